Source: an optimization exercise on an open RTL-to-GDS flow (aim: small area and a short achievable clock period). Production flows keep margins and buffers that such runs may drop.
At most, simulation tests tie the RTL to the original design; equivalence was not proved.
Order is by start time. A run may have started before the one above it ended, and the first run may already hold edits.
The series may have gaps, and a smaller design here may also do less where the tests do not look.
For runs 2, 3, 5 and 7, only the layout was checked, not whether the RTL still works.
No activity file was given, so power comes from the tool's default toggle rates.

### config.mk
export PLATFORM = sky130hd
export DESIGN_NAME = panel_fb_arbiter
export DESIGN_NICKNAME = panel_fb_arbiter
export VERILOG_FILES = /design/flow/design.v
export SDC_FILE = /design/flow/constraint.sdc
export NUM_CORES = 4
export LEC_CHECK = 0
export CAP_MARGIN = 20
export CORE_MARGIN = 2
export CORE_UTILIZATION = 40
export SLEW_MARGIN = 20
### design.v
module panel_fb_arbiter #(
    parameter int COLOR_DEPTH = 1,
    parameter int ROWS        = 16,
    parameter int COLS        = 32
) (
    input  logic                                i_clock,
    input  logic                                i_reset,
    input  logic                                i_rd_req,
    input  logic [$clog2(ROWS):0]               i_rd_row,
    input  logic [$clog2(COLS):0]               i_rd_col,
    output logic                                o_rd_gnt,
    output logic                                o_rd_valid,
    output logic [3*COLOR_DEPTH-1:0]            o_rd_data,
    input  logic                                i_frame_end,
    input  logic                                i_wr_valid,
    input  logic [$clog2(COLS):0]               i_wr_x,
    input  logic [$clog2(ROWS):0]               i_wr_y,
    input  logic [3*COLOR_DEPTH-1:0]            i_wr_rgb,
    output logic                                o_wr_ready,
    output logic                                o_wr_err,
    input  logic                                i_swap_req,
    output logic                                o_swap_done,
    output logic                                o_display_bank
);
    localparam int PW        = 3 * COLOR_DEPTH;
    localparam int RB        = $clog2(ROWS);
    localparam int CB        = $clog2(COLS);
    localparam int RW        = RB + 1;
    localparam int CW        = CB + 1;
    localparam int AW        = 1 + RB + CB;
    localparam int MEM_DEPTH = 1 << AW;
    localparam logic [RW-1:0] ROW_LIM = RW'(ROWS);
    localparam logic [CW-1:0] COL_LIM = CW'(COLS);
    typedef enum logic [0:0] {
        ST_IDLE    = 1'b0,
        ST_PENDING = 1'b1
    } swap_state_t;
    swap_state_t   r_state;
    swap_state_t   w_state_next;
    logic          r_display_bank;
    logic [1:0]    r_starve_cnt;
    logic          r_rd_valid;
    logic [PW-1:0] r_rd_data;
    logic          r_wr_err;
    logic          r_swap_done;
    logic [PW-1:0] r_mem [0:MEM_DEPTH-1];
    logic          w_swap_pending;
    logic          w_wr_ready;
    logic          w_rd_gnt;
    logic          w_wr_fire;
    logic          w_flip;
    logic          w_rd_oob;
    logic          w_wr_oob;
    logic [AW-1:0] w_rd_addr;
    logic [AW-1:0] w_wr_addr;
    assign w_swap_pending = (r_state == ST_PENDING);
    assign w_wr_ready     = !w_swap_pending && (!i_rd_req || (r_starve_cnt == 2'd3));
    assign w_rd_gnt       = i_rd_req && !(w_wr_ready && i_wr_valid);
    assign w_wr_fire      = i_wr_valid && w_wr_ready;
    assign w_rd_oob       = (i_rd_row >= ROW_LIM) || (i_rd_col >= COL_LIM);
    assign w_wr_oob       = (i_wr_y >= ROW_LIM) || (i_wr_x >= COL_LIM);
    assign w_rd_addr      = {r_display_bank, i_rd_row[RB-1:0], i_rd_col[CB-1:0]};
    assign w_wr_addr      = {~r_display_bank, i_wr_y[RB-1:0], i_wr_x[CB-1:0]};
    assign o_rd_gnt       = w_rd_gnt;
    assign o_wr_ready     = w_wr_ready;
    assign o_rd_valid     = r_rd_valid;
    assign o_rd_data      = r_rd_data;
    assign o_wr_err       = r_wr_err;
    assign o_swap_done    = r_swap_done;
    assign o_display_bank = r_display_bank;
    always_comb begin
        w_state_next = r_state;
        w_flip       = 1'b0;
        case (r_state)
            ST_IDLE: begin
                if (i_swap_req && i_frame_end) begin
                    w_flip = 1'b1;
                end else if (i_swap_req) begin
                    w_state_next = ST_PENDING;
                end else begin
                    w_state_next = ST_IDLE;
                end
            end
            ST_PENDING: begin
                if (i_frame_end) begin
                    w_flip       = 1'b1;
                    w_state_next = ST_IDLE;
                end else begin
                    w_state_next = ST_PENDING;
                end
            end
            default: begin
                w_state_next = ST_IDLE;
            end
        endcase
    end
    always_ff @(posedge i_clock or posedge i_reset) begin
        if (i_reset) begin
            r_state        <= ST_IDLE;
            r_display_bank <= 1'b0;
            r_swap_done    <= 1'b0;
        end else begin
            r_state        <= w_state_next;
            r_display_bank <= r_display_bank ^ w_flip;
            r_swap_done    <= w_flip;
        end
    end
    always_ff @(posedge i_clock or posedge i_reset) begin
        if (i_reset) begin
            r_starve_cnt <= 2'd0;
            r_wr_err     <= 1'b0;
        end else begin
            r_wr_err <= w_wr_fire && w_wr_oob;
            if (w_wr_fire) begin
                r_starve_cnt <= 2'd0;
            end else if (i_wr_valid && !w_swap_pending && w_rd_gnt
                         && (r_starve_cnt != 2'd3)) begin
                r_starve_cnt <= r_starve_cnt + 2'd1;
            end
        end
    end
    always_ff @(posedge i_clock or posedge i_reset) begin
        if (i_reset) begin
            r_rd_valid <= 1'b0;
            r_rd_data  <= {PW{1'b0}};
        end else begin
            r_rd_valid <= w_rd_gnt;
            if (w_rd_gnt) begin
                r_rd_data <= w_rd_oob ? {PW{1'b0}} : r_mem[w_rd_addr];
            end
        end
    end
    always_ff @(posedge i_clock) begin
        if (w_wr_fire && !w_wr_oob) begin
            r_mem[w_wr_addr] <= i_wr_rgb;
        end
    end
endmodule
### run.sh
#!/bin/bash
# synth_recipe.tcl (not shown) runs the flow's synth.tcl, then flattens the netlist and writes it again
# the make line also repeats each setting of config.mk as NAME=value (left out here)
make -C /OpenROAD-flow-scripts/flow DESIGN_CONFIG=/design/flow/config.mk WORK_HOME=/design/flow/orfs CLKGATE_MAP_FILE= SYNTH_SCRIPT=/design/flow/synth_recipe.tcl finish
### constraint.sdc
create_clock -name core_clock -period 5.0 [get_ports {i_clock}]
set_input_delay 1.0000 -clock core_clock [delete_from_list [all_inputs] [get_ports {i_clock}]]
set_output_delay 1.0000 -clock core_clock [all_outputs]
set_load 0.01 [all_outputs]
==> results.sh, run 1 <==
export IMPL_detail_route_wl_per_cell_um=32.3
export IMPL_vias=65959
export IMPL_r2r_start="r_starve_cnt[0]$_DFFE_PP0P_"
export IMPL_post_cts_resized=0
export IMPL_yosys_area_top_type_share_pct=74.6
export IMPL_finalCriticalPeriod_ns=3.99
export IMPL_clk_pin_slew_ns=0.06
export IMPL_fin_hold_ws_ns=0.464
export IMPL_irDropWorstVdd_mv=0.308
export IMPL_htreeDepth=5
export IMPL_crit_type="input pin to flop"
export IMPL_finClkSkew_ns=0.0767
export IMPL_drt_antenna_violating_nets=0
export IMPL_drv_cap=0
export IMPL_grt_pass1_vias=66443
export IMPL_cp_max_fo=36
export IMPL_post_cts_setup_buffers=0
export IMPL_fill_cells=25900
export IMPL_grt_max_degree=194
export IMPL_synthTopCellsByArea="edfxtp_1 (75%), mux4_2 (12%), nor2_1 (3.3%)"
export IMPL_nNetsFinal=6774
export IMPL_setup_viol=0
export IMPL_hold_violations=0
export IMPL_synthCells=6522
export IMPL_max_slew_margin_pct=28.2
export IMPL_cts_buffers=321
export IMPL_port_buffers=39
export IMPL_cp_depth=13
export IMPL_synth_edf_count=3072
export IMPL_die_h_um=560
export IMPL_netlist_area_um2=124000
export IMPL_cts_hold_repair_buffers=0
export IMPL_area_growth_pct=13.7
export IMPL_max_clock_freq_mhz=250
export IMPL_finalNonFillerCells=11119
export IMPL_start_kind="input pin"
export IMPL_ys_ff_latch=3082
export IMPL_synthFlopType="edfxtp_1"
export IMPL_worstSetupEndpointType="flop"
export IMPL_arrival_ns=4.81
export IMPL_drive_gt1_share_pct=22.0
export IMPL_dieArea_um2=314000
export IMPL_final_area_um2=141000
export IMPL_slowest_delay_ns=0.73
export IMPL_finalCritPeriodShare_pct=79.9
export IMPL_power_density_nw_per_um2=394
export IMPL_rrSetupSlack_ns=1.67
export IMPL_place_area_um2=130000
export IMPL_crit_path_cell_trace="buf_8, buf_12, nand2_4, buf_12, o221ai_1, a21oi_1, nor3_1, nor4_1, buf_4, nor3_1, buf_4, o32ai_1, a21oi_1"
export IMPL_power_mw=55.4
export IMPL_antenna_found_initial=17
export IMPL_start_util_pct=40.1
export IMPL_hold_path_class="input pin to async pin"
export IMPL_gp_congestion=0.883
export IMPL_cp_num_buf_inv=5
export IMPL_slowest_stage="nor3_1"
export IMPL_dr_pass1_iters=6
export IMPL_avgSynthCellArea_um2=19.0
export IMPL_r2r_end="r_mem[825][2]$_DFFE_PP_"
export IMPL_rows=204
export IMPL_cts_sinks=3082
export IMPL_status="timing/DRC/antenna clean"
export IMPL_clk_latency_ns=0.89
export IMPL_grt_setup_unrepaired="false"
export IMPL_ys_types=68
export IMPL_die_w_um=560
export IMPL_synthArstFlopShare_pct=0.324
export IMPL_post_place_cells=10539
export IMPL_routed_wl_um=359000
export IMPL_grt_use_total_pct=22.5
export IMPL_yosys_area_top_type="edfxtp_1"
export IMPL_cts_root_buf="clkbuf_16"
export IMPL_worstMarginPinSlew_ns=1.08
export IMPL_yosysWarnings=1
export IMPL_critPathTopFamily="simple AND/OR/NAND/NOR gates"
export IMPL_synth_nets=6554
export IMPL_route_detailed_drc=0
export IMPL_seq_area_frac_synth_pct=74.8
export IMPL_hpwl_um=219000
export IMPL_clockBufferDepth=4
export IMPL_required_ns=5.81
export IMPL_maxSlewViolCount=0
export IMPL_drt_iter0_drc=8721
export IMPL_p_leak_nw=43.9
export IMPL_cts_tree="built"
export IMPL_gr_total_overflow=0
export IMPL_core_area_um2=308000
export IMPL_io_pins=40
export IMPL_r2r_cells=10
export IMPL_grt_pass1_wl_um=505000
export IMPL_viasPerCell=5.93
==> how the worst max path moves through the flow <==
| stage | from | endpoint |
|---|---|---|
| global placement | i_rd_col[0] | r_rd_data[1]$_DFFE_PP0N_ |
| detailed placement | i_rd_col[0] | r_rd_data[0]$_DFFE_PP0N_ |
| floorplan | i_rd_col[0] | r_rd_data[2]$_DFFE_PP0N_ |
| finish | i_rd_col[1] | r_rd_data[1]$_DFFE_PP0N_ |
| global route | i_rd_col[0] | r_rd_data[0]$_DFFE_PP0N_ |
| CTS | r_starve_cnt[0]$_DFFE_PP0P_ | o_rd_gnt |
==> synthesized netlist by cell type (5+ instances only) <==
| library cell | count |
|---|---|
| nor3_1 | 48 |
| and2_1 | 11 |
| a211o_1 | 7 |
| buf_8 | 24 |
| edfxtp_1 | 3072 |
| buf_6 | 51 |
| o22ai_1 | 105 |
| a2111oi_0 | 11 |
| and3b_1 | 7 |
| buf_12 | 15 |
| nor3b_1 | 9 |
| a31oi_1 | 11 |
| and3_1 | 7 |
| buf_4 | 38 |
| mux4_2 | 665 |
| nor4_1 | 14 |
| clkbuf_1 | 266 |
| buf_2 | 73 |
| a21oi_1 | 72 |
| dfrtp_1 | 10 |
| a221oi_1 | 11 |
| nand2_1 | 192 |
| a22o_1 | 9 |
| nor2b_1 | 20 |
| inv_1 | 7 |
| buf_1 | 19 |
| a22oi_1 | 11 |
| or3_1 | 7 |
| o221ai_1 | 102 |
| nor2_1 | 1075 |
| nand4_1 | 5 |
| a21o_1 | 6 |
| mux2_2 | 7 |
| nand2b_1 | 10 |
| mux2i_1 | 333 |
| nand3_1 | 27 |
| o21ai_0 | 54 |
| a211oi_1 | 28 |
| mux4_1 | 23 |
| o32ai_1 | 5 |
==> state kept, by name (all words and copies together), names as in the netlist <==
register	count
r_mem	3072
r_rd_data	3
r_starve_cnt	2
r_display_bank	1
r_rd_valid	1
r_state	1
r_swap_done	1
r_wr_err	1
==> per-layer routing <==
metal	wire length [um]	track usage, %	share of wire (%)
met1	141000	30.1	39
met2	173000	36.5	48
met3	30500	4.46	8.5
met4	14500	8.27	4.0
met5	37	0	0.010
==> placed cells by master (no fill, tap or decap), types with 28 or more instances in the layout <==
cell type,instances
a21oi_1,72
buf_12,81
buf_4,265
bufinv_16,39
clkbuf_1,58
clkbuf_16,325
clkdlybuf4s50_1,28
clkinv_1,59
clkinv_2,51
edfxtp_1,3072
mux2i_1,333
mux4_2,665
nand2_1,159
nand2_4,33
nor2_1,1075
nor3_1,48
o21ai_0,53
o221ai_1,102
o22ai_1,105
==> where the power goes <==
group | switching (mW) | total [mW] | internal (mW)
combinational | 1.94 | 2.98 | 1.04
clock | 10.0 | 24.0 | 14.0
sequential | 0.0354 | 28.5 | 28.4
==> cells by family (layout without fill, tap and decap cells) <==
| group | count (synthesis) | after routing | synth area share (%) |
|---|---|---|---|
| buf+inv | 497 | 960 | 2.42 |
| mux | 1028 | 1028 | 15.4 |
| simple gates | 1447 | 1447 | 4.73 |
| xor+xnor | 1 | 1 | 0.00709 |
| fa+ha+maj | 1 | 1 | 0.0101 |
| flops | 3082 | 3082 | 74.8 |
| other cells | 0 | 14 | 0 |
| compound gates | 466 | 466 | 2.65 |
==> stage by stage <==
step           util (%)  TNS (ns)  worst slack (ns)
3_3_place_gp       42.2    -0.135            -0.132
6_report           45.6         0              1.01
3_5_place_dp       42.2         0             0.220
2_1_floorplan         -         0              1.66
5_1_grt            45.6         0             0.997
4_1_cts            45.6         0              1.14
==> cell type report <==
cell class,count,area (um^2),share of cell area (%)
inverters,10,50.0,0.0356
repair buffers,384,4020,2.86
diodes,14,35.0,0.0249
flip-flops and latches,3082,92500,65.8
clock buffers,383,8350,5.94
well taps,4120,5150,3.67
multi-input cells,2943,28400,20.2
clock inverters,183,2030,1.45
==> run 2: changes to the inputs <==
==> design.v (replaced) <==
module panel_fb_arbiter (
    input  logic       i_clock,
    input  logic       i_reset,
    input  logic       i_rd_req,
    input  logic [4:0] i_rd_row,
    input  logic [5:0] i_rd_col,
    output logic       o_rd_gnt,
    output logic       o_rd_valid,
    output logic [2:0] o_rd_data,
    input  logic       i_frame_end,
    input  logic       i_wr_valid,
    input  logic [5:0] i_wr_x,
    input  logic [4:0] i_wr_y,
    input  logic [2:0] i_wr_rgb,
    output logic       o_wr_ready,
    output logic       o_wr_err,
    input  logic       i_swap_req,
    output logic       o_swap_done,
    output logic       o_display_bank
);
    logic       r_pending;
    logic       r_display_bank;
    logic       r_swap_done;
    logic [1:0] r_starve_cnt;
    logic       r_host_wins;
    logic       r_rd_valid;
    logic [2:0] r_rd_data;
    logic       r_wr_err;
    logic       w_pending_next;
    logic [1:0] w_starve_next;
    logic       w_wr_ready;
    logic       w_rd_gnt;
    logic       w_wr_fire;
    logic       w_flip;
    logic       w_rd_oob;
    logic       w_wr_oob;
    logic       w_wr_store;
    logic [1023:0] w_we;
    logic [2:0] w_mem [0:1023];
    logic [2:0] w_rd_pix;
    assign w_wr_ready = r_host_wins || (!r_pending && !i_rd_req);
    assign w_rd_gnt   = i_rd_req && !(i_wr_valid && r_host_wins);
    assign w_wr_fire  = i_wr_valid && w_wr_ready;
    assign w_flip     = i_frame_end && (i_swap_req || r_pending);
    assign w_rd_oob   = i_rd_row[4] || i_rd_col[5];
    assign w_wr_oob   = i_wr_y[4] || i_wr_x[5];
    assign w_wr_store = w_wr_fire && !w_wr_oob;
    assign o_rd_gnt       = w_rd_gnt;
    assign o_wr_ready     = w_wr_ready;
    assign o_rd_valid     = r_rd_valid;
    assign o_rd_data      = r_rd_data;
    assign o_wr_err       = r_wr_err;
    assign o_swap_done    = r_swap_done;
    assign o_display_bank = r_display_bank;
    always_ff @(posedge i_clock or posedge i_reset) begin
        if (i_reset) begin
            r_pending      <= 1'b0;
            r_display_bank <= 1'b0;
            r_swap_done    <= 1'b0;
        end else begin
            r_pending      <= w_pending_next;
            r_display_bank <= r_display_bank ^ w_flip;
            r_swap_done    <= w_flip;
        end
    end
    assign w_pending_next = (r_pending || i_swap_req) && !i_frame_end;
    always_comb begin
        w_starve_next = r_starve_cnt;
        if (w_wr_fire) begin
            w_starve_next = 2'd0;
        end else if (i_wr_valid && !r_pending && w_rd_gnt && (r_starve_cnt != 2'd3)) begin
            w_starve_next = r_starve_cnt + 2'd1;
        end
    end
    always_ff @(posedge i_clock or posedge i_reset) begin
        if (i_reset) begin
            r_starve_cnt <= 2'd0;
            r_host_wins  <= 1'b0;
            r_wr_err     <= 1'b0;
        end else begin
            r_starve_cnt <= w_starve_next;
            r_host_wins  <= !w_pending_next && (w_starve_next == 2'd3);
            r_wr_err     <= w_wr_fire && w_wr_oob;
        end
    end
    always_ff @(posedge i_clock or posedge i_reset) begin
        if (i_reset) begin
            r_rd_valid <= 1'b0;
            r_rd_data  <= 3'd0;
        end else begin
            r_rd_valid <= w_rd_gnt;
            if (w_rd_gnt) begin
                r_rd_data <= w_rd_pix;
            end
        end
    end
    for (genvar gw = 0; gw < 1024; gw++) begin : g_we
        assign w_we[gw] = w_wr_store && ({~r_display_bank, i_wr_y[3:0], i_wr_x[4:0]} == 10'(gw));
    end
    logic [2:0] r_mem [0:1023];
    for (genvar gw = 0; gw < 1024; gw++) begin : g_word
        always_ff @(posedge i_clock) begin
            if (w_we[gw]) r_mem[gw] <= i_wr_rgb;
        end
        assign w_mem[gw] = r_mem[gw];
    end
    logic [31:0] w_rd_rsel;
    logic [31:0] w_rd_csel;
    logic [2:0]  w_rd_col_pix [0:31];
    for (genvar gr = 0; gr < 32; gr++) begin : g_rsel
        assign w_rd_rsel[gr] = (r_display_bank == gr[4]) && (i_rd_row == 5'(gr & 15))
                               && !i_rd_col[5];
    end
    for (genvar gc = 0; gc < 32; gc++) begin : g_csel
        assign w_rd_csel[gc] = (i_rd_col[4:0] == 5'(gc));
    end
    for (genvar gc = 0; gc < 32; gc++) begin : g_col
        always_comb begin
            w_rd_col_pix[gc] = 3'd0;
            for (int r = 0; r < 32; r++) begin
                w_rd_col_pix[gc] = w_rd_col_pix[gc] | ({3{w_rd_rsel[r]}} & w_mem[r * 32 + gc]);
            end
        end
    end
    always_comb begin
        w_rd_pix = 3'd0;
        for (int c = 0; c < 32; c++) begin
            w_rd_pix = w_rd_pix | ({3{w_rd_csel[c]}} & w_rd_col_pix[c]);
        end
    end
endmodule
--- a/config.mk
+++ b/config.mk
@@ -8,4 +8,5 @@
 export CAP_MARGIN = 20
 export CORE_MARGIN = 2
 export CORE_UTILIZATION = 40
+export SETUP_SLACK_MARGIN = 2.0
 export SLEW_MARGIN = 20
==> results.sh, run 2 <==
export IMPL_cts_root_buf="clkbuf_16"
export IMPL_dp_worst_setup_slack_ns=-0.306
export IMPL_finClkSkew_ns=0.0896
export IMPL_finalCriticalPeriod_ns=4.20
export IMPL_grt_pass1_vias=81556
export IMPL_synthAdderAreaFrac_pct=0.0104
export IMPL_route_detailed_drc=0
export IMPL_rows=200
export IMPL_synth_common_cells="edfxtp_1 (3,072), nor2_1 (1,151), a22oi_1 (640), nand3_1 (575), clkbuf_1 (404)"
export IMPL_setup_slack_ns=0.801
export IMPL_synth_compound_area_share_pct=9.27
export IMPL_cp_num_buf_inv=4
export IMPL_final_area_um2=143000
export IMPL_synth_mux_area_share_pct=1.42
export IMPL_vias=88394
export IMPL_hold_violations=0
export IMPL_area_growth_pct=19.7
export IMPL_crit_path_frequent_cell="nand4_1"
export IMPL_cts_buffers=323
export IMPL_htreeDepth=5
export IMPL_ys_ff_latch=3083
export IMPL_yosys_area_top_type="edfxtp_1"
export IMPL_status="timing/DRC/antenna clean"
export IMPL_seq_area_frac_synth_pct=77.2
export IMPL_setup_viol=0
export IMPL_largest_register_ffs=3072
export IMPL_final_cell_mix="edfxtp_1 (3,072), nor2_1 (828), a22oi_1 (628)"
export IMPL_avgSynthCellArea_um2=15.2
export IMPL_grt_use_total_pct=34.6
export IMPL_yosysWarnings=4
export IMPL_yosys_area_share_simple_pct=9.86
export IMPL_routed_wl_um=540000
export IMPL_clk_latency_ns=0.92
export IMPL_max_clock_freq_mhz=238
export IMPL_grt_pass1_wl_um=715000
export IMPL_slowest_stage="nand4_1"
export IMPL_power_share_clock_pct=42.1
export IMPL_antenna_found_initial=54
export IMPL_core_area_um2=298000
export IMPL_start_kind="input pin"
export IMPL_hpwl_um=334000
export IMPL_irDropWorstVdd_mv=0.259
export IMPL_slowest_delay_ns=0.68
export IMPL_maxSlewViolCount=0
export IMPL_utilization_pct=48.2
export IMPL_synth_nets=7897
export IMPL_power_density_nw_per_um2=396
export IMPL_dr_pass1_iters=10
export IMPL_detail_route_wl_per_cell_um=43.0
export IMPL_die_w_um=551
export IMPL_arrival_ns=4.98
export IMPL_dieArea_um2=304000
export IMPL_crit_path_cell_trace="buf_12, buf_16, nor2_4, buf_4, a22oi_2, nor2_1, nor4_2, nand4_1, a221oi_2, buf_6, nand4_1, o32a_1"
export IMPL_clockBufferDepth=4
export IMPL_drt_antenna_violating_nets=0
export IMPL_gr_total_overflow=0
export IMPL_port_buffers=39
export IMPL_io_pins=40
export IMPL_netlist_area_um2=120000
export IMPL_grt_max_degree=216
export IMPL_power_frac_comb_pct=7.7
export IMPL_fin_hold_ws_ns=0.521
export IMPL_p_int_mw=43.1
export IMPL_die_h_um=551
export IMPL_regMostFlops="r_mem"
export IMPL_hold_path_class="input pin to flop"
export IMPL_grt_setup_unrepaired="true"
export IMPL_yosys_area_top_type_share_pct=77.0
export IMPL_crit_type="input pin to flop"
export IMPL_critPathTopFamily="simple AND/OR/NAND/NOR gates"
export IMPL_finalCritPeriodShare_pct=84.0
export IMPL_reg_top3="r_mem (3072), r_rd_data (3), r_starve_cnt (2)"
export IMPL_required_ns=5.78
export IMPL_swShare_pct=24.1
export IMPL_max_slew_margin_pct=7.51
export IMPL_cts_sinks=3083
export IMPL_synthCells=7865
export IMPL_cts_tree="built"
export IMPL_synth_xor_area_share_pct=0.0146
export IMPL_drv_cap=0
export IMPL_place_area_um2=129000
export IMPL_nNetsFinal=8352
export IMPL_drt_iter0_drc=20736
export IMPL_worstSetupEndpointType="flop"
export IMPL_p_seq_share_pct=50.2
export IMPL_cp_max_fo=27
export IMPL_synthTopCellsByArea="edfxtp_1 (77%), a22oi_1 (4.0%), nor2_1 (3.6%)"
export IMPL_p_leak_nw=43.8
export IMPL_synth_most_common_cell="edfxtp_1"
export IMPL_gp_congestion=1.00
export IMPL_ys_types=81
export IMPL_final_common_cell="edfxtp_1"
export IMPL_start_util_pct=40.3
export IMPL_synthFlopType="edfxtp_1"
export IMPL_synth_comb_area_leader="simple AND/OR/NAND/NOR gates"
export IMPL_viasPerCell=7.04
export IMPL_synth_edf_count=3072
export IMPL_drive_gt1_share_pct=20.8
export IMPL_worstMarginPinSlew_ns=1.39
export IMPL_p_switching_mw=13.7
export IMPL_synthArstFlopShare_pct=0.357
export IMPL_clk_pin_slew_ns=0.07
[run 2: cell types whose count changed after synthesis, moves of 105 or more]
cell	change
mux4_2	-650
nand3_1	+548
a22oi_1	+629
a222oi_1	+105
clkbuf_1	+138
a22o_1	+132
nand4_1	+185
mux2i_1	-257
[run 2: power by group through the flow]
stage / clock [mW] / combinational [mW] / sequential [mW]
finish: 23.9 / 4.37 / 28.5
global route: 24.8 / 4.28 / 28.5
CTS: 23.8 / 3.92 / 28.5
detailed placement: 0 / 3.63 / 29.0
global placement: 0 / 3.62 / 29.0
floorplan: 0 / 1.30 / 29.0
[run 2: through the flow]
step	setup TNS [ns]	instances	total power, mW
after floorplan	0	7865	30.3
after global placement	-0.731	11830	32.7
after detailed placement	-0.547	11830	32.7
after CTS	0	12456	56.2
after global routing	0	12512	57.6
final	0	12554	56.8
[run 2: what timing repair did]
item	4_1_cts	5_1_grt
endpoints found under the setup margin	2689	1004
hold buffers	0	0
setup buffers	48	45
resized for setup	234	511
pin swaps	51	74
gates cloned	8	3
[run 2: layout make-up]
cell class / count / area (um^2)
clock buffers: 395 / 8460
fillers: 25034 / 154000
well taps: 3939 / 4930
diodes: 50 / 125
clock inverters: 175 / 1680
inverters: 14 / 60.1
flip-flops and latches: 3083 / 92500
repair buffers: 764 / 8250
multi-input cells: 4134 / 27400
[run 2: final timing paths]
kind,slack [ns],cells past startpoint,startpoint,end
max,0.80,12,i_rd_row[1],r_rd_data[0]$_DFFE_PP0P_
min,0.52,2,i_wr_valid,r_starve_cnt[1]$_DFF_PP0_
max reg2reg,0.83,12,r_display_bank$_DFF_PP0_,r_rd_data[0]$_DFFE_PP0P_
min reg2reg,0.63,2,r_starve_cnt[1]$_DFF_PP0_,r_starve_cnt[1]$_DFF_PP0_
max in group asynchronous,3.67,2,i_reset,r_display_bank$_DFF_PP0_
min in group asynchronous,0.59,2,i_reset,r_rd_valid$_DFF_PP0_
[run 2: worst register-to-register path, stage by stage, from the launching register on]
cell and delay (ns):
dfrtp_4 0.55, buf_6 0.16, nor4bb_4 0.18, buf_12 0.17, buf_16 0.17, nand3_2 0.11, nand4_1 0.20, nor4_2 0.38
nand4_1 0.68, a221oi_2 0.51, buf_6 0.23, nand4_1 0.30, o32a_1 0.40
[run 2: logic make-up (layout without fill, tap and decap cells)]
| group | after synthesis | after routing |
|---|---|---|
| buf+inv | 650 | 1348 |
| fa+ha+maj | 1 | 1 |
| flops | 3083 | 3083 |
| simple gates | 2525 | 2527 |
| compound gates | 1459 | 1459 |
| other cells | 0 | 50 |
| xor+xnor | 2 | 2 |
| mux | 145 | 145 |
[run 2: routing by layer]
metal	vias to the layer above	global-route usage [%]	routed length, um
met4	26	22.5	41400
li1	32391	-	-
met2	9530	48.4	225000
met1	44448	44.4	183000
met5	-	0	194
met3	1999	13.8	90300
==> run 3: changes to the inputs <==
--- a/design.v
+++ b/design.v
@@ -106,7 +106,6 @@
     end
     logic [31:0] w_rd_rsel;
     logic [31:0] w_rd_csel;
-    logic [2:0]  w_rd_col_pix [0:31];
     for (genvar gr = 0; gr < 32; gr++) begin : g_rsel
         assign w_rd_rsel[gr] = (r_display_bank == gr[4]) && (i_rd_row == 5'(gr & 15))
                                && !i_rd_col[5];
@@ -114,18 +113,80 @@
     for (genvar gc = 0; gc < 32; gc++) begin : g_csel
         assign w_rd_csel[gc] = (i_rd_col[4:0] == 5'(gc));
     end
-    for (genvar gc = 0; gc < 32; gc++) begin : g_col
-        always_comb begin
-            w_rd_col_pix[gc] = 3'd0;
-            for (int r = 0; r < 32; r++) begin
-                w_rd_col_pix[gc] = w_rd_col_pix[gc] | ({3{w_rd_rsel[r]}} & w_mem[r * 32 + gc]);
+    for (genvar gb = 0; gb < 3; gb++) begin : g_rbit
+        logic [31:0] w_col_n;
+        for (genvar gc = 0; gc < 32; gc++) begin : g_col
+            logic [10:0] w_grp_n;
+            logic [2:0]  w_any;
+            for (genvar gk = 0; gk < 10; gk++) begin : g_grp
+                pfb_aoi222 u_aoi (
+                    .a0(w_rd_rsel[3*gk]),     .b0(w_mem[(3*gk)*32 + gc][gb]),
+                    .a1(w_rd_rsel[3*gk + 1]), .b1(w_mem[(3*gk + 1)*32 + gc][gb]),
+                    .a2(w_rd_rsel[3*gk + 2]), .b2(w_mem[(3*gk + 2)*32 + gc][gb]),
+                    .y(w_grp_n[gk])
+                );
             end
+            pfb_aoi22 u_aoi_last (
+                .a0(w_rd_rsel[30]), .b0(w_mem[30*32 + gc][gb]),
+                .a1(w_rd_rsel[31]), .b1(w_mem[31*32 + gc][gb]),
+                .y(w_grp_n[10])
+            );
+            pfb_nand4 u_any0 (.a(w_grp_n[0]), .b(w_grp_n[1]), .c(w_grp_n[2]), .d(w_grp_n[3]),
+                              .y(w_any[0]));
+            pfb_nand4 u_any1 (.a(w_grp_n[4]), .b(w_grp_n[5]), .c(w_grp_n[6]), .d(w_grp_n[7]),
+                              .y(w_any[1]));
+            pfb_nand3 u_any2 (.a(w_grp_n[8]), .b(w_grp_n[9]), .c(w_grp_n[10]), .y(w_any[2]));
+            pfb_aoi222 u_col (
+                .a0(w_rd_csel[gc]), .b0(w_any[0]),
+                .a1(w_rd_csel[gc]), .b1(w_any[1]),
+                .a2(w_rd_csel[gc]), .b2(w_any[2]),
+                .y(w_col_n[gc])
+            );
         end
-    end
-    always_comb begin
-        w_rd_pix = 3'd0;
-        for (int c = 0; c < 32; c++) begin
-            w_rd_pix = w_rd_pix | ({3{w_rd_csel[c]}} & w_rd_col_pix[c]);
+        logic [7:0] w_oct;
+        logic [1:0] w_half_n;
+        for (genvar go = 0; go < 8; go++) begin : g_oct
+            pfb_nand4 u_oct (.a(w_col_n[4*go]), .b(w_col_n[4*go + 1]), .c(w_col_n[4*go + 2]),
+                             .d(w_col_n[4*go + 3]), .y(w_oct[go]));
         end
+        pfb_nor4 u_half0 (.a(w_oct[0]), .b(w_oct[1]), .c(w_oct[2]), .d(w_oct[3]), .y(w_half_n[0]));
+        pfb_nor4 u_half1 (.a(w_oct[4]), .b(w_oct[5]), .c(w_oct[6]), .d(w_oct[7]), .y(w_half_n[1]));
+        pfb_nand2 u_out (.a(w_half_n[0]), .b(w_half_n[1]), .y(w_rd_pix[gb]));
     end
 endmodule
+module pfb_aoi222 (
+    input  logic a0, b0, a1, b1, a2, b2,
+    output logic y
+);
+    assign y = !((a0 && b0) || (a1 && b1) || (a2 && b2));
+endmodule
+module pfb_aoi22 (
+    input  logic a0, b0, a1, b1,
+    output logic y
+);
+    assign y = !((a0 && b0) || (a1 && b1));
+endmodule
+module pfb_nand4 (
+    input  logic a, b, c, d,
+    output logic y
+);
+    assign y = !(a && b && c && d);
+endmodule
+module pfb_nand3 (
+    input  logic a, b, c,
+    output logic y
+);
+    assign y = !(a && b && c);
+endmodule
+module pfb_nor4 (
+    input  logic a, b, c, d,
+    output logic y
+);
+    assign y = !(a || b || c || d);
+endmodule
+module pfb_nand2 (
+    input  logic a, b,
+    output logic y
+);
+    assign y = !(a && b);
+endmodule
--- a/config.mk
+++ b/config.mk
@@ -7,6 +7,7 @@
 export LEC_CHECK = 0
 export CAP_MARGIN = 20
 export CORE_MARGIN = 2
-export CORE_UTILIZATION = 40
-export SETUP_SLACK_MARGIN = 2.0
+export CORE_UTILIZATION = 55
+export SETUP_SLACK_MARGIN = 2.5
 export SLEW_MARGIN = 20
+export SYNTH_HIERARCHICAL = 1
==> results.sh, run 3 <==
export IMPL_status="timing/DRC/antenna clean"
export IMPL_hold_path_class="input pin to async pin"
export IMPL_fill_cells=13975
export IMPL_slowest_stage="a222oi_1"
export IMPL_rows=165
export IMPL_route_detailed_drc=0
export IMPL_max_clock_freq_mhz=246
export IMPL_vias=68659
export IMPL_finalCriticalPeriod_ns=4.07
export IMPL_synth_xor_area_share_pct=0.00781
export IMPL_die_w_um=456
export IMPL_grt_use_total_pct=32.9
export IMPL_cts_sinks=3083
export IMPL_routed_wl_um=350000
export IMPL_p_int_mw=41.9
export IMPL_power_share_clock_pct=42.6
export IMPL_synthArstFlopShare_pct=0.357
export IMPL_gp_congestion=0.874
export IMPL_power_density_nw_per_um2=404
export IMPL_nNetsFinal=6659
export IMPL_core_area_um2=203000
export IMPL_synth_mux_area_share_pct=0.0301
export IMPL_area_growth_pct=16.6
export IMPL_hpwl_um=201000
export IMPL_irDropWorstVdd_mv=0.385
export IMPL_arrival_ns=4.90
export IMPL_yosys_area_top_type_share_pct=82.2
export IMPL_synthFlopType="edfxtp_1"
export IMPL_grt_setup_unrepaired="true"
export IMPL_htreeDepth=5
export IMPL_worstMarginPinSlew_ns=1.18
export IMPL_clk_pin_slew_ns=0.06
export IMPL_start_util_pct=55.4
export IMPL_worstSetupEndpointType="flop"
export IMPL_utilization_pct=64.6
export IMPL_setup_worst_path_end="r_rd_data[2]$_DFFE_PP0N_"
export IMPL_startpoint="r_display_bank$_DFF_PP0_"
export IMPL_io_pins=40
export IMPL_cts_root_buf="clkbuf_16"
export IMPL_power_frac_comb_pct=3.5
export IMPL_crit_type="flop to flop"
export IMPL_avgSynthCellArea_um2=18.7
export IMPL_synthAdderAreaFrac_pct=0.0112
export IMPL_reg_top3="r_mem (3072), r_rd_data (3), r_starve_cnt (2)"
export IMPL_crit_path_frequent_cell="a222oi_1"
export IMPL_synthTopCellsByArea="edfxtp_1 (82%), a222oi_1 (9.4%), nor2_1 (3.6%)"
export IMPL_regMostFlops="r_mem"
export IMPL_p_seq_share_pct=53.9
export IMPL_yosys_area_top_type="edfxtp_1"
export IMPL_grt_util_met2_pct=52.4
export IMPL_synth_most_common_cell="edfxtp_1"
export IMPL_p_leak_nw=39.5
export IMPL_yosys_area_share_simple_pct=6.26
export IMPL_grt_use_met1_pct=44.4
export IMPL_dr_pass1_iters=14
export IMPL_required_ns=5.83
export IMPL_rrSetupSlack_ns=0.93
export IMPL_final_common_cell="edfxtp_1"
export IMPL_synthCells=6014
export IMPL_yosysWarnings=11
export IMPL_crit_path_cell_trace="nor2b_4, nand2_2, buf_6, nor2_4, bufbuf_16, a222oi_1, nand3_1, a222oi_1, nand4_1, nor4_2, nand2_1, mux2_2"
export IMPL_viasPerCell=7.20
export IMPL_grt_pass1_wl_um=486000
export IMPL_gr_usage_met3_pct=5.90
export IMPL_grt_max_degree=152
export IMPL_max_slew_margin_pct=21.2
export IMPL_hold_violations=0
export IMPL_start_kind="flop"
export IMPL_r2r_end="r_rd_data[2]$_DFFE_PP0N_"
export IMPL_clk_latency_ns=0.96
export IMPL_ys_ff_latch=3083
export IMPL_cts_buffers=321
export IMPL_drt_iter0_drc=14972
export IMPL_maxSlewViolCount=0
export IMPL_finClkSkew_ns=0.0567
export IMPL_swShare_pct=20.7
export IMPL_drv_cap=0
export IMPL_grt_pass1_vias=66725
export IMPL_die_h_um=456
export IMPL_ys_types=43
export IMPL_r2r_start="r_display_bank$_DFF_PP0_"
export IMPL_drive_gt1_share_pct=17.8
export IMPL_synth_comb_area_leader="compound AO/OA/AOI/OAI gates"
export IMPL_setup_tns_ns=0
export IMPL_drt_antenna_violating_nets=0
export IMPL_port_buffers=39
export IMPL_clockBufferDepth=4
export IMPL_synth_compound_area_share_pct=10.5
export IMPL_finalCritPeriodShare_pct=81.3
export IMPL_busiest_layer="met2"
export IMPL_synth_common_cells="edfxtp_1 (3,072), nor2_1 (1,083), a222oi_1 (1,056), nand4_1 (233), clkbuf_1 (162)"
export IMPL_seq_area_frac_synth_pct=82.5
export IMPL_cts_tree="built"
export IMPL_p_switching_mw=10.9
export IMPL_synth_nets=6046
export IMPL_netlist_area_um2=112000
export IMPL_slowest_delay_ns=0.74
export IMPL_setup_viol=0
export IMPL_dieArea_um2=208000
export IMPL_largest_register_ffs=3072
export IMPL_r2r_cells=12
export IMPL_cp_max_fo=5
export IMPL_gr_total_overflow=0
export IMPL_final_cell_mix="edfxtp_1 (3,072), a222oi_1 (1,056), nor2_1 (913)"
export IMPL_detail_route_wl_per_cell_um=36.7
export IMPL_synth_edf_count=3072
export IMPL_antenna_found_initial=16
## run 3: power groups by stage
stage,registers (mW),clock network (mW),logic (mW)
after floorplan,29.0,0,0.515
after global placement,29.0,0,1.61
after detailed placement,29.0,0,1.62
after CTS,28.5,22.7,1.80
after global routing,28.5,23.7,1.93
final,28.5,22.5,1.87
## run 3: worst min path at each step
| stage | end | depth (start not counted) |
|---|---|---|
| after detailed placement | r_rd_valid$_DFF_PP0_ | 1 |
| final | r_rd_data[1]$_DFFE_PP0N_ | 2 |
| after floorplan | r_rd_valid$_DFF_PP0_ | 1 |
| after global routing | r_pending$_DFF_PP0_ | 2 |
| after CTS | r_pending$_DFF_PP0_ | 2 |
| after global placement | r_rd_valid$_DFF_PP0_ | 1 |
## run 3: cell type report
cell class	instances	area [um^2]	share of cell area, %
Multi-Input combinational cell	2749	20100	15.4
Sequential cell	3083	92500	70.7
Inverter	1	3.75	0.00287
Timing Repair Buffer	471	5160	3.94
Tap cell	2672	3340	2.56
Clock inverter	156	1330	1.02
Antenna cell	12	30.0	0.0230
Clock buffer	388	8330	6.36
## run 3: kinds of logic after synthesis
kind of cell,after synthesis
DFF,3083
AOI/OAI and AO/OA,1160
muxes,3
and+or+nand+nor,1576
adders and majority gates,1
buffers and inverters,190
xor gates and xnor gates,1
## run 3: routing by layer
metal	share of wire (%)	wire [um]
met3	11	38400
met5	0.019	68
met4	4.9	17100
met1	36	127000
met2	48	167000
## run 3: what timing repair did
item,CTS,global route
gates cloned,17,2
setup buffers,56,17
gates resized for setup,154,209
endpoints found under the setup margin,2662,912
hold endpoints to repair,0,0
pin swaps,85,28
hold buffers,0,0
## run 3: per-stage QoR
step                      hold slack [ns]  cell area (um^2)  setup slack (ns)  cells  total power, mW
after global placement              0.597            119000            -0.558   8883             30.6
final                               0.495            131000             0.933   9532             52.8
after global routing                0.501            131000              1.02   9527             54.0
after floorplan                     0.505            112000             0.704   6014             29.5
after detailed placement            0.607            119000            -0.416   8884             30.6
after CTS                           0.459            130000              1.20   9501             52.9
## run 3: worst max-delay path: cells and delay by family, from the launching register on
kind | cells | cell delay (ns)
and+or+nand+nor | 7 | 1.48
muxes | 1 | 0.26
buffers and inverters | 2 | 0.43
AOI/OAI and AO/OA | 2 | 1.26
DFF | 1 | 0.48
## run 3: per-module statistics from Yosys (local to each module, per instance)
module / copies in the design / area, um^2
pfb_nand2: 3 / 3.75
panel_fb_arbiter: 1 / 98500
pfb_aoi22: 96 / 12.5
pfb_nand4: 216 / 6.26
pfb_nand3: 96 / 5.00
pfb_nor4: 6 / 12.5
pfb_aoi222: 1056 / 10.0
==> run 4: changes to the inputs <==
--- a/design.v
+++ b/design.v
@@ -104,54 +104,38 @@
         end
         assign w_mem[gw] = r_mem[gw];
     end
-    logic [31:0] w_rd_rsel;
-    logic [31:0] w_rd_csel;
-    for (genvar gr = 0; gr < 32; gr++) begin : g_rsel
-        assign w_rd_rsel[gr] = (r_display_bank == gr[4]) && (i_rd_row == 5'(gr & 15))
-                               && !i_rd_col[5];
+    logic [15:0] w_rd_rsel;
+    logic [63:0] w_rd_csel;
+    logic [63:0] w_col_n [0:2];
+    for (genvar gr = 0; gr < 16; gr++) begin : g_rsel
+        assign w_rd_rsel[gr] = (i_rd_row == 5'(gr)) && !i_rd_col[5];
     end
-    for (genvar gc = 0; gc < 32; gc++) begin : g_csel
-        assign w_rd_csel[gc] = (i_rd_col[4:0] == 5'(gc));
+    for (genvar gc = 0; gc < 64; gc++) begin : g_csel
+        assign w_rd_csel[gc] = (r_display_bank == gc[5]) && (i_rd_col[4:0] == 5'(gc & 31));
     end
     for (genvar gb = 0; gb < 3; gb++) begin : g_rbit
-        logic [31:0] w_col_n;
-        for (genvar gc = 0; gc < 32; gc++) begin : g_col
-            logic [10:0] w_grp_n;
-            logic [2:0]  w_any;
-            for (genvar gk = 0; gk < 10; gk++) begin : g_grp
+        for (genvar gc = 0; gc < 64; gc++) begin : g_col
+            localparam int BASE = (gc / 32) * 512 + (gc % 32);
+            logic [5:0] w_grp_n;
+            logic [1:0] w_any;
+            for (genvar gk = 0; gk < 5; gk++) begin : g_grp
                 pfb_aoi222 u_aoi (
-                    .a0(w_rd_rsel[3*gk]),     .b0(w_mem[(3*gk)*32 + gc][gb]),
-                    .a1(w_rd_rsel[3*gk + 1]), .b1(w_mem[(3*gk + 1)*32 + gc][gb]),
-                    .a2(w_rd_rsel[3*gk + 2]), .b2(w_mem[(3*gk + 2)*32 + gc][gb]),
+                    .a0(w_rd_rsel[3*gk]),     .b0(w_mem[BASE + (3*gk)*32][gb]),
+                    .a1(w_rd_rsel[3*gk + 1]), .b1(w_mem[BASE + (3*gk + 1)*32][gb]),
+                    .a2(w_rd_rsel[3*gk + 2]), .b2(w_mem[BASE + (3*gk + 2)*32][gb]),
                     .y(w_grp_n[gk])
                 );
             end
-            pfb_aoi22 u_aoi_last (
-                .a0(w_rd_rsel[30]), .b0(w_mem[30*32 + gc][gb]),
-                .a1(w_rd_rsel[31]), .b1(w_mem[31*32 + gc][gb]),
-                .y(w_grp_n[10])
-            );
-            pfb_nand4 u_any0 (.a(w_grp_n[0]), .b(w_grp_n[1]), .c(w_grp_n[2]), .d(w_grp_n[3]),
-                              .y(w_any[0]));
-            pfb_nand4 u_any1 (.a(w_grp_n[4]), .b(w_grp_n[5]), .c(w_grp_n[6]), .d(w_grp_n[7]),
-                              .y(w_any[1]));
-            pfb_nand3 u_any2 (.a(w_grp_n[8]), .b(w_grp_n[9]), .c(w_grp_n[10]), .y(w_any[2]));
-            pfb_aoi222 u_col (
+            pfb_nand2 u_last (.a(w_rd_rsel[15]), .b(w_mem[BASE + 15*32][gb]), .y(w_grp_n[5]));
+            pfb_nand3 u_any0 (.a(w_grp_n[0]), .b(w_grp_n[1]), .c(w_grp_n[2]), .y(w_any[0]));
+            pfb_nand3 u_any1 (.a(w_grp_n[3]), .b(w_grp_n[4]), .c(w_grp_n[5]), .y(w_any[1]));
+            pfb_aoi22 u_col (
                 .a0(w_rd_csel[gc]), .b0(w_any[0]),
                 .a1(w_rd_csel[gc]), .b1(w_any[1]),
-                .a2(w_rd_csel[gc]), .b2(w_any[2]),
-                .y(w_col_n[gc])
+                .y(w_col_n[gb][gc])
             );
         end
-        logic [7:0] w_oct;
-        logic [1:0] w_half_n;
-        for (genvar go = 0; go < 8; go++) begin : g_oct
-            pfb_nand4 u_oct (.a(w_col_n[4*go]), .b(w_col_n[4*go + 1]), .c(w_col_n[4*go + 2]),
-                             .d(w_col_n[4*go + 3]), .y(w_oct[go]));
-        end
-        pfb_nor4 u_half0 (.a(w_oct[0]), .b(w_oct[1]), .c(w_oct[2]), .d(w_oct[3]), .y(w_half_n[0]));
-        pfb_nor4 u_half1 (.a(w_oct[4]), .b(w_oct[5]), .c(w_oct[6]), .d(w_oct[7]), .y(w_half_n[1]));
-        pfb_nand2 u_out (.a(w_half_n[0]), .b(w_half_n[1]), .y(w_rd_pix[gb]));
+        assign w_rd_pix[gb] = !(&w_col_n[gb]);
     end
 endmodule
 module pfb_aoi222 (
@@ -166,23 +150,11 @@
 );
     assign y = !((a0 && b0) || (a1 && b1));
 endmodule
-module pfb_nand4 (
-    input  logic a, b, c, d,
-    output logic y
-);
-    assign y = !(a && b && c && d);
-endmodule
 module pfb_nand3 (
     input  logic a, b, c,
     output logic y
 );
     assign y = !(a && b && c);
-endmodule
-module pfb_nor4 (
-    input  logic a, b, c, d,
-    output logic y
-);
-    assign y = !(a || b || c || d);
 endmodule
 module pfb_nand2 (
     input  logic a, b,
==> results.sh, run 4 <==
export IMPL_cp_max_fo=35
export IMPL_fin_hold_ws_ns=0.584
export IMPL_arrival_ns=4.06
export IMPL_power_density_nw_per_um2=396
export IMPL_drt_antenna_violating_nets=0
export IMPL_place_area_um2=120000
export IMPL_detail_route_wl_per_cell_um=35.1
export IMPL_synthCells=6337
export IMPL_hold_path_class="input pin to flop"
export IMPL_synth_edf_count=3072
export IMPL_hold_violations=0
export IMPL_startpoint="i_rd_row[1]"
export IMPL_hpwl_um=189000
export IMPL_grt_use_total_pct=32.2
export IMPL_area_growth_pct=17.8
export IMPL_htreeDepth=5
export IMPL_cts_root_buf="clkbuf_16"
export IMPL_avgSynthCellArea_um2=17.9
export IMPL_clk_latency_ns=0.93
export IMPL_drt_iter0_drc=13458
export IMPL_final_area_um2=134000
export IMPL_synth_nets=6369
export IMPL_maxSlewViolCount=0
export IMPL_reg_top3="r_mem (3072), r_rd_data (3), r_starve_cnt (2)"
export IMPL_status="timing/DRC/antenna clean"
export IMPL_antenna_found_initial=19
export IMPL_start_kind="input pin"
export IMPL_regMostFlops="r_mem"
export IMPL_yosys_area_top_type="edfxtp_1"
export IMPL_cts_hold_repair_buffers=0
export IMPL_cts_buffers=320
export IMPL_ys_types=34
export IMPL_grt_max_degree=159
export IMPL_setup_viol=0
export IMPL_ys_ff_latch=3083
export IMPL_port_buffers=39
export IMPL_rrSetupSlack_ns=2.03
export IMPL_gp_congestion=0.869
export IMPL_io_pins=40
export IMPL_yosys_area_top_type_share_pct=81.3
export IMPL_gr_total_overflow=0
export IMPL_r2r_cells=10
export IMPL_yosysWarnings=12
export IMPL_max_slew_margin_pct=23.8
export IMPL_start_util_pct=55.4
export IMPL_drv_cap=0
export IMPL_required_ns=5.81
export IMPL_worstSetupEndpointType="flop"
export IMPL_routed_wl_um=344000
export IMPL_cts_sinks=3083
export IMPL_crit_type="input pin to flop"
export IMPL_die_h_um=458
export IMPL_die_w_um=458
export IMPL_drive_gt1_share_pct=23.7
export IMPL_cts_tree="built"
export IMPL_irDropWorstVdd_mv=0.387
export IMPL_vias=68785
export IMPL_finalCritPeriodShare_pct=65.1
export IMPL_route_detailed_drc=0
export IMPL_nNetsFinal=6920
export IMPL_r2r_end="r_rd_data[0]$_DFFE_PP0N_"
export IMPL_finalCriticalPeriod_ns=3.25
export IMPL_largest_register_ffs=3072
export IMPL_viasPerCell=7.01
export IMPL_dieArea_um2=210000
export IMPL_seq_area_frac_synth_pct=81.5
export IMPL_synthTopCellsByArea="edfxtp_1 (81%), a222oi_1 (8.5%), nor2_1 (3.7%)"
export IMPL_synth_common_cells="edfxtp_1 (3,072), nor2_1 (1,123), a222oi_1 (960), nand3_1 (392), nand2_1 (270)"
export IMPL_netlist_area_um2=114000
export IMPL_synth_most_common_cell="edfxtp_1"
export IMPL_worstHoldPathCells=1
export IMPL_grt_pass1_vias=67814
export IMPL_final_cell_mix="edfxtp_1 (3,072), a222oi_1 (960), nor2_1 (512)"
export IMPL_grt_setup_unrepaired="true"
export IMPL_grt_pass1_wl_um=483000
export IMPL_clockBufferDepth=4
export IMPL_setup_worst_path_end="r_rd_data[0]$_DFFE_PP0N_"
export IMPL_worstMarginPinSlew_ns=1.14
export IMPL_synthFlopType="edfxtp_1"
export IMPL_synthArstFlopShare_pct=0.357
export IMPL_clk_pin_slew_ns=0.06
export IMPL_r2r_start="r_display_bank$_DFF_PP0_"
export IMPL_rows=166
export IMPL_max_clock_freq_mhz=307
export IMPL_final_common_cell="edfxtp_1"
export IMPL_finClkSkew_ns=0.0424
export IMPL_core_area_um2=205000
export IMPL_dr_pass1_iters=10
export IMPL_p_leak_nw=40.1
[run 4: cell types whose count changed after synthesis, sizes merged, moves of 6 or more]
cell    previous run  this run
nand3            101       396
nand2             79       282
nand4            233        53
a222oi          1056       960
a22oi             96       192
nor2            1084      1123
clkbuf           162       137
buf               27        42
and4bb            10         0
and4b              8         0
nor4b              8         1
nand2b             4        10
[run 4: timing repair]
action,CTS,global route
pin swaps,73,44
resized for setup,309,446
cloned,22,7
setup buffers,47,11
setup endpoints to repair,3079,1745
[run 4: per-module statistics from Yosys (local to each module, per instance)]
| module | times used | cells | flops+latches |
|---|---|---|---|
| panel_fb_arbiter | 1 | 4609 | 3083 |
| pfb_aoi22 | 192 | 1 | 0 |
| pfb_aoi222 | 960 | 1 | 0 |
| pfb_nand3 | 384 | 1 | 0 |
| pfb_nand2 | 192 | 1 | 0 |
[run 4: worst min-delay path by stage]
stage                              start                   endpoint
5_1_grt                      i_wr_rgb[1]    r_mem[805][1]$_DFFE_PP_
2_1_floorplan  r_starve_cnt[1]$_DFF_PP0_  r_starve_cnt[1]$_DFF_PP0_
3_3_place_gp   r_starve_cnt[1]$_DFF_PP0_  r_starve_cnt[1]$_DFF_PP0_
3_5_place_dp   r_starve_cnt[1]$_DFF_PP0_  r_starve_cnt[1]$_DFF_PP0_
6_report                     i_wr_rgb[1]    r_mem[744][1]$_DFFE_PP_
4_1_cts                      i_wr_rgb[1]    r_mem[805][1]$_DFFE_PP_
[run 4: cells by family after synthesis]
kind of cell	after synthesis	share of synthesized area (%)
compound gates	1159	10.6
xor+xnor	2	0.0154
fa+ha+maj	1	0.0110
buf+inv	183	0.751
flops	3083	81.5
mux	1	0.00992
simple gates	1908	7.07
[run 4: final cells by class]
cell class / count / area, um^2
clock buffer: 380 / 8320
sequential: 3083 / 92500
tap: 2688 / 3360
inverter: 4 / 18.8
clock inverter: 166 / 1470
timing repair buffer: 404 / 5000
antenna: 13 / 32.5
multi-input combinational: 3075 / 22900
fill: 14155 / 71100
[run 4: power by group]
group	switching [mW]	internal (mW)	total (mW)
sequential	0.0324	28.4	28.5
clock	9.59	13.2	22.7
combinational	1.30	0.421	1.72
[run 4: routing by layer]
metal	part of all wire (%)	GRT usage, %	routed length [um]
met4	4.6	14.0	15800
met3	10	5.47	34400
met5	0.030	0	105
met1	37	43.5	129000
met2	48	52.0	165000
[run 4: critical path: stages]
cell and delay, ns:
buf_6 0.09, nand3b_1 0.13, buf_6 0.15, nor2_4 0.09
buf_4 0.16, buf_16 0.23, buf_4 0.23, a222oi_1 0.39
nand3_1 0.17, a22oi_2 0.21, nand4_1 0.22, nor4_4 0.39
buf_4 0.23, nand4_1 0.15, o22a_1 0.20
[run 4: metrics by stage]
step	setup WS [ns]	power (mW)	utilization, %	instances	setup TNS (ns)
after floorplan	-0.842	29.5	-	6337	-2.53
after global routing	1.71	54.2	65.3	9809	0
after CTS	1.86	53.1	64.5	9782	0
after detailed placement	-0.348	30.5	58.8	9167	-0.397
final	1.75	52.9	65.3	9813	0
after global placement	-0.248	30.5	58.8	9167	-0.264
==> run 5: changes to the inputs <==
--- a/design.v
+++ b/design.v
@@ -108,10 +108,11 @@
     logic [63:0] w_rd_csel;
     logic [63:0] w_col_n [0:2];
     for (genvar gr = 0; gr < 16; gr++) begin : g_rsel
-        assign w_rd_rsel[gr] = (i_rd_row == 5'(gr)) && !i_rd_col[5];
+        assign w_rd_rsel[gr] = (i_rd_row[3:0] == 4'(gr));
     end
     for (genvar gc = 0; gc < 64; gc++) begin : g_csel
-        assign w_rd_csel[gc] = (r_display_bank == gc[5]) && (i_rd_col[4:0] == 5'(gc & 31));
+        assign w_rd_csel[gc] = (r_display_bank == gc[5]) && (i_rd_col == 6'(gc & 31))
+                               && !i_rd_row[4];
     end
     for (genvar gb = 0; gb < 3; gb++) begin : g_rbit
         for (genvar gc = 0; gc < 64; gc++) begin : g_col
@@ -135,7 +136,24 @@
                 .y(w_col_n[gb][gc])
             );
         end
-        assign w_rd_pix[gb] = !(&w_col_n[gb]);
+        logic [15:0] w_or1;
+        logic [7:0]  w_or2_n;
+        logic [1:0]  w_or3;
+        logic        w_or4_n;
+        for (genvar gq = 0; gq < 16; gq++) begin : g_or1
+            pfb_nand4 u_or1 (.a(w_col_n[gb][4*gq]), .b(w_col_n[gb][4*gq + 1]),
+                             .c(w_col_n[gb][4*gq + 2]), .d(w_col_n[gb][4*gq + 3]),
+                             .y(w_or1[gq]));
+        end
+        for (genvar gq = 0; gq < 8; gq++) begin : g_or2
+            pfb_nor2 u_or2 (.a(w_or1[2*gq]), .b(w_or1[2*gq + 1]), .y(w_or2_n[gq]));
+        end
+        for (genvar gq = 0; gq < 2; gq++) begin : g_or3
+            pfb_nand4 u_or3 (.a(w_or2_n[4*gq]), .b(w_or2_n[4*gq + 1]), .c(w_or2_n[4*gq + 2]),
+                             .d(w_or2_n[4*gq + 3]), .y(w_or3[gq]));
+        end
+        pfb_nor2 u_or4 (.a(w_or3[0]), .b(w_or3[1]), .y(w_or4_n));
+        assign w_rd_pix[gb] = !w_or4_n;
     end
 endmodule
 module pfb_aoi222 (
@@ -156,6 +174,18 @@
 );
     assign y = !(a && b && c);
 endmodule
+module pfb_nand4 (
+    input  logic a, b, c, d,
+    output logic y
+);
+    assign y = !(a && b && c && d);
+endmodule
+module pfb_nor2 (
+    input  logic a, b,
+    output logic y
+);
+    assign y = !(a || b);
+endmodule
 module pfb_nand2 (
     input  logic a, b,
     output logic y
--- a/config.mk
+++ b/config.mk
@@ -7,7 +7,9 @@
 export LEC_CHECK = 0
 export CAP_MARGIN = 20
 export CORE_MARGIN = 2
-export CORE_UTILIZATION = 55
-export SETUP_SLACK_MARGIN = 2.5
+export CORE_UTILIZATION = 60
+export CTS_CLUSTER_DIAMETER = 100
+export CTS_CLUSTER_SIZE = 25
+export SETUP_SLACK_MARGIN = 2.2
 export SLEW_MARGIN = 20
 export SYNTH_HIERARCHICAL = 1
==> results.sh, run 5 <==
export IMPL_yosys_area_top_type="edfxtp_1"
export IMPL_regMostFlops="r_mem"
export IMPL_max_slew_margin_pct=34.0
export IMPL_grt_pass1_vias=65457
export IMPL_htreeDepth=4
export IMPL_nNetsFinal=6723
export IMPL_power_frac_comb_pct=4.9
export IMPL_worstSetupEndpointType="flop"
export IMPL_hold_path_class="input pin to async pin"
export IMPL_cts_tree="built"
export IMPL_area_growth_pct=9.80
export IMPL_post_place_cells=8959
export IMPL_detail_route_wl_per_cell_um=35.9
export IMPL_maxSlewViolCount=0
export IMPL_p_seq_share_pct=65.7
export IMPL_routed_wl_um=331000
export IMPL_cts_root_buf="clkbuf_16"
export IMPL_final_cell_mix="edfxtp_1 (3,072), nor2_1 (1,065), a222oi_1 (960)"
export IMPL_start_util_pct=60.5
export IMPL_ys_types=43
export IMPL_regArea_um2=92500
export IMPL_synth_edf_count=3072
export IMPL_finClkSkew_ns=0.0264
export IMPL_route_detailed_drc=0
export IMPL_core_area_um2=188000
export IMPL_antenna_found_initial=5
export IMPL_clk_latency_ns=0.83
export IMPL_vias=67881
export IMPL_avgSynthCellArea_um2=17.8
export IMPL_clk_pin_slew_ns=0.10
export IMPL_setup_viol=0
export IMPL_max_clock_freq_mhz=295
export IMPL_rrSetupSlack_ns=1.77
export IMPL_grt_pass1_wl_um=469000
export IMPL_synthArstFlopShare_pct=0.357
export IMPL_netlist_area_um2=114000
export IMPL_cts_buffers=141
export IMPL_status="timing/DRC/antenna clean"
export IMPL_reg_top3="r_mem (3072), r_rd_data (3), r_starve_cnt (2)"
export IMPL_cts_sinks=3083
export IMPL_dr_pass1_iters=13
export IMPL_synthFlopType="edfxtp_1"
export IMPL_slowest_delay_ns=0.53
export IMPL_io_pins=40
export IMPL_drt_antenna_violating_nets=0
export IMPL_clockBufferDepth=3
export IMPL_power_share_clock_pct=29.4
export IMPL_grt_setup_unrepaired="true"
export IMPL_drive_gt1_share_pct=11.8
export IMPL_swShare_pct=20.9
export IMPL_seq_area_frac_synth_pct=81.4
export IMPL_synth_most_common_cell="edfxtp_1"
export IMPL_dieArea_um2=193000
export IMPL_cts_hold_repair_buffers=0
export IMPL_drv_cap=0
export IMPL_synth_nets=6402
export IMPL_viasPerCell=7.37
export IMPL_p_switching_mw=9.04
export IMPL_arrival_ns=4.11
export IMPL_gr_total_overflow=0
export IMPL_p_leak_nw=36.8
export IMPL_crit_path_cell_trace="buf_12, buf_8, nand2b_4, nor3_4, buf_12, buf_6, a222oi_1, nand3_1, a22oi_2, nand4_1, nor2_4, nand4_1, nor2_2, mux2i_1"
export IMPL_port_buffers=39
export IMPL_grt_use_total_pct=34.0
export IMPL_hpwl_um=184000
export IMPL_synth_common_cells="edfxtp_1 (3,072), nor2_1 (1,118), a222oi_1 (960), nand3_1 (393), nand2_1 (268)"
export IMPL_finalCritPeriodShare_pct=67.8
export IMPL_synthCells=6370
export IMPL_irDropWorstVdd_mv=0.364
export IMPL_yosys_area_top_type_share_pct=81.2
export IMPL_die_w_um=439
export IMPL_ys_ff_latch=3083
export IMPL_crit_type="input pin to flop"
export IMPL_synthTopCellsByArea="edfxtp_1 (81%), a222oi_1 (8.5%), nor2_1 (3.7%)"
export IMPL_start_kind="input pin"
export IMPL_required_ns=5.72
export IMPL_worstMarginPinSlew_ns=0.988
export IMPL_fill_cells=12845
export IMPL_multiInputGateArea_um2=20900
export IMPL_gp_congestion=0.839
export IMPL_finalNonFillerCells=9214
export IMPL_r2r_cells=10
export IMPL_utilization_pct=66.4
export IMPL_cp_max_fo=11
export IMPL_power_density_nw_per_um2=347
export IMPL_rows=159
export IMPL_hold_violations=0
export IMPL_largest_register_ffs=3072
export IMPL_p_int_mw=34.2
export IMPL_slowest_stage="a222oi_1"
export IMPL_final_common_cell="edfxtp_1"
export IMPL_r2r_start="r_display_bank$_DFF_PP0_"
export IMPL_finalCriticalPeriod_ns=3.39
export IMPL_grt_max_degree=171
export IMPL_yosysWarnings=12
export IMPL_drt_iter0_drc=13647
export IMPL_die_h_um=439
export IMPL_startpoint="i_rd_row[0]"
[run 5: cell count changes after synthesis, sizes merged, moves of 6 or more]
cell / delta
nor4b: +7
nor4: -6
and4bb: +7
nand4: +19
and4b: +8
nand2: -14
clkbuf: +12
nor3: +7
[run 5: cell type report]
cell class	instances	area share (%)
flip-flops and latches	3083	74.1
multi-input cells	3096	16.7
repair buffers	367	3.65
clock buffers	165	2.97
well taps	2495	2.50
clock inverters	1	0.0160
diodes	5	0.0100
inverters	2	0.00601
[run 5: per-stage QoR]
step	area, um^2	power (mW)	hold slack [ns]	setup TNS [ns]	worst slack, ns
floorplan	114000	29.8	0.529	-4.12	-1.38
global placement	119000	31.0	0.585	-1.23	-0.450
detailed placement	119000	31.0	0.594	-1.17	-0.465
CTS	125000	43.4	0.556	0	1.73
global route	125000	44.3	0.593	0	1.62
finish	125000	43.3	0.571	0	1.61
[run 5: logic make-up after synthesis]
family          share of synthesized area, %
compound gates                          10.6
mux                                  0.00881
fa+ha+maj                             0.0110
xor+xnor                             0.00771
simple gates                            7.27
buf+inv                                0.678
flops                                   81.4
[run 5: final timing paths]
path	endpoint
worst max-delay path	r_rd_data[0]$_DFFE_PP0N_
worst min-delay path	r_wr_err$_DFF_PP0_
worst max register to register	r_rd_data[0]$_DFFE_PP0N_
worst min register to register	r_starve_cnt[0]$_DFF_PP0_
max in group asynchronous	r_rd_data[1]$_DFFE_PP0N_
min in group core_clock	r_mem[619][1]$_DFFE_PP_
[run 5: worst max-delay path: cells and delay by family]
| family | cells | cell delay, ns |
|---|---|---|
| AOI/OAI and AO/OA | 2 | 0.78 |
| buffers and inverters | 4 | 0.57 |
| muxes | 1 | 0.09 |
| and+or+nand+nor | 7 | 1.64 |
[run 5: per-layer routing]
layer  share of wire (%)  track usage, %  wire, um  up-vias
met3                  10            4.33     33900      555
met5                   0               0         0        -
li1                    -               -         -    27860
met2                  48            54.6    158000     4306
met4                 4.0            11.5     13100        0
met1                  38            48.8    125000    35160
[run 5: repair_timing]
action,in CTS,in global routing
pin swaps,85,47
cloned,16,1
setup endpoints to repair,2902,242
setup buffers,64,3
gates resized for setup,169,48
[run 5: modules after synthesis (local to each module, per instance)]
module / copies in the design / flip-flops and latches
pfb_nand4: 54 / 0
panel_fb_arbiter: 1 / 3083
pfb_nor2: 27 / 0
pfb_nand2: 192 / 0
pfb_aoi22: 192 / 0
pfb_nand3: 384 / 0
pfb_aoi222: 960 / 0
[run 5: power groups by stage]
stage / logic, mW / registers, mW / clock network [mW]
final: 2.11 / 28.4 / 12.7
after CTS: 2.08 / 28.4 / 12.9
after global placement: 1.93 / 29.0 / 0
after global routing: 2.20 / 28.4 / 13.7
after detailed placement: 1.94 / 29.0 / 0
after floorplan: 0.791 / 29.0 / 0
==> run 6: changes to the inputs <==
--- a/design.v
+++ b/design.v
@@ -108,11 +108,10 @@
     logic [63:0] w_rd_csel;
     logic [63:0] w_col_n [0:2];
     for (genvar gr = 0; gr < 16; gr++) begin : g_rsel
-        assign w_rd_rsel[gr] = (i_rd_row[3:0] == 4'(gr));
+        assign w_rd_rsel[gr] = (i_rd_row == 5'(gr)) && !i_rd_col[5];
     end
     for (genvar gc = 0; gc < 64; gc++) begin : g_csel
-        assign w_rd_csel[gc] = (r_display_bank == gc[5]) && (i_rd_col == 6'(gc & 31))
-                               && !i_rd_row[4];
+        assign w_rd_csel[gc] = (r_display_bank == gc[5]) && (i_rd_col[4:0] == 5'(gc & 31));
     end
     for (genvar gb = 0; gb < 3; gb++) begin : g_rbit
         for (genvar gc = 0; gc < 64; gc++) begin : g_col
@@ -136,24 +135,7 @@
                 .y(w_col_n[gb][gc])
             );
         end
-        logic [15:0] w_or1;
-        logic [7:0]  w_or2_n;
-        logic [1:0]  w_or3;
-        logic        w_or4_n;
-        for (genvar gq = 0; gq < 16; gq++) begin : g_or1
-            pfb_nand4 u_or1 (.a(w_col_n[gb][4*gq]), .b(w_col_n[gb][4*gq + 1]),
-                             .c(w_col_n[gb][4*gq + 2]), .d(w_col_n[gb][4*gq + 3]),
-                             .y(w_or1[gq]));
-        end
-        for (genvar gq = 0; gq < 8; gq++) begin : g_or2
-            pfb_nor2 u_or2 (.a(w_or1[2*gq]), .b(w_or1[2*gq + 1]), .y(w_or2_n[gq]));
-        end
-        for (genvar gq = 0; gq < 2; gq++) begin : g_or3
-            pfb_nand4 u_or3 (.a(w_or2_n[4*gq]), .b(w_or2_n[4*gq + 1]), .c(w_or2_n[4*gq + 2]),
-                             .d(w_or2_n[4*gq + 3]), .y(w_or3[gq]));
-        end
-        pfb_nor2 u_or4 (.a(w_or3[0]), .b(w_or3[1]), .y(w_or4_n));
-        assign w_rd_pix[gb] = !w_or4_n;
+        assign w_rd_pix[gb] = !(&w_col_n[gb]);
     end
 endmodule
 module pfb_aoi222 (
@@ -174,18 +156,6 @@
 );
     assign y = !(a && b && c);
 endmodule
-module pfb_nand4 (
-    input  logic a, b, c, d,
-    output logic y
-);
-    assign y = !(a && b && c && d);
-endmodule
-module pfb_nor2 (
-    input  logic a, b,
-    output logic y
-);
-    assign y = !(a || b);
-endmodule
 module pfb_nand2 (
     input  logic a, b,
     output logic y
==> results.sh, run 6 <==
export IMPL_drv_cap=0
export IMPL_seq_area_frac_synth_pct=81.5
export IMPL_cts_tree="built"
export IMPL_finClkSkew_ns=0.0211
export IMPL_clockBufferDepth=3
export IMPL_route_met2_wl_um=159000
export IMPL_drive_gt1_share_pct=12.5
export IMPL_dr_pass1_iters=9
export IMPL_die_h_um=439
export IMPL_synth_most_common_cell="edfxtp_1"
export IMPL_detail_route_wl_per_cell_um=36.7
export IMPL_routed_wl_um=340000
export IMPL_dieArea_um2=193000
export IMPL_core_area_um2=188000
export IMPL_grt_pass1_wl_um=477000
export IMPL_cp_max_fo=14
export IMPL_cts_buffers=141
export IMPL_p_leak_nw=37.4
export IMPL_nNetsFinal=6761
export IMPL_viasPerCell=7.36
export IMPL_avgSynthCellArea_um2=17.9
export IMPL_largest_register_ffs=3072
export IMPL_grt_setup_unrepaired="true"
export IMPL_port_buffers=39
export IMPL_hold_path_class="flop to flop"
export IMPL_crit_type="input pin to flop"
export IMPL_setup_viol=0
export IMPL_synthTopCellsByArea="edfxtp_1 (81%), a222oi_1 (8.5%), nor2_1 (3.7%)"
export IMPL_drt_antenna_violating_nets=0
export IMPL_irDropWorstVdd_mv=0.348
export IMPL_grt_pass1_vias=65501
export IMPL_netlist_area_um2=114000
export IMPL_yosysWarnings=12
export IMPL_worstSetupEndpointType="flop"
export IMPL_worstMarginPinSlew_ns=1.18
export IMPL_cts_sinks=3083
export IMPL_power_frac_comb_pct=3.8
export IMPL_max_slew_margin_pct=21.2
export IMPL_synthFlopType="edfxtp_1"
export IMPL_dp_worst_setup_slack_ns=-0.401
export IMPL_drt_iter0_drc=13954
export IMPL_synth_edf_count=3072
export IMPL_yosys_area_top_type="edfxtp_1"
export IMPL_synthArstFlopShare_pct=0.357
export IMPL_maxSlewViolCount=0
export IMPL_power_density_nw_per_um2=344
export IMPL_die_w_um=439
export IMPL_place_area_um2=119000
export IMPL_cts_root_buf="clkbuf_16"
export IMPL_ys_types=34
export IMPL_htreeDepth=4
export IMPL_status="timing/DRC/antenna clean"
export IMPL_io_pins=40
export IMPL_vias=68162
export IMPL_power_share_clock_pct=30.3
export IMPL_regMostFlops="r_mem"
export IMPL_grt_use_total_pct=35.1
export IMPL_hold_violations=0
export IMPL_route_detailed_drc=0
export IMPL_arrival_ns=4.18
export IMPL_m1WireLength_um=127000
export IMPL_final_area_um2=125000
export IMPL_reg_top3="r_mem (3072), r_rd_data (3), r_starve_cnt (2)"
export IMPL_hpwl_um=189000
export IMPL_finalCritPeriodShare_pct=68.6
export IMPL_final_common_cell="edfxtp_1"
export IMPL_finalCriticalPeriod_ns=3.43
export IMPL_synth_common_cells="edfxtp_1 (3,072), nor2_1 (1,123), a222oi_1 (960), nand3_1 (392), nand2_1 (270)"
export IMPL_required_ns=5.75
export IMPL_p_int_mw=34.3
export IMPL_p_switching_mw=8.82
export IMPL_yosys_area_top_type_share_pct=81.3
export IMPL_start_util_pct=60.4
export IMPL_synthCells=6337
export IMPL_synth_nets=6369
export IMPL_grt_max_degree=196
export IMPL_clk_latency_ns=0.85
export IMPL_swShare_pct=20.5
export IMPL_antenna_found_initial=19
export IMPL_ys_ff_latch=3083
export IMPL_clk_pin_slew_ns=0.10
export IMPL_area_growth_pct=10.5
export IMPL_rows=159
export IMPL_wl_met3_um=39500
export IMPL_setup_slack_ns=1.57
export IMPL_final_cell_mix="edfxtp_1 (3,072), nor2_1 (1,091), a222oi_1 (960)"
export IMPL_topRoutingLayerUsed="met5"
export IMPL_p_seq_share_pct=65.9
export IMPL_gr_total_overflow=0
export IMPL_max_clock_freq_mhz=292
export IMPL_start_kind="input pin"
export IMPL_gp_congestion=0.885
[run 6: final cells by class]
type | count | area (um^2)
inverter | 4 | 22.5
clock inverter | 7 | 63.8
timing repair buffer | 427 | 5240
clock buffer | 172 | 3860
tap | 2495 | 3120
sequential | 3083 | 92500
fill | 12822 | 62400
multi-input combinational | 3072 | 20600
antenna | 7 | 17.5
[run 6: critical path, cell delays in order]
cell and delay (ns):
buf_6 0.09, or4_4 0.20, buf_12 0.13, nor2_4 0.05
buf_6 0.16, buf_16 0.17, a222oi_1 0.51, nand3_1 0.22
a22oi_2 0.20, nand4_1 0.30, nor4_4 0.54, buf_6 0.20
nand4_1 0.18, o22a_1 0.21
[run 6: kinds of logic (layout without fill, tap and decap cells)]
logic type | after synthesis | in the layout | share of synthesized area [%]
AOI/OAI and AO/OA | 1159 | 1159 | 10.6
adders and majority gates | 1 | 1 | 0.0110
muxes | 1 | 1 | 0.00992
other | 0 | 7 | 0
xor gates and xnor gates | 2 | 2 | 0.0154
buffers and inverters | 183 | 610 | 0.751
DFF | 3083 | 3083 | 81.5
and+or+nand+nor | 1908 | 1909 | 7.07
[run 6: Yosys stat by module (local to each module, per instance)]
module / cells / times used / area, um^2
panel_fb_arbiter: 4609 / 1 / 98900
pfb_nand3: 1 / 384 / 5.00
pfb_nand2: 1 / 192 / 3.75
pfb_aoi22: 1 / 192 / 12.5
pfb_aoi222: 1 / 960 / 10.0
[run 6: worst paths after layout]
kind | startpoint | to | slack, ns | cells past startpoint
max | i_rd_row[0] | r_rd_data[2]$_DFFE_PP0N_ | 1.57 | 14
min in group asynchronous | i_reset | r_rd_valid$_DFF_PP0_ | 0.59 | 2
min | r_starve_cnt[1]$_DFF_PP0_ | r_starve_cnt[1]$_DFF_PP0_ | 0.57 | 2
min reg2reg | r_starve_cnt[1]$_DFF_PP0_ | r_starve_cnt[1]$_DFF_PP0_ | 0.57 | 2
max in group asynchronous | i_reset | r_swap_done$_DFF_PP0_ | 3.83 | 2
max reg2reg | r_display_bank$_DFF_PP0_ | r_rd_data[2]$_DFFE_PP0N_ | 1.94 | 9
[run 6: repair_timing]
item                                     CTS  global route
setup buffers                             73             2
pin swaps                                 84            16
hold buffers                               0             0
cloned                                    32             0
resized for setup                        184            20
endpoints found under the setup margin  2108          1424
[run 6: power groups by stage]
stage | Combinational [mW] | Clock, mW | Sequential [mW]
finish | 1.63 | 13.0 | 28.4
global route | 1.70 | 14.0 | 28.4
CTS | 1.61 | 13.2 | 28.4
detailed placement | 1.49 | 0 | 29.0
global placement | 1.48 | 0 | 29.0
floorplan | 0.501 | 0 | 29.0
[run 6: per-stage QoR]
stage | cells | TNS, ns | hold slack, ns | utilization [%] | power (mW)
6_report | 9267 | 0 | 0.565 | 66.8 | 43.1
5_1_grt | 9263 | 0 | 0.585 | 66.8 | 44.1
4_1_cts | 9258 | 0 | 0.550 | 66.8 | 43.2
3_5_place_dp | 8974 | -0.855 | 0.559 | 63.5 | 30.5
3_3_place_gp | 8974 | -0.949 | 0.543 | 63.5 | 30.5
2_1_floorplan | 6337 | -2.53 | 0.526 | - | 29.5
[run 6: metal layers]
| metal | vias to the layer above | track usage [%] |
|---|---|---|
| li1 | 27832 | - |
| met1 | 35038 | 50.2 |
| met2 | 4682 | 55.1 |
| met3 | 588 | 5.75 |
| met4 | 22 | 13.2 |
| met5 | - | 0 |
==> run 7: changes to the inputs <==
--- a/design.v
+++ b/design.v
@@ -106,14 +106,15 @@
     end
     logic [15:0] w_rd_rsel;
     logic [63:0] w_rd_csel;
-    logic [63:0] w_col_n [0:2];
     for (genvar gr = 0; gr < 16; gr++) begin : g_rsel
-        assign w_rd_rsel[gr] = (i_rd_row == 5'(gr)) && !i_rd_col[5];
+        assign w_rd_rsel[gr] = (i_rd_row[3:0] == 4'(gr));
     end
     for (genvar gc = 0; gc < 64; gc++) begin : g_csel
-        assign w_rd_csel[gc] = (r_display_bank == gc[5]) && (i_rd_col[4:0] == 5'(gc & 31));
+        assign w_rd_csel[gc] = (r_display_bank == gc[5]) && (i_rd_col == 6'(gc & 31))
+                               && !i_rd_row[4];
     end
     for (genvar gb = 0; gb < 3; gb++) begin : g_rbit
+        logic [63:0] w_col_n;
         for (genvar gc = 0; gc < 64; gc++) begin : g_col
             localparam int BASE = (gc / 32) * 512 + (gc % 32);
             logic [5:0] w_grp_n;
@@ -129,13 +130,29 @@
             pfb_nand2 u_last (.a(w_rd_rsel[15]), .b(w_mem[BASE + 15*32][gb]), .y(w_grp_n[5]));
             pfb_nand3 u_any0 (.a(w_grp_n[0]), .b(w_grp_n[1]), .c(w_grp_n[2]), .y(w_any[0]));
             pfb_nand3 u_any1 (.a(w_grp_n[3]), .b(w_grp_n[4]), .c(w_grp_n[5]), .y(w_any[1]));
-            pfb_aoi22 u_col (
-                .a0(w_rd_csel[gc]), .b0(w_any[0]),
-                .a1(w_rd_csel[gc]), .b1(w_any[1]),
-                .y(w_col_n[gb][gc])
+            pfb_oai21 u_col (
+                .a0(w_any[0]), .a1(w_any[1]), .b(w_rd_csel[gc]),
+                .y(w_col_n[gc])
             );
         end
-        assign w_rd_pix[gb] = !(&w_col_n[gb]);
+        logic [15:0] w_or1;
+        logic [7:0]  w_or2_n;
+        logic [1:0]  w_or3;
+        logic        w_or4_n;
+        for (genvar gq = 0; gq < 16; gq++) begin : g_or1
+            pfb_nand4 u_or1 (.a(w_col_n[4*gq]), .b(w_col_n[4*gq + 1]),
+                             .c(w_col_n[4*gq + 2]), .d(w_col_n[4*gq + 3]),
+                             .y(w_or1[gq]));
+        end
+        for (genvar gq = 0; gq < 8; gq++) begin : g_or2
+            pfb_nor2 u_or2 (.a(w_or1[2*gq]), .b(w_or1[2*gq + 1]), .y(w_or2_n[gq]));
+        end
+        for (genvar gq = 0; gq < 2; gq++) begin : g_or3
+            pfb_nand4 u_or3 (.a(w_or2_n[4*gq]), .b(w_or2_n[4*gq + 1]), .c(w_or2_n[4*gq + 2]),
+                             .d(w_or2_n[4*gq + 3]), .y(w_or3[gq]));
+        end
+        pfb_nor2 u_or4 (.a(w_or3[0]), .b(w_or3[1]), .y(w_or4_n));
+        assign w_rd_pix[gb] = !w_or4_n;
     end
 endmodule
 module pfb_aoi222 (
@@ -144,11 +161,11 @@
 );
     assign y = !((a0 && b0) || (a1 && b1) || (a2 && b2));
 endmodule
-module pfb_aoi22 (
-    input  logic a0, b0, a1, b1,
+module pfb_oai21 (
+    input  logic a0, a1, b,
     output logic y
 );
-    assign y = !((a0 && b0) || (a1 && b1));
+    assign y = !((a0 || a1) && b);
 endmodule
 module pfb_nand3 (
     input  logic a, b, c,
@@ -156,6 +173,18 @@
 );
     assign y = !(a && b && c);
 endmodule
+module pfb_nand4 (
+    input  logic a, b, c, d,
+    output logic y
+);
+    assign y = !(a && b && c && d);
+endmodule
+module pfb_nor2 (
+    input  logic a, b,
+    output logic y
+);
+    assign y = !(a || b);
+endmodule
 module pfb_nand2 (
     input  logic a, b,
     output logic y
==> flow/run.sh (new file) <==
#!/bin/bash
# Own flow: the standard layout (standard.sh, all steps to finish), with the port
# buffers that placement inserts on every input and output made buf_4 cells instead of
# the default pick (a delay buffer). Everything else is the standard flow.
# The make output goes to standard_flow.log here; ORFS keeps each step's log in orfs/logs.
set -euo pipefail
export BUFFER_PORTS_ARGS="-buffer_cell sky130_fd_sc_hd__buf_4"
bash standard.sh > standard_flow.log 2>&1
==> standard.sh (new file) <==
#!/bin/bash
# synth_recipe.tcl (not shown) runs the flow's synth.tcl, then flattens the netlist and writes it again
# the make line also repeats each setting of config.mk as NAME=value (left out here)
make -C /OpenROAD-flow-scripts/flow DESIGN_CONFIG=/design/flow/config.mk WORK_HOME=/design/flow/orfs CLKGATE_MAP_FILE= SYNTH_SCRIPT=/design/flow/synth_recipe.tcl "${@:-finish}"
removed: run.sh
==> results.sh, run 7 <==
export IMPL_finalCritPeriodShare_pct=66.0
export IMPL_cp_max_fo=20
export IMPL_vias=67398
export IMPL_slowest_stage="nor2_4"
export IMPL_gr_total_overflow=0
export IMPL_avgSynthCellArea_um2=17.6
export IMPL_worstSetupEndpointType="flop"
export IMPL_yosysWarnings=11
export IMPL_utilization_pct=66.6
export IMPL_cts_sinks=3083
export IMPL_synth_nets=6402
export IMPL_crit_type="input pin to flop"
export IMPL_grt_pass1_wl_um=468000
export IMPL_hold_path_class="input pin to async pin"
export IMPL_cts_hold_repair_buffers=0
export IMPL_start_util_pct=60.5
export IMPL_drt_iter0_drc=14180
export IMPL_final_cell_mix="edfxtp_1 (3,072), nor2_1 (1,093), a222oi_1 (960)"
export IMPL_setup_viol=0
export IMPL_routed_wl_um=333000
export IMPL_fill_cells=12675
export IMPL_nNetsFinal=6708
export IMPL_yosys_area_top_type="edfxtp_1"
export IMPL_regMostFlops="r_mem"
export IMPL_hold_violations=0
export IMPL_synthArstFlopShare_pct=0.357
export IMPL_multiInputGateArea_um2=19600
export IMPL_power_density_nw_per_um2=350
export IMPL_regArea_um2=92500
export IMPL_r2r_cells=9
export IMPL_required_ns=5.73
export IMPL_largest_register_ffs=3072
export IMPL_dieArea_um2=191000
export IMPL_status="timing/DRC/antenna clean"
export IMPL_synth_common_cells="edfxtp_1 (3,072), nor2_1 (1,118), a222oi_1 (960), nand3_1 (393), nand2_1 (268)"
export IMPL_synthTopCellsByArea="edfxtp_1 (82%), a222oi_1 (8.6%), nor2_1 (3.7%)"
export IMPL_synthCells=6370
export IMPL_hpwl_um=183000
export IMPL_antenna_found_initial=6
export IMPL_reg_top3="r_mem (3072), r_rd_data (3), r_starve_cnt (2)"
export IMPL_finalNonFillerCells=9190
export IMPL_grt_util_met2_pct=53.8
export IMPL_rrSetupSlack_ns=1.94
export IMPL_port_buffers=39
export IMPL_max_slew_margin_pct=26.7
export IMPL_finalCriticalPeriod_ns=3.30
export IMPL_core_area_um2=186000
export IMPL_busiest_layer="met2"
export IMPL_rows=158
export IMPL_irDropWorstVdd_mv=0.336
export IMPL_crit_path_cell_trace="buf_12, nand2b_4, buf_12, nor2_4, buf_12, buf_4, a222oi_1, nand3_1, o21ai_2, nand4_1, nor2_4, nand4_1, nor2_1, a21oi_1"
export IMPL_r2r_end="r_rd_data[1]$_DFFE_PP0N_"
export IMPL_ys_ff_latch=3083
export IMPL_post_place_cells=8920
export IMPL_grt_use_total_pct=34.4
export IMPL_p_leak_nw=36.8
export IMPL_io_pins=40
export IMPL_die_h_um=436
export IMPL_synth_most_common_cell="edfxtp_1"
export IMPL_drt_antenna_violating_nets=0
export IMPL_arrival_ns=4.04
export IMPL_htreeDepth=4
export IMPL_gp_congestion=0.871
export IMPL_dr_pass1_iters=10
export IMPL_start_kind="input pin"
export IMPL_synthFlopType="edfxtp_1"
export IMPL_area_growth_pct=10.2
export IMPL_maxSlewViolCount=0
export IMPL_grt_use_met1_pct=49.4
export IMPL_detail_route_wl_per_cell_um=36.2
export IMPL_clk_latency_ns=0.84
export IMPL_crit_path_frequent_cell="buf_12"
export IMPL_clk_pin_slew_ns=0.10
export IMPL_clockBufferDepth=3
export IMPL_die_w_um=436
export IMPL_grt_pass1_vias=65234
export IMPL_cts_tree="built"
export IMPL_slowest_delay_ns=0.37
export IMPL_ys_types=43
export IMPL_drv_cap=0
export IMPL_synth_edf_count=3072
export IMPL_grt_setup_unrepaired="true"
export IMPL_gr_usage_met3_pct=5.65
export IMPL_seq_area_frac_synth_pct=82.4
export IMPL_route_detailed_drc=0
export IMPL_cts_buffers=141
export IMPL_cts_root_buf="clkbuf_16"
export IMPL_max_clock_freq_mhz=303
export IMPL_final_common_cell="edfxtp_1"
export IMPL_r2r_start="r_display_bank$_DFF_PP0_"
export IMPL_grt_max_degree=133
export IMPL_viasPerCell=7.33
export IMPL_worstMarginPinSlew_ns=1.10
export IMPL_finClkSkew_ns=0.0270
export IMPL_drive_gt1_share_pct=9.20
export IMPL_netlist_area_um2=112000
export IMPL_yosys_area_top_type_share_pct=82.2
-- run 7: how the worst max path moves through the flow --
stage                            from                  endpoint  slack (ns)  cells after the start
after floorplan           i_rd_row[1]  r_rd_data[0]$_DFFE_PP0N_       -1.30                      9
after global placement    i_rd_row[0]  r_rd_data[1]$_DFFE_PP0N_         0.1                     13
after detailed placement  i_rd_row[0]  r_rd_data[1]$_DFFE_PP0N_        0.05                     13
after CTS                 i_rd_row[3]  r_rd_data[1]$_DFFE_PP0N_        1.92                     12
after global routing      i_rd_row[0]  r_rd_data[1]$_DFFE_PP0N_        1.75                     13
final                     i_rd_row[0]  r_rd_data[1]$_DFFE_PP0N_        1.70                     14
-- run 7: metal layers --
layer  up-vias  part of all wire (%)
met5         -                0.0093
li1      27644                     -
met1     34699                    38
met4         4                   4.3
met2      4504                    47
met3       547                    11
-- run 7: metrics by stage --
stage	hold WS [ns]	power (mW)	TNS, ns	cell area [um^2]	setup WS, ns
final	0.295	43.3	0	124000	1.70
after global routing	0.287	44.4	0	124000	1.75
after CTS	0.256	43.4	0	123000	1.92
after detailed placement	0.614	30.8	0	118000	0.0549
after global placement	0.584	30.8	0	118000	0.0961
after floorplan	0.529	29.7	-3.89	112000	-1.30
-- run 7: layout make-up --
class,instances,area share [%]
Clock buffer,173,3.02
Tap cell,2480,2.51
Multi-Input combinational cell,3097,15.8
Inverter,2,0.00607
Antenna cell,2,0.00405
Clock inverter,2,0.0162
Sequential cell,3083,74.8
Timing Repair Buffer,351,3.82
-- run 7: power breakdown --
| group | total (mW) | internal [mW] | switching [mW] | leakage [nW] |
|---|---|---|---|---|
| clock | 12.8 | 5.29 | 7.50 | 1.83 |
| sequential | 28.4 | 28.4 | 0.0458 | 27.7 |
| combinational | 2.09 | 0.599 | 1.49 | 7.27 |
| total | 43.3 | 34.3 | 9.04 | 36.8 |
-- run 7: critical path: cells and delay by family --
family | cells | cell delay, ns
AND/OR/NAND/NOR | 7 | 1.71
AO/OA/AOI/OAI | 3 | 0.63
buffers and inverters | 4 | 0.63
-- run 7: kinds of logic (layout without fill, tap and decap cells) --
kind of cell | after synthesis | count (layout) | share of synthesized area (%)
flip-flops | 3083 | 3083 | 82.4
XOR/XNOR | 1 | 1 | 0.00781
buffers and inverters | 192 | 528 | 0.687
other | 0 | 2 | 0
AND/OR/NAND/NOR | 1930 | 1932 | 7.37
multiplexers | 1 | 1 | 0.00892
AO/OA/AOI/OAI | 1162 | 1162 | 9.48
adder cells (fa/ha/maj) | 1 | 1 | 0.0111
-- run 7: what timing repair did --
item | 4_1_cts | 5_1_grt
setup buffers | 50 | 11
pin swaps | 96 | 59
hold endpoints to repair | 0 | 0
setup endpoints to repair | 1703 | 302
gates resized for setup | 155 | 34
gates cloned | 28 | 4
-- run 7: per-module statistics from Yosys (local to each module, per instance) --
| module | cells inside | flip-flops and latches |
|---|---|---|
| panel_fb_arbiter | 4561 | 3083 |
| pfb_aoi222 | 1 | 0 |
| pfb_nand4 | 1 | 0 |
| pfb_nand3 | 1 | 0 |
| pfb_oai21 | 1 | 0 |
| pfb_nand2 | 1 | 0 |
| pfb_nor2 | 1 | 0 |
==> run 8: changes to the inputs <==
--- a/design.v
+++ b/design.v
@@ -45,8 +45,12 @@
     assign w_rd_oob   = i_rd_row[4] || i_rd_col[5];
     assign w_wr_oob   = i_wr_y[4] || i_wr_x[5];
     assign w_wr_store = w_wr_fire && !w_wr_oob;
-    assign o_rd_gnt       = w_rd_gnt;
-    assign o_wr_ready     = w_wr_ready;
+    pfb_gnt u_rd_gnt_out (
+        .rd_req(i_rd_req), .wr_valid(i_wr_valid), .host_wins(r_host_wins), .y(o_rd_gnt)
+    );
+    pfb_wready u_wr_ready_out (
+        .rd_req(i_rd_req), .pending(r_pending), .host_wins(r_host_wins), .y(o_wr_ready)
+    );
     assign o_rd_valid     = r_rd_valid;
     assign o_rd_data      = r_rd_data;
     assign o_wr_err       = r_wr_err;
@@ -185,6 +189,18 @@
 );
     assign y = !(a || b);
 endmodule
+module pfb_gnt (
+    input  logic rd_req, wr_valid, host_wins,
+    output logic y
+);
+    assign y = rd_req && !(wr_valid && host_wins);
+endmodule
+module pfb_wready (
+    input  logic rd_req, pending, host_wins,
+    output logic y
+);
+    assign y = host_wins || (!pending && !rd_req);
+endmodule
 module pfb_nand2 (
     input  logic a, b,
     output logic y
--- a/config.mk
+++ b/config.mk
@@ -7,9 +7,10 @@
 export LEC_CHECK = 0
 export CAP_MARGIN = 20
 export CORE_MARGIN = 2
-export CORE_UTILIZATION = 60
+export CORE_UTILIZATION = 65
 export CTS_CLUSTER_DIAMETER = 100
 export CTS_CLUSTER_SIZE = 25
-export SETUP_SLACK_MARGIN = 2.2
+export PLACE_DENSITY = 0.72
+export SETUP_SLACK_MARGIN = 2.3
 export SLEW_MARGIN = 20
 export SYNTH_HIERARCHICAL = 1
==> results.sh, run 8 <==
export IMPL_nNetsFinal=6724
export IMPL_clockBufferDepth=3
export IMPL_synthArstFlopShare_pct=0.357
export IMPL_cts_buffers=141
export IMPL_cts_sinks=3083
export IMPL_ys_types=49
export IMPL_ys_ff_latch=3083
export IMPL_power_density_nw_per_um2=351
export IMPL_synth_most_common_cell="edfxtp_1"
export IMPL_final_area_um2=124000
export IMPL_rows=152
export IMPL_critPathTopFamily="simple AND/OR/NAND/NOR gates"
export IMPL_irDropWorstVdd_mv=0.379
export IMPL_power_mw=43.5
export IMPL_drive_gt1_share_pct=10.7
export IMPL_antenna_found_initial=9
export IMPL_synth_common_cells="edfxtp_1 (3,072), nor2_1 (1,040), a222oi_1 (960), nand3_1 (393), nand2_1 (260)"
export IMPL_cts_tree="built"
export IMPL_final_cell_mix="edfxtp_1 (3,072), nor2_1 (1,016), a222oi_1 (960)"
export IMPL_die_w_um=420
export IMPL_avgSynthCellArea_um2=17.7
export IMPL_die_h_um=420
export IMPL_yosys_area_top_type_share_pct=81.9
export IMPL_dp_worst_setup_slack_ns=0.0484
export IMPL_r2r_end="r_rd_data[0]$_DFFE_PP0N_"
export IMPL_max_clock_freq_mhz=304
export IMPL_gp_congestion=0.896
export IMPL_yosys_area_top_type="edfxtp_1"
export IMPL_worstMarginPinSlew_ns=1.02
export IMPL_regMostFlops="r_mem"
export IMPL_arrival_ns=3.98
export IMPL_dieArea_um2=177000
export IMPL_crit_path_frequent_cell="buf_12"
export IMPL_detail_route_wl_per_cell_um=36.8
export IMPL_hpwl_um=174000
export IMPL_finalCriticalPeriod_ns=3.29
export IMPL_place_area_um2=118000
export IMPL_grt_pass1_wl_um=461000
export IMPL_p_leak_nw=37.2
export IMPL_r2r_start="r_display_bank$_DFF_PP0_"
export IMPL_regArea_um2=92500
export IMPL_slowest_delay_ns=0.40
export IMPL_hold_path_class="input pin to async pin"
export IMPL_grt_max_degree=144
export IMPL_finClkSkew_ns=0.0268
export IMPL_route_detailed_drc=0
export IMPL_largest_register_ffs=3072
export IMPL_crit_path_cell_trace="buf_12, nand2b_4, buf_12, nor2_4, buf_12, buf_4, a222oi_1, nand3_1, o21ai_1, nand4_1, nor2_4, nand4_1, nor2_1, mux2i_1"
export IMPL_reg_top3="r_mem (3072), r_rd_data (3), r_starve_cnt (2)"
export IMPL_setup_viol=0
export IMPL_drv_cap=0
export IMPL_start_util_pct=65.5
export IMPL_required_ns=5.69
export IMPL_drt_antenna_violating_nets=0
export IMPL_synthFlopType="edfxtp_1"
export IMPL_io_pins=40
export IMPL_clk_pin_slew_ns=0.09
export IMPL_r2r_cells=9
export IMPL_grt_use_total_pct=36.9
export IMPL_synth_edf_count=3072
export IMPL_htreeDepth=4
export IMPL_grt_setup_unrepaired="true"
export IMPL_synthCells=6372
export IMPL_rrSetupSlack_ns=1.95
export IMPL_synth_nets=6404
export IMPL_gr_total_overflow=0
export IMPL_maxSlewViolCount=0
export IMPL_fin_hold_ws_ns=0.243
export IMPL_core_area_um2=172000
export IMPL_utilization_pct=72.2
export IMPL_hold_violations=0
export IMPL_drt_iter0_drc=16878
export IMPL_crit_type="input pin to flop"
export IMPL_dr_pass1_iters=13
export IMPL_finalCritPeriodShare_pct=65.9
export IMPL_synthTopCellsByArea="edfxtp_1 (82%), a222oi_1 (8.5%), nor2_1 (3.5%)"
export IMPL_viasPerCell=7.64
export IMPL_start_kind="input pin"
export IMPL_routed_wl_um=332000
export IMPL_clk_latency_ns=0.84
export IMPL_cts_hold_repair_buffers=0
export IMPL_setup_slack_ns=1.71
export IMPL_status="timing/DRC/antenna clean"
export IMPL_cp_num_buf_inv=4
export IMPL_multiInputGateArea_um2=19800
export IMPL_max_slew_margin_pct=31.7
export IMPL_yosysWarnings=11
export IMPL_fill_cells=10495
export IMPL_startpoint="i_rd_row[3]"
export IMPL_cp_max_fo=52
export IMPL_worstSetupEndpointType="flop"
export IMPL_final_common_cell="edfxtp_1"
export IMPL_vias=69079
export IMPL_area_growth_pct=10.2
export IMPL_port_buffers=39
export IMPL_cts_root_buf="clkbuf_16"
export IMPL_netlist_area_um2=113000
export IMPL_slowest_stage="nand4_1"
export IMPL_grt_pass1_vias=66473
export IMPL_seq_area_frac_synth_pct=82.1
[run 8: cell count changes in the layout (fill, tap and decap cells not counted), moves of 12 or more]
cell       change
clkbuf_16     +12
buf_4         +21
nor2_1        -77
o21ai_1       +24
o21ai_2       -21
nand2_1       -17
nor2_2        +77
[run 8: final cells by class]
type                       count  share of cell area (%)
inverter                       2                 0.00605
clock buffer                 171                    3.12
timing repair buffer         366                    3.96
clock inverter                 5                  0.0524
antenna                        1                 0.00202
tap                         2310                    2.33
multi-input combinational   3098                    16.0
sequential                  3083                    74.6
[run 8: cell families (layout without fill, tap and decap cells)]
kind of cell,after synthesis,after routing,synth area share [%]
flip-flops,3083,3083,82.1
AND/OR/NAND/NOR,1930,1931,7.60
AO/OA/AOI/OAI,1164,1164,9.46
buffers and inverters,192,544,0.768
adder cells (fa/ha/maj),1,1,0.0111
XOR/XNOR,1,1,0.00778
multiplexers,1,1,0.00889
other,0,1,0
[run 8: layer usage]
metal / vias to the layer above / part of all wire [%] / routed length, um / track usage, %
met2: 6087 / 46 / 152000 / 56.5
met3: 840 / 15 / 48700 / 8.90
met5: - / 0.025 / 83 / 0
met1: 34481 / 33 / 111000 / 49.9
met4: 12 / 6.1 / 20400 / 19.4
li1: 27659 / - / - / -
[run 8: through the flow]
stage	setup TNS (ns)	std cells
global route	0	9035
global placement	0	8743
detailed placement	0	8743
floorplan	-3.89	6372
finish	0	9036
CTS	0	8999
[run 8: worst max path at each step]
stage | end | cells after the start
floorplan | r_rd_data[0]$_DFFE_PP0N_ | 9
global placement | r_rd_data[0]$_DFFE_PP0N_ | 12
detailed placement | r_rd_data[0]$_DFFE_PP0N_ | 12
CTS | r_rd_data[0]$_DFFE_PP0N_ | 14
global route | r_rd_data[0]$_DFFE_PP0N_ | 15
finish | r_rd_data[0]$_DFFE_PP0N_ | 14
[run 8: repair_timing]
action,4_1_cts,5_1_grt
setup buffers,50,25
gates resized for setup,107,50
setup endpoints to repair,560,409
cloned,30,11
pin swaps,63,65
hold endpoints to repair,0,0
[run 8: worst reg2reg max path: stages, from the launching register on]
cell,delay (ns)
dfrtp_2,0.54
nand3b_1,0.14
buf_4,0.38
nor2_1,0.23
o21ai_1,0.16
nand4_1,0.46
nor2_4,0.48
nand4_1,0.27
nor2_1,0.16
mux2i_1,0.08
[run 8: where the power goes]
group / switching [mW] / internal [mW] / total [mW]
sequential: 0.0465 / 28.4 / 28.4
combinational: 1.47 / 0.575 / 2.04
clock: 7.52 / 5.51 / 13.0
[run 8: per-module statistics from Yosys, one instance, submodules excluded, excerpt]
module      cells inside  flip-flops and latches  copies in the design
pfb_gnt                1                       0                     1
pfb_aoi222             1                       0                   960
pfb_wready             1                       0                     1
pfb_nand4              1                       0                    54
pfb_nand3              1                       0                   384
pfb_oai21              1                       0                   192
pfb_nand2              1                       0                   192
pfb_nor2               1                       0                    27
==> run 9: changes to the inputs <==
--- a/config.mk
+++ b/config.mk
@@ -7,10 +7,9 @@
 export LEC_CHECK = 0
 export CAP_MARGIN = 20
 export CORE_MARGIN = 2
-export CORE_UTILIZATION = 65
+export CORE_UTILIZATION = 60
 export CTS_CLUSTER_DIAMETER = 100
 export CTS_CLUSTER_SIZE = 25
-export PLACE_DENSITY = 0.72
-export SETUP_SLACK_MARGIN = 2.3
+export SETUP_SLACK_MARGIN = 2.2
 export SLEW_MARGIN = 20
 export SYNTH_HIERARCHICAL = 1
==> results.sh, run 9 <==
export IMPL_status="timing/DRC/antenna clean"
export IMPL_io_pins=40
export IMPL_core_area_um2=187000
export IMPL_yosys_area_top_type="edfxtp_1"
export IMPL_vias=68513
export IMPL_synth_nets=6404
export IMPL_finClkSkew_ns=0.0280
export IMPL_worstMarginPinSlew_ns=1.00
export IMPL_start_util_pct=60.2
export IMPL_htreeDepth=4
export IMPL_clk_pin_slew_ns=0.09
export IMPL_rows=159
export IMPL_final_cell_mix="edfxtp_1 (3,072), nor2_1 (1,010), a222oi_1 (960)"
export IMPL_seq_area_frac_synth_pct=82.1
export IMPL_p_switching_mw=9.15
export IMPL_dr_pass1_iters=10
export IMPL_cts_root_buf="clkbuf_16"
export IMPL_die_w_um=437
export IMPL_port_buffers=39
export IMPL_viasPerCell=7.41
export IMPL_cts_buffers=141
export IMPL_grt_pass1_wl_um=479000
export IMPL_detail_route_wl_per_cell_um=37.1
export IMPL_yosysWarnings=11
export IMPL_routed_wl_um=343000
export IMPL_dp_worst_setup_slack_ns=-0.0478
export IMPL_start_kind="input pin"
export IMPL_hold_path_class="input pin to flop"
export IMPL_cts_hold_repair_buffers=0
export IMPL_final_area_um2=125000
export IMPL_drt_antenna_violating_nets=0
export IMPL_synth_most_common_cell="edfxtp_1"
export IMPL_cts_tree="built"
export IMPL_avgSynthCellArea_um2=17.7
export IMPL_grt_setup_unrepaired="true"
export IMPL_clk_latency_ns=0.84
export IMPL_p_seq_share_pct=65.2
export IMPL_gp_congestion=0.846
export IMPL_power_frac_comb_pct=4.8
export IMPL_power_share_clock_pct=30.0
export IMPL_hold_violations=0
export IMPL_grt_pass1_vias=65837
export IMPL_p_int_mw=34.5
export IMPL_drt_iter0_drc=15219
export IMPL_ys_ff_latch=3083
export IMPL_cp_max_fo=23
export IMPL_synthFlopType="edfxtp_1"
export IMPL_required_ns=5.74
export IMPL_hpwl_um=180000
export IMPL_netlist_area_um2=113000
export IMPL_finalCriticalPeriod_ns=3.24
export IMPL_synthCells=6372
export IMPL_gr_total_overflow=0
export IMPL_setup_viol=0
export IMPL_largest_register_ffs=3072
export IMPL_crit_type="input pin to flop"
export IMPL_synthTopCellsByArea="edfxtp_1 (82%), a222oi_1 (8.5%), nor2_1 (3.5%)"
export IMPL_route_detailed_drc=0
export IMPL_ys_types=49
export IMPL_synth_common_cells="edfxtp_1 (3,072), nor2_1 (1,040), a222oi_1 (960), nand3_1 (393), nand2_1 (260)"
export IMPL_dieArea_um2=191000
export IMPL_p_leak_nw=37.4
export IMPL_grt_use_total_pct=35.4
export IMPL_swShare_pct=21.0
export IMPL_antenna_found_initial=14
export IMPL_cts_sinks=3083
export IMPL_synth_edf_count=3072
export IMPL_setup_slack_ns=1.76
export IMPL_area_growth_pct=10.8
export IMPL_fill_cells=12759
export IMPL_reg_top3="r_mem (3072), r_rd_data (3), r_starve_cnt (2)"
export IMPL_drv_cap=0
export IMPL_synthArstFlopShare_pct=0.357
export IMPL_arrival_ns=3.98
export IMPL_fin_hold_ws_ns=0.327
export IMPL_maxSlewViolCount=0
export IMPL_nNetsFinal=6744
export IMPL_die_h_um=437
export IMPL_max_clock_freq_mhz=309
export IMPL_yosys_area_top_type_share_pct=81.9
export IMPL_grt_max_degree=124
export IMPL_power_density_nw_per_um2=350
export IMPL_max_slew_margin_pct=33.1
export IMPL_regMostFlops="r_mem"
export IMPL_final_common_cell="edfxtp_1"
export IMPL_finalCritPeriodShare_pct=64.8
export IMPL_place_area_um2=118000
export IMPL_irDropWorstVdd_mv=0.337
export IMPL_drive_gt1_share_pct=10.8
export IMPL_worstSetupEndpointType="flop"
export IMPL_clockBufferDepth=3
run 9: cell counts after synthesis:
No cell type changed its count.
run 9: cell type report:
type	instances	area, um^2	area share (%)
sequential	3083	92500	74.1
multi-input combinational	3097	19700	15.8
timing repair buffer	387	5450	4.37
clock buffer	171	3850	3.09
tap	2495	3120	2.50
clock inverter	7	67.6	0.0541
antenna	8	20.0	0.0160
inverter	2	7.51	0.00602
run 9: worst paths after layout:
kind	from	endpoint	slack (ns)	cells past startpoint
max	i_rd_row[2]	r_rd_data[2]$_DFFE_PP0N_	1.76	13
min	i_frame_end	r_pending$_DFF_PP0_	0.33	2
max reg2reg	r_display_bank$_DFF_PP0_	r_rd_data[1]$_DFFE_PP0N_	1.93	9
min reg2reg	r_starve_cnt[1]$_DFF_PP0_	r_host_wins$_DFF_PP0_	0.63	2
max in group asynchronous	i_reset	r_starve_cnt[1]$_DFF_PP0_	4.17	2
min in group asynchronous	i_reset	r_display_bank$_DFF_PP0_	0.34	2
run 9: metrics by stage:
stage	utilization (%)	TNS, ns	total power [mW]	std cells
3_5_place_dp	63.1	-0.0478	30.9	8955
6_report	66.7	0	43.6	9250
5_1_grt	66.6	0	44.6	9243
2_1_floorplan	-	-3.89	29.7	6372
4_1_cts	66.5	0	43.6	9222
3_3_place_gp	63.1	-0.0422	30.8	8955
run 9: power by group through the flow:
stage / sequential (mW) / combinational, mW / clock (mW)
floorplan: 29.0 / 0.735 / 0
global placement: 29.0 / 1.84 / 0
detailed placement: 29.0 / 1.85 / 0
CTS: 28.4 / 2.04 / 13.2
global route: 28.4 / 2.18 / 14.0
finish: 28.4 / 2.09 / 13.1
run 9: what timing repair did:
action / in CTS / in global routing
gates cloned: 38 / 5
gates resized for setup: 146 / 41
pin swaps: 77 / 75
setup buffers: 51 / 15
setup endpoints to repair: 246 / 6
run 9: modules after synthesis (local to each module, per instance):
module	flip-flops and latches	cells	area, um^2
panel_fb_arbiter	3083	4561	99000
pfb_gnt	0	1	11.3
pfb_aoi222	0	1	10.0
pfb_wready	0	1	7.51
pfb_nand4	0	1	6.26
pfb_nand3	0	1	5.00
pfb_oai21	0	1	5.00
pfb_nand2	0	1	3.75
pfb_nor2	0	1	3.75
run 9: critical path, cell delays in order:
cell       delay, ns
buf_16          0.13
nand2b_4        0.22
nor3_4          0.09
buf_4           0.20
bufbuf_16       0.34
a222oi_1        0.34
nand3_1         0.19
o21ai_1         0.34
nand4_1         0.34
nor2_2          0.35
nand4_1         0.20
nor2_4          0.14
a21oi_2         0.05
run 9: cell families (layout without fill, tap and decap cells):
group,after synthesis,count (layout),share of synthesized area [%]
and+or+nand+nor,1930,1930,7.60
adders and majority gates,1,1,0.0111
buffers and inverters,192,567,0.768
DFF,3083,3083,82.1
muxes,1,1,0.00889
other,0,8,0
xor gates and xnor gates,1,1,0.00778
AOI/OAI and AO/OA,1164,1164,9.46
run 9: layer usage:
metal	track usage [%]	wire, um	vias up
met5	0	56	-
met4	13.9	15000	8
met1	49.8	127000	35236
li1	-	-	27760
met2	56.0	162000	4858
met3	6.03	39300	651
==> run 10: changes to the inputs <==
--- a/config.mk
+++ b/config.mk
@@ -10,6 +10,6 @@
 export CORE_UTILIZATION = 60
 export CTS_CLUSTER_DIAMETER = 100
 export CTS_CLUSTER_SIZE = 25
-export SETUP_SLACK_MARGIN = 2.2
+export SETUP_SLACK_MARGIN = 2.0
 export SLEW_MARGIN = 20
 export SYNTH_HIERARCHICAL = 1
==> results.sh, run 10 <==
export IMPL_status="timing/DRC/antenna clean"
export IMPL_drv_cap=0
export IMPL_synth_common_cells="edfxtp_1 (3,072), nor2_1 (1,040), a222oi_1 (960), nand3_1 (393), nand2_1 (260)"
export IMPL_power_mw=43.6
export IMPL_cts_hold_repair_buffers=0
export IMPL_final_cell_mix="edfxtp_1 (3,072), nor2_1 (1,011), a222oi_1 (960)"
export IMPL_r2r_start="r_display_bank$_DFF_PP0_"
export IMPL_route_detailed_drc=0
export IMPL_gp_congestion=0.846
export IMPL_synth_edf_count=3072
export IMPL_crit_path_cell_trace="buf_16, buf_12, nor3_4, buf_12, a222oi_1, nand3_1, o21ai_2, nand4_1, nor2_4, nand4_1, buf_4, nor2_4, a21oi_2"
export IMPL_routed_wl_um=336000
export IMPL_ys_types=49
export IMPL_yosys_area_share_simple_pct=7.60
export IMPL_synth_most_common_cell="edfxtp_1"
export IMPL_yosys_area_top_type="edfxtp_1"
export IMPL_hold_path_class="input pin to flop"
export IMPL_required_ns=5.79
export IMPL_cts_tree="built"
export IMPL_hpwl_um=180000
export IMPL_avgSynthCellArea_um2=17.7
export IMPL_p_leak_nw=37.1
export IMPL_irDropWorstVdd_mv=0.337
export IMPL_crit_type="input pin to flop"
export IMPL_synth_mux_area_share_pct=0.00889
export IMPL_netlist_area_um2=113000
export IMPL_die_h_um=437
export IMPL_gr_total_overflow=0
export IMPL_slowest_stage="nor3_4"
export IMPL_finalCriticalPeriod_ns=3.23
export IMPL_start_util_pct=60.2
export IMPL_place_area_um2=118000
export IMPL_fin_hold_ws_ns=0.323
export IMPL_grt_max_degree=124
export IMPL_cts_root_buf="clkbuf_16"
export IMPL_power_density_nw_per_um2=351
export IMPL_final_area_um2=124000
export IMPL_synthTopCellsByArea="edfxtp_1 (82%), a222oi_1 (8.5%), nor2_1 (3.5%)"
export IMPL_m1WireLength_um=125000
export IMPL_setup_slack_ns=1.77
export IMPL_vias=67812
export IMPL_utilization_pct=66.3
export IMPL_arrival_ns=4.02
export IMPL_antenna_found_initial=12
export IMPL_setup_viol=0
export IMPL_grt_pass1_vias=65517
export IMPL_core_area_um2=187000
export IMPL_cp_max_fo=63
export IMPL_nNetsFinal=6726
export IMPL_grt_use_total_pct=34.6
export IMPL_dieArea_um2=191000
export IMPL_regMostFlops="r_mem"
export IMPL_worstHoldPathCells=2
export IMPL_hp_start="i_frame_end"
export IMPL_route_met2_wl_um=160000
export IMPL_r2r_cells=9
export IMPL_synth_compound_area_share_pct=9.46
export IMPL_cts_buffers=141
export IMPL_start_kind="input pin"
export IMPL_finalCritPeriodShare_pct=64.6
export IMPL_synthFlopType="edfxtp_1"
export IMPL_viasPerCell=7.35
export IMPL_max_slew_margin_pct=30.4
export IMPL_synth_xor_area_share_pct=0.00778
export IMPL_dp_worst_setup_slack_ns=-0.0478
export IMPL_drive_gt1_share_pct=10.4
export IMPL_synth_comb_area_leader="compound AO/OA/AOI/OAI gates"
export IMPL_synthArstFlopShare_pct=0.357
export IMPL_synth_nets=6404
export IMPL_cp_num_buf_inv=4
export IMPL_topRoutingLayerUsed="met5"
export IMPL_wl_met3_um=37400
export IMPL_largest_register_ffs=3072
export IMPL_cts_sinks=3083
export IMPL_clk_pin_slew_ns=0.09
export IMPL_drt_iter0_drc=14544
export IMPL_ys_ff_latch=3083
export IMPL_clockBufferDepth=3
export IMPL_dr_pass1_iters=10
export IMPL_holdPathEnd="r_pending$_DFF_PP0_"
export IMPL_grt_pass1_wl_um=471000
export IMPL_grt_setup_unrepaired="true"
export IMPL_seq_area_frac_synth_pct=82.1
export IMPL_die_w_um=437
export IMPL_final_common_cell="edfxtp_1"
export IMPL_worstMarginPinSlew_ns=1.04
export IMPL_yosys_area_top_type_share_pct=81.9
export IMPL_synthAdderAreaFrac_pct=0.0111
export IMPL_hold_violations=0
export IMPL_io_pins=40
export IMPL_synthCells=6372
export IMPL_r2r_end="r_rd_data[1]$_DFFE_PP0N_"
export IMPL_max_clock_freq_mhz=310
export IMPL_detail_route_wl_per_cell_um=36.4
export IMPL_port_buffers=39
export IMPL_drt_antenna_violating_nets=0
export IMPL_finClkSkew_ns=0.0284
export IMPL_yosysWarnings=11
export IMPL_clk_latency_ns=0.85
export IMPL_rrSetupSlack_ns=1.89
export IMPL_critPathTopFamily="simple AND/OR/NAND/NOR gates"
export IMPL_area_growth_pct=10.3
export IMPL_maxSlewViolCount=0
export IMPL_htreeDepth=4
export IMPL_slowest_delay_ns=0.82
export IMPL_rows=159
export IMPL_reg_top3="r_mem (3072), r_rd_data (3), r_starve_cnt (2)"
export IMPL_worstSetupEndpointType="flop"
==> run 10: cell count changes in the layout (fill, tap and decap cells not counted), sizes merged <==
cell,change
clkbuf,-3
bufbuf,-7
diode,-4
buf,-8
==> run 10: kinds of logic after synthesis <==
group,count (synthesis)
DFF,3083
AOI/OAI and AO/OA,1164
adders and majority gates,1
xor gates and xnor gates,1
and+or+nand+nor,1930
muxes,1
buffers and inverters,192
==> run 10: layer usage <==
metal / track usage [%] / up-vias
met1: 49.0 / 34846
li1: - / 27710
met5: 0 / -
met3: 5.51 / 591
met4: 12.6 / 12
met2: 55.1 / 4653
==> run 10: worst max path at each step <==
stage | start | end | slack (ns) | cells past startpoint
floorplan | i_rd_row[1] | r_rd_data[0]$_DFFE_PP0N_ | -1.30 | 9
global placement | i_rd_row[2] | r_rd_data[2]$_DFFE_PP0N_ | -0.04 | 14
detailed placement | i_rd_row[2] | r_rd_data[2]$_DFFE_PP0N_ | -0.05 | 14
CTS | i_rd_row[1] | r_rd_data[2]$_DFFE_PP0N_ | 1.83 | 14
global route | i_rd_row[0] | r_rd_data[1]$_DFFE_PP0N_ | 1.81 | 15
finish | i_rd_row[2] | r_rd_data[2]$_DFFE_PP0N_ | 1.77 | 13
==> run 10: area by class of cell <==
cell class / instances / area (um^2)
repair buffers: 369 / 4920
flip-flops and latches: 3083 / 92500
inverters: 2 / 7.51
fillers: 12840 / 63000
multi-input cells: 3097 / 19700
well taps: 2495 / 3120
clock inverters: 7 / 67.6
diodes: 4 / 10.0
clock buffers: 171 / 3850
==> run 10: repair_timing <==
action	in CTS	in global routing
setup buffers	42	20
endpoints found under the setup margin	104	64
resized for setup	120	35
endpoints found under the hold margin	0	0
pin swaps	60	59
gates cloned	26	3
==> run 10: metrics by stage <==
step	setup TNS [ns]	instances
after global routing	0	9225
after detailed placement	-0.0478	8955
after global placement	-0.0422	8955
after CTS	0	9201
after floorplan	-3.89	6372
final	0	9228
==> run 10: where the power goes <==
part / total, mW / switching, mW / internal (mW)
Clock: 13.1 / 7.62 / 5.48
Sequential: 28.4 / 0.0391 / 28.4
Combinational: 2.04 / 1.47 / 0.571
Total: 43.6 / 9.12 / 34.4
==> run 10: modules after synthesis (local to each module, per instance) <==
module            cells  copies in the design  area [um^2]
pfb_gnt               1                     1         11.3
pfb_nor2              1                    27         3.75
pfb_oai21             1                   192         5.00
pfb_nand4             1                    54         6.26
pfb_nand3             1                   384         5.00
panel_fb_arbiter   4561                     1        99000
pfb_nand2             1                   192         3.75
pfb_wready            1                     1         7.51
pfb_aoi222            1                   960         10.0
==> run 11: changes to the inputs <==
--- a/config.mk
+++ b/config.mk
@@ -10,6 +10,7 @@
 export CORE_UTILIZATION = 60
 export CTS_CLUSTER_DIAMETER = 100
 export CTS_CLUSTER_SIZE = 25
-export SETUP_SLACK_MARGIN = 2.0
+export PLACE_DENSITY = 0.7
+export SETUP_SLACK_MARGIN = 2.2
 export SLEW_MARGIN = 20
 export SYNTH_HIERARCHICAL = 1
==> results.sh, run 11 <==
export IMPL_detail_route_wl_per_cell_um=37.1
export IMPL_antenna_found_initial=10
export IMPL_power_share_clock_pct=29.7
export IMPL_max_clock_freq_mhz=319
export IMPL_setup_tns_ns=0
export IMPL_status="timing/DRC/antenna clean"
export IMPL_final_area_um2=125000
export IMPL_cts_root_buf="clkbuf_16"
export IMPL_rows=159
export IMPL_synthArstFlopShare_pct=0.357
export IMPL_synth_nets=6404
export IMPL_irDropWorstVdd_mv=0.324
export IMPL_synth_common_cells="edfxtp_1 (3,072), nor2_1 (1,040), a222oi_1 (960), nand3_1 (393), nand2_1 (260)"
export IMPL_p_switching_mw=9.12
export IMPL_synth_edf_count=3072
export IMPL_crit_type="input pin to flop"
export IMPL_worstSetupEndpointType="flop"
export IMPL_final_common_cell="edfxtp_1"
export IMPL_arrival_ns=3.88
export IMPL_required_ns=5.74
export IMPL_ys_types=49
export IMPL_finClkSkew_ns=0.0345
export IMPL_cp_max_fo=25
export IMPL_power_frac_comb_pct=4.9
export IMPL_cts_hold_repair_buffers=0
export IMPL_hold_violations=0
export IMPL_nNetsFinal=6741
export IMPL_dr_pass1_iters=10
export IMPL_yosys_area_top_type_share_pct=81.9
export IMPL_finalCritPeriodShare_pct=62.7
export IMPL_hold_path_class="input pin to async pin"
export IMPL_rrSetupSlack_ns=2.15
export IMPL_finalCriticalPeriod_ns=3.14
export IMPL_synthTopCellsByArea="edfxtp_1 (82%), a222oi_1 (8.5%), nor2_1 (3.5%)"
export IMPL_gp_congestion=0.915
export IMPL_setup_viol=0
export IMPL_startpoint="i_rd_row[2]"
export IMPL_viasPerCell=7.55
export IMPL_ys_ff_latch=3083
export IMPL_drt_antenna_violating_nets=0
export IMPL_core_area_um2=187000
export IMPL_die_h_um=437
export IMPL_r2r_start="r_display_bank$_DFF_PP0_"
export IMPL_grt_max_degree=151
export IMPL_io_pins=40
export IMPL_dieArea_um2=191000
export IMPL_hpwl_um=172000
export IMPL_grt_use_total_pct=34.0
export IMPL_synthCells=6372
export IMPL_clockBufferDepth=3
export IMPL_netlist_area_um2=113000
export IMPL_grt_setup_unrepaired="true"
export IMPL_reg_top3="r_mem (3072), r_rd_data (3), r_starve_cnt (2)"
export IMPL_place_area_um2=118000
export IMPL_drv_cap=0
export IMPL_maxSlewViolCount=0
export IMPL_p_seq_share_pct=65.4
export IMPL_die_w_um=437
export IMPL_route_detailed_drc=0
export IMPL_worstMarginPinSlew_ns=1.10
export IMPL_p_leak_nw=37.2
export IMPL_cts_buffers=141
export IMPL_final_cell_mix="edfxtp_1 (3,072), nor2_1 (1,012), a222oi_1 (960)"
export IMPL_port_buffers=39
export IMPL_vias=69849
export IMPL_gr_total_overflow=0
export IMPL_cts_sinks=3083
export IMPL_drt_iter0_drc=18031
export IMPL_start_kind="input pin"
export IMPL_start_util_pct=60.2
export IMPL_cts_tree="built"
export IMPL_drive_gt1_share_pct=11.3
export IMPL_yosysWarnings=11
export IMPL_power_density_nw_per_um2=349
export IMPL_yosys_area_top_type="edfxtp_1"
export IMPL_clk_pin_slew_ns=0.10
export IMPL_dp_worst_setup_slack_ns=0.379
export IMPL_swShare_pct=21.0
export IMPL_max_slew_margin_pct=26.4
export IMPL_synthFlopType="edfxtp_1"
export IMPL_area_growth_pct=10.8
export IMPL_grt_pass1_vias=66147
export IMPL_htreeDepth=4
export IMPL_regMostFlops="r_mem"
export IMPL_seq_area_frac_synth_pct=82.1
export IMPL_setup_slack_ns=1.86
export IMPL_largest_register_ffs=3072
export IMPL_grt_pass1_wl_um=466000
export IMPL_synth_most_common_cell="edfxtp_1"
export IMPL_clk_latency_ns=0.86
export IMPL_avgSynthCellArea_um2=17.7
export IMPL_routed_wl_um=343000
export IMPL_p_int_mw=34.4
## run 11: cell counts after synthesis
Identical to the previous run, type by type.
## run 11: logic make-up (layout without fill, tap and decap cells)
group | after synthesis | count (layout) | synth area share [%]
buf+inv | 192 | 556 | 0.768
compound gates | 1164 | 1164 | 9.46
mux | 1 | 1 | 0.00889
fa+ha+maj | 1 | 1 | 0.0111
simple gates | 1930 | 1936 | 7.60
other cells | 0 | 9 | 0
xor+xnor | 1 | 1 | 0.00778
flops | 3083 | 3083 | 82.1
## run 11: metrics by stage
| stage | power, mW | cells | utilization (%) | hold slack, ns |
|---|---|---|---|---|
| 2_1_floorplan | 29.7 | 6372 | - | 0.547 |
| 3_3_place_gp | 30.8 | 8899 | 62.8 | 0.547 |
| 3_5_place_dp | 30.8 | 8902 | 62.9 | 0.550 |
| 4_1_cts | 43.3 | 9178 | 66.0 | 0.245 |
| 5_1_grt | 44.3 | 9237 | 66.6 | 0.294 |
| 6_report | 43.5 | 9246 | 66.6 | 0.285 |
## run 11: worst paths after layout
kind	to	cells past startpoint
min in group core_clock	r_pending$_DFF_PP0_	2
max in group asynchronous	r_display_bank$_DFF_PP0_	2
hold reg to reg	r_rd_valid$_DFF_PP0_	1
setup reg to reg	r_rd_data[1]$_DFFE_PP0N_	9
setup / recovery	r_rd_data[1]$_DFFE_PP0N_	12
hold / removal	r_swap_done$_DFF_PP0_	2
## run 11: worst max-delay path: stages
cell and delay [ns]:
buf_12 0.12, nand2b_4 0.19, nor2_4 0.15, clkbuf_16 0.24, a222oi_1 0.66, nand3_1 0.20
o21ai_2 0.21, nand4_1 0.32, nor2_2 0.30, nand4_1 0.14, nor2_1 0.14, a21oi_1 0.09
## run 11: what timing repair did
item | in CTS | in global routing
setup buffers | 71 | 31
gates resized for setup | 149 | 74
setup endpoints to repair | 787 | 122
cloned | 29 | 28
pin swaps | 145 | 114
## run 11: final cells by class
type / count / area (um^2)
timing repair buffer: 378 / 5310
tap: 2495 / 3120
inverter: 2 / 7.51
clock inverter: 7 / 80.1
antenna: 9 / 22.5
multi-input combinational: 3103 / 19900
clock buffer: 169 / 3780
sequential: 3083 / 92500
fill: 12211 / 62400
## run 11: layer usage
metal,track usage [%],up-vias,routed length [um]
met1,47.9,35066,116000
met3,7.77,832,53700
li1,-,27739,-
met2,51.5,6198,156000
met5,0,-,83
met4,14.8,14,16900
## run 11: modules after synthesis, one instance, submodules excluded
module / cells / area [um^2] / copies in the design
pfb_gnt: 1 / 11.3 / 1
pfb_aoi222: 1 / 10.0 / 960
pfb_oai21: 1 / 5.00 / 192
panel_fb_arbiter: 4561 / 99000 / 1
pfb_nor2: 1 / 3.75 / 27
pfb_nand2: 1 / 3.75 / 192
pfb_nand4: 1 / 6.26 / 54
pfb_wready: 1 / 7.51 / 1
pfb_nand3: 1 / 5.00 / 384
## run 11: power groups by stage
stage | Sequential (mW) | Clock (mW) | Combinational, mW
global placement | 29.0 | 0 | 1.76
detailed placement | 29.0 | 0 | 1.78
floorplan | 29.0 | 0 | 0.735
finish | 28.4 | 12.9 | 2.12
global route | 28.4 | 13.7 | 2.17
CTS | 28.4 | 12.9 | 1.96
==> run 12: changes to the inputs <==
--- a/config.mk
+++ b/config.mk
@@ -11,6 +11,6 @@
 export CTS_CLUSTER_DIAMETER = 100
 export CTS_CLUSTER_SIZE = 25
 export PLACE_DENSITY = 0.7
-export SETUP_SLACK_MARGIN = 2.2
+export SETUP_SLACK_MARGIN = 2.0
 export SLEW_MARGIN = 20
 export SYNTH_HIERARCHICAL = 1
==> results.sh, run 12 <==
export IMPL_grt_setup_unrepaired="true"
export IMPL_synthTopCellsByArea="edfxtp_1 (82%), a222oi_1 (8.5%), nor2_1 (3.5%)"
export IMPL_core_area_um2=187000
export IMPL_synth_most_common_cell="edfxtp_1"
export IMPL_port_buffers=39
export IMPL_slowest_stage="a222oi_1"
export IMPL_gp_congestion=0.915
export IMPL_p_leak_nw=36.7
export IMPL_htreeDepth=4
export IMPL_required_ns=5.74
export IMPL_yosysWarnings=11
export IMPL_fill_cells=12370
export IMPL_largest_register_ffs=3072
export IMPL_nNetsFinal=6689
export IMPL_slowest_delay_ns=0.48
export IMPL_final_cell_mix="edfxtp_1 (3,072), nor2_1 (1,015), a222oi_1 (960)"
export IMPL_worstSetupEndpointType="flop"
export IMPL_viasPerCell=7.52
export IMPL_yosys_area_top_type="edfxtp_1"
export IMPL_clk_pin_slew_ns=0.10
export IMPL_post_place_cells=8902
export IMPL_max_slew_margin_pct=25.7
export IMPL_setup_viol=0
export IMPL_die_w_um=437
export IMPL_netlist_area_um2=113000
export IMPL_finClkSkew_ns=0.0381
export IMPL_dieArea_um2=191000
export IMPL_grt_use_total_pct=32.5
export IMPL_synthCells=6372
export IMPL_reg_top3="r_mem (3072), r_rd_data (3), r_starve_cnt (2)"
export IMPL_drt_iter0_drc=17677
export IMPL_regMostFlops="r_mem"
export IMPL_irDropWorstVdd_mv=0.320
export IMPL_avgSynthCellArea_um2=17.7
export IMPL_worstMarginPinSlew_ns=1.12
export IMPL_arrival_ns=3.91
export IMPL_drive_gt1_share_pct=10.1
export IMPL_max_clock_freq_mhz=315
export IMPL_detail_route_wl_per_cell_um=36.2
export IMPL_finalCriticalPeriod_ns=3.17
export IMPL_synth_edf_count=3072
export IMPL_power_mw=43.3
export IMPL_io_pins=40
export IMPL_grt_max_degree=151
export IMPL_multiInputGateArea_um2=19800
export IMPL_start_util_pct=60.2
export IMPL_cp_max_fo=100
export IMPL_hold_path_class="input pin to async pin"
export IMPL_start_kind="input pin"
export IMPL_ys_types=49
export IMPL_cts_root_buf="clkbuf_16"
export IMPL_clockBufferDepth=3
export IMPL_synth_common_cells="edfxtp_1 (3,072), nor2_1 (1,040), a222oi_1 (960), nand3_1 (393), nand2_1 (260)"
export IMPL_synthArstFlopShare_pct=0.357
export IMPL_setup_tns_ns=0
export IMPL_antenna_found_initial=8
export IMPL_yosys_area_top_type_share_pct=81.9
export IMPL_rows=159
export IMPL_synthFlopType="edfxtp_1"
export IMPL_drv_cap=0
export IMPL_power_density_nw_per_um2=351
export IMPL_finalCritPeriodShare_pct=63.5
export IMPL_seq_area_frac_synth_pct=82.1
export IMPL_maxSlewViolCount=0
export IMPL_status="timing/DRC/antenna clean"
export IMPL_gr_total_overflow=0
export IMPL_routed_wl_um=332000
export IMPL_regArea_um2=92500
export IMPL_clk_latency_ns=0.86
export IMPL_hold_violations=0
export IMPL_ys_ff_latch=3083
export IMPL_cts_tree="built"
export IMPL_cts_sinks=3083
export IMPL_cts_buffers=141
export IMPL_dr_pass1_iters=16
export IMPL_die_h_um=437
export IMPL_hpwl_um=172000
export IMPL_grt_pass1_wl_um=449000
export IMPL_crit_type="input pin to flop"
export IMPL_vias=69127
export IMPL_drt_antenna_violating_nets=0
export IMPL_synth_nets=6404
export IMPL_final_common_cell="edfxtp_1"
export IMPL_route_detailed_drc=0
export IMPL_crit_path_cell_trace="buf_8, nand2b_4, nor2_4, buf_12, a222oi_1, nand3_1, o21ai_1, nand4_1, nor2_1, nand4_1, nor2_1, a21oi_1"
export IMPL_finalNonFillerCells=9191
export IMPL_area_growth_pct=9.70
export IMPL_grt_pass1_vias=65317
## run 12: area by class of cell
cell class	instances	share of cell area [%]
multi-input combinational	3102	16.0
tap	2495	2.53
timing repair buffer	327	3.43
clock buffer	169	3.06
clock inverter	7	0.0648
sequential	3083	74.9
inverter	2	0.00608
antenna	6	0.0122
## run 12: metrics by stage
stage	util, %	cell area, um^2	hold WS (ns)	setup slack [ns]
floorplan	-	113000	0.547	-1.30
global placement	62.8	118000	0.547	0.342
finish	66.0	124000	0.278	1.83
global route	66.0	124000	0.294	1.86
detailed placement	62.9	118000	0.550	0.379
CTS	65.4	122000	0.245	1.84
## run 12: critical path, delay by kind of cell
kind / cells / cell delay [ns]
simple gates: 7 / 1.49
compound gates: 3 / 0.85
buf+inv: 2 / 0.35
## run 12: worst paths after layout
kind / from / endpoint / slack, ns / cells after the start
setup reg to reg: r_display_bank$_DFF_PP0_ / r_rd_data[1]$_DFFE_PP0N_ / 2.02 / 9
hold reg to reg: r_host_wins$_DFF_PP0_ / r_rd_valid$_DFF_PP0_ / 0.57 / 1
max in group asynchronous: i_reset / r_rd_data[0]$_DFFE_PP0N_ / 4.19 / 2
setup / recovery: i_rd_row[1] / r_rd_data[1]$_DFFE_PP0N_ / 1.83 / 12
hold / removal: i_reset / r_swap_done$_DFF_PP0_ / 0.28 / 2
min in group core_clock: i_frame_end / r_pending$_DFF_PP0_ / 0.30 / 2
## run 12: report_power, final
group,internal [mW],switching [mW]
clock,5.39,7.50
combinational,0.539,1.48
sequential,28.4,0.0412
## run 12: timing repair
action,in CTS,in global routing
endpoints found under the setup margin,332,88
hold buffers,0,0
pin swaps,57,136
setup buffers,38,30
cloned,9,30
gates resized for setup,68,109
## run 12: kinds of logic (layout without fill, tap and decap cells)
group	after synthesis	in the layout	share of synthesized area (%)
DFF	3083	3083	82.1
adders and majority gates	1	1	0.0111
other	0	6	0
buffers and inverters	192	505	0.768
AOI/OAI and AO/OA	1164	1164	9.46
and+or+nand+nor	1930	1935	7.60
xor gates and xnor gates	1	1	0.00778
muxes	1	1	0.00889
## run 12: modules after synthesis (local to each module, per instance)
module | flops+latches | cell area, um^2 | cells inside
pfb_aoi222 | 0 | 10.0 | 1
pfb_nand2 | 0 | 3.75 | 1
panel_fb_arbiter | 3083 | 99000 | 4561
pfb_wready | 0 | 7.51 | 1
pfb_nand3 | 0 | 5.00 | 1
pfb_gnt | 0 | 11.3 | 1
pfb_nor2 | 0 | 3.75 | 1
pfb_nand4 | 0 | 6.26 | 1
pfb_oai21 | 0 | 5.00 | 1
## run 12: layer usage
metal	track usage, %	routed length, um	vias up
met5	0	36	-
met4	12.5	14900	6
met3	7.20	50000	738
met2	49.7	153000	6039
met1	46.1	115000	34717
li1	-	-	27627

==> port drivers added, routing unchanged <==
No port has a modelled driver above. Below, the same layouts with a new extraction and two added sets of constraints.
Step 1 sets driving cells, clkbuf_16 on the clock port and buf_2 on the other inputs (assumed; they add their load-dependent delay and slew).
Step 2 also shifts input and output timing later by t, the mid clock arrival at the registers, as if the neighbouring blocks saw the same clock.
Slacks: no drivers / after step 1 / after step 2; pairs: no drivers / after step 1.
run | t (ns) | setup WS [ns] | hold WS [ns] | latest minus earliest clock arrival (ns)
run 1 | 0.958 | 1.006 / 1.048 / 0.091 | 0.464 / 0.393 / 0.515 | 0.079 / 0.079
run 2 | 1.003 | 0.801 / 0.671 / -0.333 | 0.521 / 0.430 / 0.632 | 0.115 / 0.115
run 3 | 1.034 | 0.933 / 0.933 / 0.044 | 0.495 / 0.455 / 0.634 | 0.069 / 0.069
run 4 | 1.005 | 1.745 / 1.677 / 0.672 | 0.584 / 0.536 / 0.589 | 0.057 / 0.058
run 5 | 0.909 | 1.608 / 1.611 / 0.702 | 0.571 / 0.507 / 0.629 | 0.032 / 0.032
run 6 | 0.945 | 1.572 / 1.627 / 0.682 | 0.565 / 0.514 / 0.565 | 0.025 / 0.025
run 7 | 0.931 | 1.699 / 1.706 / 0.775 | 0.295 / 0.222 / 0.628 | 0.040 / 0.041
run 8 | 0.934 | 1.707 / 1.746 / 0.812 | 0.243 / 0.165 / 0.630 | 0.037 / 0.037
run 9 | 0.918 | 1.761 / 1.725 / 0.807 | 0.327 / 0.264 / 0.625 | 0.036 / 0.036
run 10 | 0.922 | 1.769 / 1.767 / 0.845 | 0.323 / 0.261 / 0.621 | 0.036 / 0.036
run 11 | 0.935 | 1.863 / 1.857 / 0.922 | 0.285 / 0.216 / 0.566 | 0.042 / 0.042
run 12 | 0.931 | 1.825 / 1.830 / 0.899 | 0.278 / 0.209 / 0.567 | 0.038 / 0.038
Met with ideal ports but missed after step 2: setup timing in run 2. For run 2, which loses most, drivers alone change the setup slack by -0.130 ns; drivers and shift together by -1.134 ns.
